This design comes from an exercise in tuning for small area and a short achievable clock period on the open sky130 flow, not from production work. In this exercise RTL edits were held to simulation tests only and were not proved equivalent to the original. Runs are listed by start time; runs that overlapped did not see each other's results, and the first one shown may already differ from the original design. Some runs may be left out. An edit can pass the tests and still lose a function that they never use. Power figures rest on the tool's default switching activity, not on a simulated workload.

## config.mk

```make
export PLATFORM = sky130hd
export DESIGN_NAME = idStage
export DESIGN_NICKNAME = idStage
export VERILOG_FILES = /design/flow/design.v
export SDC_FILE = /design/flow/constraint.sdc
export NUM_CORES = 4
export LEC_CHECK = 0
export CAP_MARGIN = 20
export CORE_MARGIN = 2
export CORE_UTILIZATION = 40
export SLEW_MARGIN = 20
```

## constraint.sdc

```tcl
create_clock -name core_clock -period 6.0 [get_ports {clk}]
set_input_delay 1.2000 -clock core_clock [delete_from_list [all_inputs] [get_ports {clk}]]
set_output_delay 1.2000 -clock core_clock [all_outputs]
set_load 0.01 [all_outputs]
```

## design.v

```verilog
package mipsIsaPkg;
    typedef enum logic [5:0] {
        SPECIAL = 6'h00,
        J       = 6'h02,
        JAL     = 6'h03,
        BEQ     = 6'h04,
        BNE     = 6'h05,
        ADDI    = 6'h08,
        ADDIU   = 6'h09,
        ANDI    = 6'h0c,
        ORI     = 6'h0d,
        XORI    = 6'h0e,
        LW      = 6'h23,
        SW      = 6'h2b
    } opcode_e;
    typedef enum logic [5:0] {
        SLL  = 6'h00,
        SRL  = 6'h02,
        SRA  = 6'h03,
        SLLV = 6'h04,
        SRLV = 6'h06,
        SRAV = 6'h07,
        JR   = 6'h08,
        ADD  = 6'h20,
        ADDU = 6'h21,
        SUB  = 6'h22,
        SUBU = 6'h23,
        AND  = 6'h24,
        OR   = 6'h25,
        XOR  = 6'h26,
        NOR  = 6'h27,
        SLT  = 6'h2a
    } funct_e;
endpackage
package idCtrlPkg;
    typedef enum logic [4:0] {
        NOP,
        ADD,
        ADDU,
        SUB,
        SUBU,
        AND,
        OR,
        XOR,
        NOR,
        SLT,
        SLL,
        SRL,
        SRA,
        LOAD,
        STORE,
        LINK     
    } aluOp_e;
    typedef enum logic [1:0] {
        REG,
        SIGN_IMM,
        ZERO_IMM,
        SHAMT
    } opBSrc_e;
    typedef enum logic [2:0] {
        NONE,
        EQ,
        NE,
        JUMP,
        JUMP_REG
    } branchKind_e;
endpackage
module instrDecoder (
    input  logic [32-1:0]        instr_i,
    output logic [5-1:0]  rsAddr_o,
    output logic [5-1:0]  rtAddr_o,
    output logic                    rsUsed_o,
    output logic                    rtUsed_o,
    output idCtrlPkg::aluOp_e       aluOp_o,
    output idCtrlPkg::opBSrc_e      opBSrc_o,
    output logic [15:0]             imm_o,
    output logic [4:0]              shamt_o,
    output logic                    wbEn_o,
    output logic [5-1:0]  wbAddr_o,
    output idCtrlPkg::branchKind_e  branchKind_o,
    output logic [25:0]             jumpIndex_o,
    output logic                    isStore_o
);
    mipsIsaPkg::opcode_e    opcode;
    mipsIsaPkg::funct_e     funct;
    logic [5-1:0] rdAddr;
    function automatic idCtrlPkg::aluOp_e functAluOp(input mipsIsaPkg::funct_e f);
        case (f)
            mipsIsaPkg::ADD:  functAluOp = idCtrlPkg::ADD;
            mipsIsaPkg::ADDU: functAluOp = idCtrlPkg::ADDU;
            mipsIsaPkg::SUB:  functAluOp = idCtrlPkg::SUB;
            mipsIsaPkg::SUBU: functAluOp = idCtrlPkg::SUBU;
            mipsIsaPkg::AND:  functAluOp = idCtrlPkg::AND;
            mipsIsaPkg::OR:   functAluOp = idCtrlPkg::OR;
            mipsIsaPkg::XOR:  functAluOp = idCtrlPkg::XOR;
            mipsIsaPkg::NOR:  functAluOp = idCtrlPkg::NOR;
            mipsIsaPkg::SLT:  functAluOp = idCtrlPkg::SLT;
            mipsIsaPkg::SLL, mipsIsaPkg::SLLV: functAluOp = idCtrlPkg::SLL;
            mipsIsaPkg::SRL, mipsIsaPkg::SRLV: functAluOp = idCtrlPkg::SRL;
            mipsIsaPkg::SRA, mipsIsaPkg::SRAV: functAluOp = idCtrlPkg::SRA;
            default:          functAluOp = idCtrlPkg::NOP;  
        endcase
    endfunction
    assign opcode      = mipsIsaPkg::opcode_e'(instr_i[31:26]);
    assign funct       = mipsIsaPkg::funct_e'(instr_i[5:0]);
    assign rsAddr_o    = instr_i[25:21];
    assign rtAddr_o    = instr_i[20:16];
    assign rdAddr      = instr_i[15:11];
    assign shamt_o     = instr_i[10:6];
    assign imm_o       = instr_i[15:0];
    assign jumpIndex_o = instr_i[25:0];
    always_comb begin
        rsUsed_o     = 1'b0;
        rtUsed_o     = 1'b0;
        aluOp_o      = idCtrlPkg::NOP;
        opBSrc_o     = idCtrlPkg::REG;
        wbEn_o       = 1'b0;
        wbAddr_o     = '0;
        branchKind_o = idCtrlPkg::NONE;
        isStore_o    = 1'b0;
        case (opcode)
            mipsIsaPkg::SPECIAL: begin
                aluOp_o = functAluOp(funct);
                case (funct)
                    mipsIsaPkg::ADD, mipsIsaPkg::ADDU, mipsIsaPkg::SUB, mipsIsaPkg::SUBU,
                    mipsIsaPkg::AND, mipsIsaPkg::OR, mipsIsaPkg::XOR, mipsIsaPkg::NOR,
                    mipsIsaPkg::SLT, mipsIsaPkg::SLLV, mipsIsaPkg::SRLV, mipsIsaPkg::SRAV: begin
                        rsUsed_o = 1'b1;
                        rtUsed_o = 1'b1;
                        wbEn_o   = 1'b1;
                        wbAddr_o = rdAddr;
                    end
                    mipsIsaPkg::SLL, mipsIsaPkg::SRL, mipsIsaPkg::SRA: begin
                        rtUsed_o = 1'b1;
                        opBSrc_o = idCtrlPkg::SHAMT;
                        wbEn_o   = 1'b1;
                        wbAddr_o = rdAddr;
                    end
                    mipsIsaPkg::JR: begin
                        rsUsed_o     = 1'b1;
                        branchKind_o = idCtrlPkg::JUMP_REG;
                    end
                    default: ;
                endcase
            end
            mipsIsaPkg::ADDI, mipsIsaPkg::ADDIU, mipsIsaPkg::LW: begin
                rsUsed_o = 1'b1;
                opBSrc_o = idCtrlPkg::SIGN_IMM;
                wbEn_o   = 1'b1;
                wbAddr_o = rtAddr_o;
                if (opcode == mipsIsaPkg::ADDI)
                    aluOp_o = idCtrlPkg::ADD;
                else if (opcode == mipsIsaPkg::ADDIU)
                    aluOp_o = idCtrlPkg::ADDU;
                else
                    aluOp_o = idCtrlPkg::LOAD;
            end
            mipsIsaPkg::ANDI, mipsIsaPkg::ORI, mipsIsaPkg::XORI: begin
                rsUsed_o = 1'b1;
                opBSrc_o = idCtrlPkg::ZERO_IMM;
                wbEn_o   = 1'b1;
                wbAddr_o = rtAddr_o;
                if (opcode == mipsIsaPkg::ANDI)
                    aluOp_o = idCtrlPkg::AND;
                else if (opcode == mipsIsaPkg::ORI)
                    aluOp_o = idCtrlPkg::OR;
                else
                    aluOp_o = idCtrlPkg::XOR;
            end
            mipsIsaPkg::SW: begin
                rsUsed_o  = 1'b1;
                rtUsed_o  = 1'b1;
                opBSrc_o  = idCtrlPkg::SIGN_IMM;  
                aluOp_o   = idCtrlPkg::STORE;
                isStore_o = 1'b1;
            end
            mipsIsaPkg::BEQ, mipsIsaPkg::BNE: begin
                rsUsed_o     = 1'b1;
                rtUsed_o     = 1'b1;
                branchKind_o = (opcode == mipsIsaPkg::BEQ) ? idCtrlPkg::EQ : idCtrlPkg::NE;
            end
            mipsIsaPkg::J: branchKind_o = idCtrlPkg::JUMP;
            mipsIsaPkg::JAL: begin
                branchKind_o = idCtrlPkg::JUMP;
                aluOp_o      = idCtrlPkg::LINK;
                wbEn_o       = 1'b1;
                wbAddr_o     = 5'(31);
            end
            default: ;
        endcase
    end
endmodule
module regFile (
    input  logic                    clk,
    input  logic                    reset,
    input  logic [5-1:0]  rdAddrA_i,
    input  logic [5-1:0]  rdAddrB_i,
    input  logic                    wrEn_i,
    input  logic [5-1:0]  wrAddr_i,
    input  logic [32-1:0]        wrData_i,
    output logic [32-1:0]        rdDataA_o,
    output logic [32-1:0]        rdDataB_o
);
    logic [32-1:0] regs [32];
    logic             wrLive;
    assign wrLive = wrEn_i && (wrAddr_i != '0);  
    always_ff @(posedge clk) begin
        if (reset) begin
            for (int i = 0; i < 32; i++) begin
                regs[i] <= '0;
            end
        end else if (wrLive) begin
            regs[wrAddr_i] <= wrData_i;
        end
    end
    assign rdDataA_o = (wrLive && wrAddr_i == rdAddrA_i) ? wrData_i : regs[rdAddrA_i];
    assign rdDataB_o = (wrLive && wrAddr_i == rdAddrB_i) ? wrData_i : regs[rdAddrB_i];
endmodule
module operandForward (
    input  logic [5-1:0]  srcAddr_i,
    input  logic                    srcUsed_i,
    input  logic [32-1:0]        rfData_i,
    input  logic                    exWriteBack_i,
    input  logic                    exIsLoad_i,
    input  logic [5-1:0]  exAddr_i,
    input  logic [32-1:0]        exData_i,
    input  logic                    memWrite_i,
    input  logic [5-1:0]  memAddr_i,
    input  logic [32-1:0]        memData_i,
    output logic [32-1:0]        value_o,
    output logic                    loadHazard_o
);
    logic exHit;
    logic memHit;
    assign exHit  = exWriteBack_i && !exIsLoad_i && (exAddr_i == srcAddr_i);
    assign memHit = memWrite_i && (memAddr_i == srcAddr_i);
    assign loadHazard_o = srcUsed_i && exIsLoad_i && (exAddr_i != '0)
                          && (exAddr_i == srcAddr_i);
    always_comb begin
        if (!srcUsed_i || srcAddr_i == '0)
            value_o = '0;
        else if (exHit)
            value_o = exData_i;  
        else if (memHit)
            value_o = memData_i;
        else
            value_o = rfData_i;
    end
endmodule
module branchUnit (
    input  logic [32-1:0]        pc_i,
    input  idCtrlPkg::branchKind_e  branchKind_i,
    input  logic [15:0]             imm_i,
    input  logic [25:0]             jumpIndex_i,
    input  logic [32-1:0]        rsValue_i,
    input  logic [32-1:0]        rtValue_i,
    output logic                    taken_o,
    output logic [32-1:0]        target_o,
    output logic [32-1:0]        pcPlus4_o
);
    logic [32-1:0] relTarget;
    logic [32-1:0] absTarget;
    logic             equal;
    assign pcPlus4_o = pc_i + 4;
    assign relTarget = pcPlus4_o + {{(32-18){imm_i[15]}}, imm_i, 2'b00};
    assign absTarget = {pcPlus4_o[32-1:32-4], jumpIndex_i, 2'b00};  
    assign equal     = (rsValue_i == rtValue_i);
    always_comb begin
        taken_o  = 1'b0;
        target_o = '0;
        case (branchKind_i)
            idCtrlPkg::EQ: begin
                taken_o  = equal;
                target_o = equal ? relTarget : '0;
            end
            idCtrlPkg::NE: begin
                taken_o  = !equal;
                target_o = equal ? '0 : relTarget;
            end
            idCtrlPkg::JUMP: begin
                taken_o  = 1'b1;
                target_o = absTarget;
            end
            idCtrlPkg::JUMP_REG: begin
                taken_o  = 1'b1;
                target_o = rsValue_i;
            end
            default: ;
        endcase
    end
endmodule
module idStage (
    input  logic                    clk,
    input  logic                    reset,
    input  logic                    instrValid_i,
    input  logic [32-1:0]        pc_i,
    input  logic [32-1:0]        instr_i,
    input  logic                    wbEn_i,
    input  logic [5-1:0]  wbAddr_i,
    input  logic [32-1:0]        wbData_i,
    input  logic                    exWriteBack_i,
    input  logic                    exIsLoad_i,
    input  logic [5-1:0]  exAddr_i,
    input  logic [32-1:0]        exData_i,
    input  logic                    memWrite_i,
    input  logic [5-1:0]  memAddr_i,
    input  logic [32-1:0]        memData_i,
    output logic                    outValid_o,
    output logic                    stall_o,
    output idCtrlPkg::aluOp_e       aluOp_o,
    output logic [32-1:0]        operandA_o,
    output logic [32-1:0]        operandB_o,
    output logic [32-1:0]        storeData_o,
    output logic                    wbEnOut_o,
    output logic [5-1:0]  wbAddrOut_o,
    output logic                    branchEn_o,
    output logic [32-1:0]        branchTarget_o
);
    logic [5-1:0] rsAddr, rtAddr, decWbAddr;
    logic                   rsUsed, rtUsed, decWbEn, isStore;
    idCtrlPkg::aluOp_e      aluOp;
    idCtrlPkg::opBSrc_e     opBSrc;
    idCtrlPkg::branchKind_e branchKind;
    logic [15:0]            imm;
    logic [4:0]             shamt;
    logic [25:0]            jumpIndex;
    logic [32-1:0]       rfRs, rfRt, rsValue, rtValue;
    logic                   rsHazard, rtHazard, hazard;
    logic                   taken;
    logic [32-1:0]       target, pcPlus4;
    logic                   isShift;
    logic [32-1:0]       opA, opB, storeData;
    instrDecoder decoder (
        .instr_i(instr_i), .rsAddr_o(rsAddr), .rtAddr_o(rtAddr),
        .rsUsed_o(rsUsed), .rtUsed_o(rtUsed), .aluOp_o(aluOp), .opBSrc_o(opBSrc),
        .imm_o(imm), .shamt_o(shamt), .wbEn_o(decWbEn), .wbAddr_o(decWbAddr),
        .branchKind_o(branchKind), .jumpIndex_o(jumpIndex), .isStore_o(isStore)
    );
    regFile regs (
        .clk(clk), .reset(reset), .rdAddrA_i(rsAddr), .rdAddrB_i(rtAddr),
        .wrEn_i(wbEn_i), .wrAddr_i(wbAddr_i), .wrData_i(wbData_i),
        .rdDataA_o(rfRs), .rdDataB_o(rfRt)
    );
    operandForward fwdRs (
        .srcAddr_i(rsAddr), .srcUsed_i(rsUsed), .rfData_i(rfRs),
        .exWriteBack_i(exWriteBack_i), .exIsLoad_i(exIsLoad_i), .exAddr_i(exAddr_i),
        .exData_i(exData_i), .memWrite_i(memWrite_i), .memAddr_i(memAddr_i),
        .memData_i(memData_i), .value_o(rsValue), .loadHazard_o(rsHazard)
    );
    operandForward fwdRt (
        .srcAddr_i(rtAddr), .srcUsed_i(rtUsed), .rfData_i(rfRt),
        .exWriteBack_i(exWriteBack_i), .exIsLoad_i(exIsLoad_i), .exAddr_i(exAddr_i),
        .exData_i(exData_i), .memWrite_i(memWrite_i), .memAddr_i(memAddr_i),
        .memData_i(memData_i), .value_o(rtValue), .loadHazard_o(rtHazard)
    );
    branchUnit branch (
        .pc_i(pc_i), .branchKind_i(branchKind), .imm_i(imm), .jumpIndex_i(jumpIndex),
        .rsValue_i(rsValue), .rtValue_i(rtValue),
        .taken_o(taken), .target_o(target), .pcPlus4_o(pcPlus4)
    );
    assign hazard  = rsHazard | rtHazard;
    assign isShift = (aluOp == idCtrlPkg::SLL) || (aluOp == idCtrlPkg::SRL)
                     || (aluOp == idCtrlPkg::SRA);
    assign storeData = isStore ? rtValue : '0;
    always_comb begin
        if (aluOp == idCtrlPkg::LINK)
            opA = pcPlus4;
        else if (isShift)
            opA = rtValue;  
        else
            opA = rsValue;
        case (opBSrc)
            idCtrlPkg::SIGN_IMM: opB = {{(32-16){imm[15]}}, imm};
            idCtrlPkg::ZERO_IMM: opB = {{(32-16){1'b0}}, imm};
            idCtrlPkg::SHAMT:    opB = {{(32-5){1'b0}}, shamt};
            default:             opB = isShift ? rsValue : rtValue;  
        endcase
    end
    always_ff @(posedge clk) begin
        if (reset) begin
            outValid_o     <= 1'b0;
            stall_o        <= 1'b0;
            aluOp_o        <= idCtrlPkg::NOP;
            operandA_o     <= '0;
            operandB_o     <= '0;
            storeData_o    <= '0;
            wbEnOut_o      <= 1'b0;
            wbAddrOut_o    <= '0;
            branchEn_o     <= 1'b0;
            branchTarget_o <= '0;
        end else begin
            outValid_o <= instrValid_i && !hazard;
            stall_o    <= instrValid_i && hazard;  
            if (instrValid_i && !hazard) begin
                aluOp_o        <= aluOp;
                operandA_o     <= opA;
                operandB_o     <= opB;
                storeData_o    <= storeData;
                wbEnOut_o      <= decWbEn;
                wbAddrOut_o    <= decWbAddr;
                branchEn_o     <= taken;
                branchTarget_o <= target;
            end
        end
    end
endmodule
```

## run.sh

```bash
#!/bin/bash
# synth_recipe.tcl (not shown) runs the flow's synth.tcl, then flattens the netlist and writes it again
# the make line also repeats each setting of config.mk as NAME=value (left out here)
make -C /OpenROAD-flow-scripts/flow DESIGN_CONFIG=/design/flow/config.mk WORK_HOME=/design/flow/orfs CLKGATE_MAP_FILE= SYNTH_SCRIPT=/design/flow/synth_recipe.tcl finish
```

==> results of run 1 <==
==> how the worst max path moves through the flow <==
stage	start	end	slack, ns
2_1_floorplan	wbAddr_i[3]	regs.regs[12][0]	0.75
3_3_place_gp	pc_i[3]	branchTarget_o[31]	-0.09
3_5_place_dp	pc_i[3]	branchTarget_o[31]	-0.05
4_1_cts	pc_i[3]	branchTarget_o[31]	0.76
5_1_grt	pc_i[3]	branchTarget_o[31]	0.43
6_report	pc_i[3]	branchTarget_o[31]	0.70
==> synth_stat cells (all sizes together) (9+ instances only) <==
cell,number
a2111oi,11
a211o,11
a211oi,42
a21o,11
a21oi,170
a221o,19
a221oi,71
a222oi,9
a22o,16
a22oi,24
a31oi,22
a32oi,18
and2,880
and3,20
buf,176
clkbuf,347
dfxtp,141
edfxtp,1024
ha,36
inv,34
mux2,28
mux2i,191
mux4,481
nand2,250
nand2b,15
nand3,61
nand3b,13
nand4,24
nor2,286
nor2b,17
nor3,244
o2111ai,26
o211ai,33
o21a,10
o21ai,153
o221ai,16
o22ai,78
or2,11
xnor2,82
xor2,30
==> kinds of logic after synthesis <==
family	after synthesis	share of synthesized area, %
flops	1165	50.3
compound gates	815	8.60
buf+inv	557	4.10
xor+xnor	112	1.47
mux	700	19.6
simple gates	1873	15.2
fa+ha+maj	37	0.706
other cells	1	0.00562
==> cell usage in the layout, fill, tap and decap left out, drive strengths merged, types with 13 or more instances in the layout <==
cell type,count
a31oi,22
buf,454
mux2,28
nand4,24
clkdlybuf4s50,311
a22o,16
o221ai,16
o211ai,33
a221oi,71
dfxtp,141
mux2i,191
and2,880
a32oi,18
inv,41
nand2b,15
a22oi,24
nand3b,13
nor2b,17
conb,33
a21oi,170
a211oi,42
nor2,286
o2111ai,26
nand2,250
xor2,30
ha,36
clkinv,54
o22ai,78
nand3,61
a221o,19
mux4,481
nor3,244
clkbuf,172
edfxtp,1024
and3,20
o21ai,153
xnor2,82
diode,26
==> stage by stage <==
step	utilization [%]	setup WS [ns]
final	48.1	0.702
after global routing	48.1	0.427
after CTS	48.1	0.757
after global placement	45.5	-0.0864
after floorplan	-	0.753
after detailed placement	45.5	-0.0508
==> registers in the layout (all words and copies together) (netlist names) <==
register and count:
aluOp_o 4, branchEn_o 1, branchTarget_o 32, operandA_o 32, operandB_o 32, outValid_o 1, regs.regs 1024, stall_o 1
storeData_o 32, wbAddrOut_o 5, wbEnOut_o 1
==> layer usage <==
| metal | wire length (um) | up-vias | track usage, % |
|---|---|---|---|
| met3 | 43300 | 1064 | 12.4 |
| met5 | 204 | - | 0 |
| met2 | 128000 | 4335 | 50.7 |
| li1 | - | 21000 | - |
| met4 | 21100 | 32 | 21.1 |
| met1 | 107000 | 26400 | 44.1 |
==> area by class of cell <==
class                      count  area share, %
clock inverter                68          0.729
clock buffer                 171           4.66
inverter                      34          0.165
antenna                       26         0.0819
timing repair buffer         766           9.40
sequential                  1165           42.3
multi-input combinational   3570           39.3
tap                         2189           3.45
==> critical path, cell delays in order <==
cell	delay, ns
clkdlybuf4s50_1	0.52
ha_1	0.18
and3_1	0.18
nand3_1	0.11
nor2_1	0.35
and4_1	0.34
nand4_1	0.18
inv_1	0.09
nand2_1	0.07
xnor2_1	0.21
ha_1	0.30
o21ai_0	0.13
a21oi_1	0.13
a221o_1	0.33
a221o_1	0.39
a31oi_1	0.23
a211oi_1	0.15
a211o_1	0.28
a21oi_1	0.17
xnor2_1	0.14
o21ai_1	0.10
a221oi_2	0.22
==> power breakdown <==
group	internal (W)	switching [W]
registers	0.00923	0.000212
logic	0.00129	0.00194
clock network	0.00458	0.00362
total	0.0151	0.00577
==> run notes, run 1 <==
Setup-failing EPs final 0; Yosys warnings 5; f_max about 0.19 GHz; design area 0.0794 mm2; Hold Crit Class reg2reg; H-tree Lvls 4; Starting Density about two fifths; register area share after synthesis 50.3%; register area between 0.03 and 0.04 mm2; Slew headroom around 16%; GR Overflow Total 0; RSZ-0062 raised after global routing no; initial DRC count 8696; CTS Hold Buffers Added 0; async set-reset flop share out of synthesis 0%; Least-Margin Pin Slew about 1.3 ns; Tmin final 5.30 ns; hpwl dp just over 200000 um; Post-Route Setup TNS 0 ns; Post-Syn Instances approximately 5300; VDD IR max around 320 uV; CP Capture Type flop; Clock transition at path regs 0.06 ns; # clock sinks between 1000 and 1500; ratio of cells with drive above 1 in the final layout 22.2%; largest net degree at the start of global routing 138; hold path depth 2; Unique masters post-synth between 90 and 100; final clock skew a little under 0.04 ns; largest cells by area after synthesis edfxtp_1 46%, mux4_2 16%, and2_1 8.3%, dfxtp_1 4.2%, mux2i_1 2.9%; GP Congestion just over 1; Max-Cap Viols 0; Total GRT Usage between 30% and 40%; final WL ~300000 um; Routed wire per std cell 37.5 um; status complete, no violations; post-synth top area share a little under half; vias per inst between 6 and 7; die height slightly above 400 um; drt pass-1 iters 9; deepest clock path buffer count 3; DIE WIDTH just over 400 um; number of synthesized flops with an enable pin 1024; Post-Syn Area about 0.067 mm2; CTS tree built; die footprint approximately 0.17 mm2; first-pass GRT wire length around 400000 um; Primary FF master, synth edfxtp_1; CTS Buf Count 136; Post-DRT Antenna Nets 0; layout filler cell count approximately 15000; CP arrival 6.02 ns; power per cell area 263 mW/mm2; R2R Path End branchTarget_o[11]; Hold EP storeData_o[7]; Final Hold Vio Count 0; R2R Setup Slk 1.68 ns; # nets final ~6000; Setup crit start kind input port; Inst Count DP 7724; CTS resizes 0; vias approximately 53000; worst reg-to-reg path cell count 14; row cnt ~150; Req. time, crit path around 6.7 ns; Multi-input gate area between 0.03 and 0.04 mm2; Clk Latency, worst-skew pair 0.81 ns; final non-filler cell total approximately 8000; root buffer cell clkbuf_16; Min-Delay Startpoint storeData_o[7]; maximum fanout along the worst path 3; critical path class in2reg; leading area contributor after synthesis edfxtp_1; Layout area overhead 19.1%; post-route total power about 0.021 W; core footprint between 0.15 and 0.2 mm2; post-CTS setup buffers 0; PortBufs between 300 and 400; leak pwr approximately 27 nW; final routed DRC violation total 0; final hold slack approximately 0.45 ns; Slew Limit Fails 0; syn_area_per_cell roughly 13 um2; initial antenna violation count 35; #FFs+latches synth approximately 1200; period utilization roughly nine tenths; reg-to-reg startpoint regs.regs[23][29]; vias in the first global route 50500; DP Area 0.0751 mm2; io pins 324
==> inputs of run 2 (changes only) <==
==> design.v (replaced) <==
package mipsIsaPkg;
    typedef enum logic [5:0] {
        SPECIAL = 6'h00,
        J       = 6'h02,
        JAL     = 6'h03,
        BEQ     = 6'h04,
        BNE     = 6'h05,
        ADDI    = 6'h08,
        ADDIU   = 6'h09,
        ANDI    = 6'h0c,
        ORI     = 6'h0d,
        XORI    = 6'h0e,
        LW      = 6'h23,
        SW      = 6'h2b
    } opcode_e;
    typedef enum logic [5:0] {
        SLL  = 6'h00,
        SRL  = 6'h02,
        SRA  = 6'h03,
        SLLV = 6'h04,
        SRLV = 6'h06,
        SRAV = 6'h07,
        JR   = 6'h08,
        ADD  = 6'h20,
        ADDU = 6'h21,
        SUB  = 6'h22,
        SUBU = 6'h23,
        AND  = 6'h24,
        OR   = 6'h25,
        XOR  = 6'h26,
        NOR  = 6'h27,
        SLT  = 6'h2a
    } funct_e;
endpackage
package idCtrlPkg;
    typedef enum logic [4:0] {
        NOP,
        ADD,
        ADDU,
        SUB,
        SUBU,
        AND,
        OR,
        XOR,
        NOR,
        SLT,
        SLL,
        SRL,
        SRA,
        LOAD,
        STORE,
        LINK     
    } aluOp_e;
    typedef enum logic [1:0] {
        REG,
        SIGN_IMM,
        ZERO_IMM,
        SHAMT
    } opBSrc_e;
    typedef enum logic [2:0] {
        NONE,
        EQ,
        NE,
        JUMP,
        JUMP_REG
    } branchKind_e;
endpackage
module instrDecoder (
    input  logic [32-1:0]        instr_i,
    output logic                    rsUsed_o,
    output logic                    rtUsed_o,
    output idCtrlPkg::aluOp_e       aluOp_o,
    output logic                    aSelRs_o,    
    output logic                    aSelRt_o,    
    output logic                    bSelRs_o,    
    output logic                    bSelRt_o,    
    output logic [32-1:0]        immB_o,      
    output logic                    isLink_o,
    output logic                    isStore_o,
    output logic                    wbEn_o,
    output logic [5-1:0]  wbAddr_o,
    output logic                    isBeq_o,
    output logic                    isBne_o,
    output logic                    isJump_o,    
    output logic                    isJr_o
);
    logic [5:0] opcode, funct;
    logic [4:0] rs, rt, rd;
    logic       special, shiftGrp, shiftImm, rType, signImm, zeroImm;
    assign opcode = instr_i[31:26];
    assign funct  = instr_i[5:0];
    assign rs     = instr_i[25:21];
    assign rt     = instr_i[20:16];
    assign rd     = instr_i[15:11];
    assign special  = (opcode == 6'h00);
    assign shiftGrp = special && (funct[5:3] == 3'b000) && (funct[1:0] != 2'b01);
    assign shiftImm = shiftGrp && !funct[2];
    assign rType    = special && ((funct[5:3] == 3'b100) || (funct == 6'h2a));
    assign isJr_o   = special && (funct == 6'h08);
    assign signImm  = (opcode == 6'h08) || (opcode == 6'h09) || (opcode == 6'h23) || (opcode == 6'h2b);
    assign zeroImm  = (opcode == 6'h0c) || (opcode == 6'h0d) || (opcode == 6'h0e);
    assign isStore_o = (opcode == 6'h2b);
    assign isBeq_o  = (opcode == 6'h04);
    assign isBne_o  = (opcode == 6'h05);
    assign isJump_o = (opcode[5:1] == 5'b00001);
    assign isLink_o = (opcode == 6'h03);
    assign rsUsed_o = rType || (shiftGrp && funct[2]) || isJr_o || signImm || zeroImm
                      || isBeq_o || isBne_o;
    assign rtUsed_o = rType || shiftGrp || isStore_o || isBeq_o || isBne_o;
    assign aSelRs_o = rType || isJr_o || signImm || zeroImm || isBeq_o || isBne_o;
    assign aSelRt_o = shiftGrp;
    assign bSelRs_o = shiftGrp && funct[2];
    assign bSelRt_o = rType || isBeq_o || isBne_o;
    always_comb begin
        if (shiftImm)
            immB_o = {27'b0, instr_i[10:6]};
        else if (signImm)
            immB_o = {{16{instr_i[15]}}, instr_i[15:0]};
        else if (zeroImm)
            immB_o = {16'b0, instr_i[15:0]};
        else
            immB_o = '0;
    end
    assign wbEn_o = rType || shiftGrp || (signImm && !isStore_o) || zeroImm || isLink_o;
    always_comb begin
        if (rType || shiftGrp)
            wbAddr_o = rd;
        else if (isLink_o)
            wbAddr_o = 5'(31);
        else if (wbEn_o)
            wbAddr_o = rt;
        else
            wbAddr_o = '0;
    end
    always_comb begin
        aluOp_o = idCtrlPkg::NOP;
        if (special) begin
            case (funct)
                6'h20: aluOp_o = idCtrlPkg::ADD;
                6'h21: aluOp_o = idCtrlPkg::ADDU;
                6'h22: aluOp_o = idCtrlPkg::SUB;
                6'h23: aluOp_o = idCtrlPkg::SUBU;
                6'h24: aluOp_o = idCtrlPkg::AND;
                6'h25: aluOp_o = idCtrlPkg::OR;
                6'h26: aluOp_o = idCtrlPkg::XOR;
                6'h27: aluOp_o = idCtrlPkg::NOR;
                6'h2a: aluOp_o = idCtrlPkg::SLT;
                6'h00, 6'h04: aluOp_o = idCtrlPkg::SLL;
                6'h02, 6'h06: aluOp_o = idCtrlPkg::SRL;
                6'h03, 6'h07: aluOp_o = idCtrlPkg::SRA;
                default: aluOp_o = idCtrlPkg::NOP;
            endcase
        end else begin
            case (opcode)
                6'h08: aluOp_o = idCtrlPkg::ADD;
                6'h09: aluOp_o = idCtrlPkg::ADDU;
                6'h0c: aluOp_o = idCtrlPkg::AND;
                6'h0d: aluOp_o = idCtrlPkg::OR;
                6'h0e: aluOp_o = idCtrlPkg::XOR;
                6'h23: aluOp_o = idCtrlPkg::LOAD;
                6'h2b: aluOp_o = idCtrlPkg::STORE;
                6'h03: aluOp_o = idCtrlPkg::LINK;
                default: aluOp_o = idCtrlPkg::NOP;
            endcase
        end
    end
endmodule
module regFile (
    input  logic                          clk,
    input  logic                          reset,
    input  logic                          wrEn_i,
    input  logic [5-1:0]        wrAddr_i,
    input  logic [32-1:0]              wrData_i,
    output logic [32-1:1][32-1:0] rows_o
);
    logic [32-1:0] wrMasked;
    assign wrMasked = reset ? '0 : wrData_i;
    for (genvar i = 1; i < 32; i++) begin : g_row
        logic             rowEn;
        logic [32-1:0] row;
        assign rowEn = reset || (wrEn_i && (wrAddr_i == i));
        always_ff @(posedge clk) begin
            if (rowEn)
                row <= wrMasked;
        end
        assign rows_o[i] = row;
    end
endmodule
module operandForward (
    input  logic [5-1:0]          srcAddr_i,
    input  logic                            srcUsed_i,    
    input  logic [32-1:1][32-1:0] rows_i,
    input  logic                            exWriteBack_i,
    input  logic                            exIsLoad_i,
    input  logic [5-1:0]          exAddr_i,
    input  logic [32-1:0]                exData_i,
    input  logic                            memWrite_i,
    input  logic [5-1:0]          memAddr_i,
    input  logic [32-1:0]                memData_i,
    input  logic                            wbEn_i,
    input  logic [5-1:0]          wbAddr_i,
    input  logic [32-1:0]                wbData_i,
    output logic [32-1:0]                value_o,
    output logic                            loadHazard_o
);
    logic nonZero, exHit, memHit, wbHit, selEx, selMem, selWb, selRf;
    logic [32-1:1] dec;
    assign nonZero = (srcAddr_i != '0);
    assign exHit   = exWriteBack_i && !exIsLoad_i && (exAddr_i == srcAddr_i);
    assign memHit  = memWrite_i && (memAddr_i == srcAddr_i);
    assign wbHit   = wbEn_i && (wbAddr_i == srcAddr_i);
    assign loadHazard_o = srcUsed_i && nonZero && exIsLoad_i && (exAddr_i == srcAddr_i);
    assign selEx  = nonZero && exHit;
    assign selMem = nonZero && !exHit && memHit;
    assign selWb  = nonZero && !exHit && !memHit && wbHit;
    assign selRf  = !exHit && !memHit && !wbHit;
    for (genvar i = 1; i < 32; i++) begin : g_dec
        assign dec[i] = (srcAddr_i == i);
    end
    for (genvar b = 0; b < 32; b++) begin : g_bit
        logic [32-1:1] bitRows;
        for (genvar i = 1; i < 32; i++) begin : g_row
            assign bitRows[i] = rows_i[i][b];
        end
        readBit #(.N(32-1)) rd (
            .dec_i(dec), .row_i(bitRows),
            .fwdSel_i({selWb, selMem, selEx}), .fwdData_i({wbData_i[b], memData_i[b], exData_i[b]}),
            .selRf_i(selRf), .y_o(value_o[b])
        );
    end
endmodule
module readBit #(
    parameter int N = 3
) (
    input  logic [N-1:0] dec_i,
    input  logic [N-1:0] row_i,
    input  logic [2:0]   fwdSel_i,
    input  logic [2:0]   fwdData_i,
    input  logic         selRf_i,
    output logic         y_o
);
    localparam int G    = (N + 2) / 3;
    localparam int LAST = N - 3 * (G - 1);
    logic [G-1:0] groupN;
    logic         fwdN;
    for (genvar g = 0; g < G - 1; g++) begin : g_grp
        aoiN #(.M(3)) grp (.sel_i(dec_i[3*g +: 3]), .data_i(row_i[3*g +: 3]), .yN_o(groupN[g]));
    end
    aoiN #(.M(LAST)) grpLast (
        .sel_i(dec_i[N-1 -: LAST]), .data_i(row_i[N-1 -: LAST]), .yN_o(groupN[G-1])
    );
    aoiN #(.M(3)) grpFwd (.sel_i(fwdSel_i), .data_i(fwdData_i), .yN_o(fwdN));
    mergeOut #(.G(G)) merge (.groupN_i(groupN), .selRf_i(selRf_i), .fwdN_i(fwdN), .y_o(y_o));
endmodule
module mergeOut #(
    parameter int G = 2
) (
    input  logic [G-1:0] groupN_i,
    input  logic         selRf_i,
    input  logic         fwdN_i,
    output logic         y_o
);
    assign y_o = !fwdN_i || (selRf_i && !(&groupN_i));
endmodule
module aoiN #(
    parameter int M = 3
) (
    input  logic [M-1:0] sel_i,
    input  logic [M-1:0] data_i,
    output logic         yN_o
);
    assign yN_o = !(|(sel_i & data_i));
endmodule
module branchUnit (
    input  logic [32-1:0]  pc_i,
    input  logic [15:0]       imm_i,
    input  logic [25:0]       jumpIndex_i,
    input  logic              isBeq_i,
    input  logic              isBne_i,
    input  logic              isJump_i,
    input  logic              isJr_i,
    input  logic [32-1:0]  rsValue_i,
    input  logic [32-1:0]  rtValue_i,
    output logic              taken_o,
    output logic [32-1:0]  target_o,
    output logic [32-1:0]  pcPlus4_o
);
    logic [32-1:2] relHi;
    logic             equal;
    logic [32-1:2] pcHiPlus1;
    bkInc #(.W(32-2)) incr (.a_i(pc_i[32-1:2]), .sum_o(pcHiPlus1));
    bkAdd #(.W(32-2)) rel (
        .a_i(pc_i[32-1:2]), .b_i({{(32-18){imm_i[15]}}, imm_i}), .cin_i(1'b1),
        .sum_o(relHi)
    );
    assign pcPlus4_o = {pcHiPlus1, pc_i[1:0]};
    assign equal = (rsValue_i == rtValue_i);
    assign taken_o = (isBeq_i && equal) || (isBne_i && !equal) || isJump_i || isJr_i;
    always_comb begin
        if (isJr_i)
            target_o = rsValue_i;
        else if (isJump_i)
            target_o = {pcPlus4_o[32-1:32-4], jumpIndex_i, 2'b00};
        else
            target_o = {relHi, pc_i[1:0]};
    end
endmodule
module bkAdd #(
    parameter int W = 8
) (
    input  logic [W-1:0] a_i,
    input  logic [W-1:0] b_i,
    input  logic         cin_i,
    output logic [W-1:0] sum_o
);
    logic [W-1:0] p, g, gg, pp;
    logic [W:0]   c;
    assign p = a_i ^ b_i;
    assign g = a_i & b_i;
    always_comb begin
        gg = g;
        pp = p;
        gg[0] = g[0] | (p[0] & cin_i);
        for (int d = 1; d < W; d = d * 2) begin
            for (int i = 2 * d - 1; i < W; i = i + 2 * d) begin
                gg[i] = gg[i] | (pp[i] & gg[i-d]);
                pp[i] = pp[i] & pp[i-d];
            end
        end
        for (int d = 1 << 15; d >= 1; d = d / 2) begin   
            for (int i = 3 * d - 1; i < W; i = i + 2 * d) begin
                gg[i] = gg[i] | (pp[i] & gg[i-d]);
                pp[i] = pp[i] & pp[i-d];
            end
        end
    end
    assign c     = {gg, cin_i};
    assign sum_o = p ^ c[W-1:0];
endmodule
module bkInc #(
    parameter int W = 8
) (
    input  logic [W-1:0] a_i,
    output logic [W-1:0] sum_o
);
    logic [W-1:0] pp;    
    always_comb begin
        pp = a_i;
        for (int d = 1; d < W; d = d * 2) begin
            for (int i = 2 * d - 1; i < W; i = i + 2 * d)
                pp[i] = pp[i] & pp[i-d];
        end
        for (int d = 1 << 15; d >= 1; d = d / 2) begin   
            for (int i = 3 * d - 1; i < W; i = i + 2 * d)
                pp[i] = pp[i] & pp[i-d];
        end
    end
    assign sum_o = a_i ^ {pp[W-2:0], 1'b1};
endmodule
module idStage (
    input  logic                    clk,
    input  logic                    reset,
    input  logic                    instrValid_i,
    input  logic [32-1:0]        pc_i,
    input  logic [32-1:0]        instr_i,
    input  logic                    wbEn_i,
    input  logic [5-1:0]  wbAddr_i,
    input  logic [32-1:0]        wbData_i,
    input  logic                    exWriteBack_i,
    input  logic                    exIsLoad_i,
    input  logic [5-1:0]  exAddr_i,
    input  logic [32-1:0]        exData_i,
    input  logic                    memWrite_i,
    input  logic [5-1:0]  memAddr_i,
    input  logic [32-1:0]        memData_i,
    output logic                    outValid_o,
    output logic                    stall_o,
    output idCtrlPkg::aluOp_e       aluOp_o,
    output logic [32-1:0]        operandA_o,
    output logic [32-1:0]        operandB_o,
    output logic [32-1:0]        storeData_o,
    output logic                    wbEnOut_o,
    output logic [5-1:0]  wbAddrOut_o,
    output logic                    branchEn_o,
    output logic [32-1:0]        branchTarget_o
);
    logic [5-1:0] rsAddr, rtAddr, decWbAddr;
    logic                   rsUsed, rtUsed, isLink, isStore, decWbEn;
    logic                   aSelRs, aSelRt, bSelRs, bSelRt;
    logic                   isBeq, isBne, isJump, isJr;
    idCtrlPkg::aluOp_e      aluOp;
    logic [32-1:0]       immB;
    logic [32-1:1][32-1:0] rows;
    logic [32-1:0]       valA, valB;
    logic                   hazA, hazB, hazard;
    logic                   taken;
    logic [32-1:0]       target, pcPlus4;
    instrDecoder decoder (
        .instr_i(instr_i), .rsUsed_o(rsUsed), .rtUsed_o(rtUsed), .aluOp_o(aluOp),
        .aSelRs_o(aSelRs), .aSelRt_o(aSelRt), .bSelRs_o(bSelRs), .bSelRt_o(bSelRt),
        .immB_o(immB), .isLink_o(isLink), .isStore_o(isStore),
        .wbEn_o(decWbEn), .wbAddr_o(decWbAddr),
        .isBeq_o(isBeq), .isBne_o(isBne), .isJump_o(isJump), .isJr_o(isJr)
    );
    regFile regs (
        .clk(clk), .reset(reset), .wrEn_i(wbEn_i), .wrAddr_i(wbAddr_i),
        .wrData_i(wbData_i), .rows_o(rows)
    );
    operandForward fwdA (
        .srcAddr_i(rsAddr), .srcUsed_i(rsUsed), .rows_i(rows),
        .exWriteBack_i(exWriteBack_i), .exIsLoad_i(exIsLoad_i), .exAddr_i(exAddr_i),
        .exData_i(exData_i), .memWrite_i(memWrite_i), .memAddr_i(memAddr_i),
        .memData_i(memData_i), .wbEn_i(wbEn_i), .wbAddr_i(wbAddr_i),
        .wbData_i(wbData_i), .value_o(valA), .loadHazard_o(hazA)
    );
    operandForward fwdB (
        .srcAddr_i(rtAddr), .srcUsed_i(rtUsed), .rows_i(rows),
        .exWriteBack_i(exWriteBack_i), .exIsLoad_i(exIsLoad_i), .exAddr_i(exAddr_i),
        .exData_i(exData_i), .memWrite_i(memWrite_i), .memAddr_i(memAddr_i),
        .memData_i(memData_i), .wbEn_i(wbEn_i), .wbAddr_i(wbAddr_i),
        .wbData_i(wbData_i), .value_o(valB), .loadHazard_o(hazB)
    );
    branchUnit branch (
        .pc_i(pc_i), .imm_i(instr_i[15:0]), .jumpIndex_i(instr_i[25:0]),
        .isBeq_i(isBeq), .isBne_i(isBne), .isJump_i(isJump), .isJr_i(isJr),
        .rsValue_i(valA), .rtValue_i(valB),
        .taken_o(taken), .target_o(target), .pcPlus4_o(pcPlus4)
    );
    assign rsAddr = instr_i[25:21];
    assign rtAddr = instr_i[20:16];
    assign hazard = hazA | hazB;
    always_ff @(posedge clk) begin
        if (reset) begin
            outValid_o <= 1'b0;
            stall_o    <= 1'b0;
        end else begin
            outValid_o <= instrValid_i && !hazard;
            stall_o    <= instrValid_i && hazard;
        end
    end
    always_ff @(posedge clk) begin
        aluOp_o        <= aluOp;
        operandA_o     <= ({32{aSelRs}} & valA) | ({32{aSelRt}} & valB)
                          | ({32{isLink}} & pcPlus4);
        operandB_o     <= ({32{bSelRs}} & valA) | ({32{bSelRt}} & valB) | immB;
        storeData_o    <= {32{isStore}} & valB;
        wbEnOut_o      <= decWbEn;
        wbAddrOut_o    <= decWbAddr;
        branchEn_o     <= taken;
        branchTarget_o <= target;
    end
endmodule
--- a/config.mk
+++ b/config.mk
@@ -9,3 +9,5 @@
 export CORE_MARGIN = 2
-export CORE_UTILIZATION = 40
+export CORE_UTILIZATION = 60
+export SETUP_SLACK_MARGIN = 2.0
 export SLEW_MARGIN = 20
+export SYNTH_HIERARCHICAL = 1
==> run notes, run 2 <==
Multi-input gate area 0.0159 mm2 (was 0.0312 mm2); CTS Buf Count 112 (was 136); Final Hold Vio Count 0 (unchanged); vias 41500 (was 52900); Crit path largest cell delay 0.46 ns (was 0.52 ns); Total GRT Usage 49.6% (was 34.7%); drt pass-1 iters 17 (was 9); GP Congestion 1.09 (was 1.02); number of synthesized flops with an enable pin 992 (was 1024); PortBufs 323 (was 322); H-tree Lvls 3 (was 4); Unique masters post-synth 79 (was 93); Post-Syn Area 0.0483 mm2 (was 0.0667 mm2); initial DRC count 13700 (was 8696); most common cell after layout, fill and taps aside edfxtp_1 (unchanged); most common cell in the netlist edfxtp_1 (unchanged); deepest clock path buffer count 3 (unchanged); DIE WIDTH 288 um (was 412 um); largest net degree at the start of global routing 50 (was 138); Hold Crit Class in2reg (was reg2reg); most frequent cells in the layout 992 x edfxtp_1, 736 x a222oi_1, 295 x clkdlybuf4s50_1 (was 1024 x edfxtp_1, 880 x and2_1, 481 x mux4_2); Least-Margin Pin Slew 1.19 ns (was 1.25 ns); Post-DRT Antenna Nets 0 (unchanged); CP Capture Type flop (unchanged); commonest cells in the netlist 992 x edfxtp_1, 736 x a222oi_1, 208 x nand4_1 (was 1024 x edfxtp_1, 880 x and2_1, 481 x mux4_2); VDD IR max 300 uV (was 319 uV); GR Overflow Total 0 (unchanged); largest cells by area after synthesis edfxtp_1 62%, a222oi_1 15%, dfxtp_1 5.9%, nand4_1 2.7%, o32a_1 1.3% (was edfxtp_1 46%, mux4_2 16%, and2_1 8.3%, dfxtp_1 4.2%, mux2i_1 2.9%); register area share after synthesis 67.6% (was 50.3%); maximum fanout along the worst path 8 (was 3); vias in the first global route 39900 (was 50500); design area 0.0603 mm2 (was 0.0794 mm2); post-route total power 0.0192 W (was 0.0209 W); final clock skew 0.0497 ns (was 0.0395 ns); die height 288 um (was 412 um); Primary FF master, synth edfxtp_1 (unchanged); Slowest cell on crit path a222oi_1 (was clkdlybuf4s50_1); Routed wire per std cell 42.2 um (was 37.5 um); largest reg by FF count regs.g_row.row (was regs.regs); # nets final 4054 (was 5892); leading area contributor after synthesis edfxtp_1 (unchanged); Slew headroom 20.8% (was 16.5%); period utilization 73.2% (was 88.3%); hpwl dp 136000 um (was 202000 um); first-pass GRT wire length 287000 um (was 407000 um); power per cell area 319 mW/mm2 (was 263 mW/mm2); Starting Density 60.3% (was 40.4%); Max-Cap Viols 0 (unchanged); DP Area 0.0552 mm2 (was 0.0751 mm2); root buffer cell clkbuf_16 (unchanged); CP arrival 5.01 ns (was 6.02 ns); Post-Syn Instances 3123 (was 5260); Slew Limit Fails 0 (unchanged); Tmin final 4.39 ns (was 5.30 ns); #FFs+latches synth 1134 (was 1165); Yosys warnings 12 (was 5); CTS tree built (unchanged); leak pwr 21.3 nW (was 27.3 nW); max reg flops 992 (was 1024); ratio of cells with drive above 1 in the final layout 18.5% (was 22.2%); Clk Latency, worst-skew pair 0.73 ns (was 0.81 ns); Clock transition at path regs 0.06 ns (about the same); initial antenna violation count 9 (was 35); register area 0.0326 mm2 (was 0.0336 mm2); RSZ-0062 raised after global routing yes (was no); final routed DRC violation total 0 (unchanged); Req. time, crit path 6.62 ns (was 6.72 ns); io pins 324 (unchanged); critical path's most frequent cell buf_6; core footprint 0.0800 mm2 (was 0.165 mm2); die footprint 0.0827 mm2 (was 0.170 mm2); Setup crit start kind input port (unchanged); layout filler cell count 4935 (was 14600); status complete, no violations (unchanged); Layout area overhead 24.9% (was 19.1%); final WL 210000 um (was 299000 um); crit path cell chain buf_8 > buf_6 > xor2_2 > nor4_2 > and3_4 > nor4_4 > buf_6 > buf_12 > a222oi_1 > nand4_1 > o32a_1 > xnor2_4 > nand4_1 > nor4_4 > buf_6 > a2111oi_4 > a31oi_1 (was clkdlybuf4s50_1 > ha_1 > and3_1 > nand3_1 > nor2_1 > and4_1 > nand4_1 > inv_1 > nand2_1 > xnor2_1 > ha_1 > o21ai_0 > a21oi_1 > a221o_1 > a221o_1 > a31oi_1 > a211oi_1 > a211o_1 > a21oi_1 > xnor2_1 > o21ai_1 > a221oi_2); critical path class in2reg (unchanged); row cnt 104 (was 149); post-synth top area share 61.7% (was 46.1%); f_max 0.228 GHz (was 0.189 GHz); # clock sinks 1134 (was 1165); syn_area_per_cell 15.5 um2 (was 12.7 um2); async set-reset flop share out of synthesis 0% (unchanged); Setup-failing EPs final 0 (unchanged); vias per inst 8.35 (was 6.62)
## run 2: changes by cell type after synthesis, moves of 157 or more
cell,previous run,this run
mux2i_1,191,30
a21oi_1,170,13
mux4_2,481,0
clkbuf_1,347,18
a222oi_1,9,736
nor2_1,285,102
nor3_1,243,13
nand4_1,24,208
and2_1,880,46
## run 2: worst max-delay path, delay by kind of cell
kind	cells	cell delay, ns
AO/OA/AOI/OAI	4	1.18
XOR/XNOR	2	0.58
buffers and inverters	5	0.77
AND/OR/NAND/NOR	6	1.25
## run 2: Yosys stat by module (local to each module, per instance), a selection
module / flip-flops and latches / times used / cells inside / cell area [um2]
branchUnit: 0 / 1 / 152 / 1030
idStage: 142 / 1 / 292 / 3930
instrDecoder: 0 / 1 / 136 / 895
operandForward: 0 / 2 / 83 / 457
regFile: 992 / 1 / 1086 / 30400
## run 2: logic make-up (layout without fill, tap and decap cells)
group / after synthesis / after routing / share of synthesized area [%]
other: 2 / 4 / 0.0156
buffers and inverters: 219 / 1002 / 2.01
flip-flops: 1134 / 1134 / 67.6
XOR/XNOR: 87 / 87 / 1.58
adder cells (fa/ha/maj): 62 / 62 / 1.86
AND/OR/NAND/NOR: 622 / 622 / 7.11
multiplexers: 30 / 30 / 0.622
AO/OA/AOI/OAI: 967 / 967 / 19.2
## run 2: where the power goes
part | total, W | internal [W] | switching, W
clock | 0.00690 | 0.00381 | 0.00309
sequential | 0.00968 | 0.00932 | 0.000352
combinational | 0.00266 | 0.000965 | 0.00170
total | 0.0192 | 0.0141 | 0.00514
## run 2: repair_timing
action                                 CTS  global route
endpoints found under the hold margin    0             0
pin swaps                              116            40
hold buffers                             0             0
gates cloned                             4             0
setup buffers                           57            13
setup endpoints to repair               95            12
resized for setup                      214            37
## run 2: worst paths after layout
path	slack, ns	cells after the start	endpoint	startpoint
max	1.61	17	branchEn_o	instr_i[22]
min	0.85	3	branchTarget_o[26]	instr_i[24]
max reg2reg	2.68	9	branchEn_o	regs.g_row[1].row[16]
min reg2reg	0.88	5	operandA_o[21]	regs.g_row[31].row[21]
## run 2: metrics by stage
| step | hold slack (ns) | cells | TNS [ns] | utilization [%] | setup WS [ns] |
|---|---|---|---|---|---|
| finish | 0.847 | 4968 | 0 | 75.3 | 1.61 |
| global route | 0.836 | 4966 | 0 | 75.3 | 1.65 |
| CTS | 0.817 | 4950 | 0 | 74.8 | 1.90 |
| detailed placement | 0.858 | 4679 | -0.138 | 68.9 | -0.138 |
| global placement | 0.827 | 4678 | -0.0405 | 68.9 | -0.0405 |
| floorplan | 0.772 | 3123 | 0 | - | 1.59 |
## run 2: cell type report
cell class / count / area share (%)
multi-input cells: 1770 / 26.4
repair buffers: 651 / 10.4
diodes: 2 / 0.00830
well taps: 1060 / 2.20
clock inverters: 68 / 1.04
flip-flops and latches: 1134 / 54.1
inverters: 141 / 0.878
clock buffers: 142 / 4.97
## run 2: layer usage
| layer | vias to the layer above | wire, um | GRT usage, % |
|---|---|---|---|
| met5 | - | 103 | 0.174 |
| met1 | 19600 | 63600 | 59.2 |
| li1 | 15800 | - | - |
| met3 | 1176 | 41200 | 24.3 |
| met2 | 4962 | 86700 | 70.7 |
| met4 | 14 | 17900 | 33.6 |
==> inputs of run 3 (changes only) <==
--- a/design.v
+++ b/design.v
@@ -189,20 +189,17 @@
 module operandForward (
-    input  logic [5-1:0]          srcAddr_i,
-    input  logic                            srcUsed_i,    
-    input  logic [32-1:1][32-1:0] rows_i,
-    input  logic                            exWriteBack_i,
-    input  logic                            exIsLoad_i,
-    input  logic [5-1:0]          exAddr_i,
-    input  logic [32-1:0]                exData_i,
-    input  logic                            memWrite_i,
-    input  logic [5-1:0]          memAddr_i,
-    input  logic [32-1:0]                memData_i,
-    input  logic                            wbEn_i,
-    input  logic [5-1:0]          wbAddr_i,
-    input  logic [32-1:0]                wbData_i,
-    output logic [32-1:0]                value_o,
-    output logic                            loadHazard_o
+    input  logic [5-1:0]  srcAddr_i,
+    input  logic                    srcUsed_i,    
+    input  logic                    exWriteBack_i,
+    input  logic                    exIsLoad_i,
+    input  logic [5-1:0]  exAddr_i,
+    input  logic                    memWrite_i,
+    input  logic [5-1:0]  memAddr_i,
+    input  logic                    wbEn_i,
+    input  logic [5-1:0]  wbAddr_i,
+    output logic [32-1:1]    dec_o,
+    output logic [2:0]              fwdSel_o,     
+    output logic                    selRf_o,
+    output logic                    loadHazard_o
 );
-    logic nonZero, exHit, memHit, wbHit, selEx, selMem, selWb, selRf;
-    logic [32-1:1] dec;
+    logic nonZero, exHit, memHit, wbHit;
     assign nonZero = (srcAddr_i != '0);
@@ -212,18 +209,45 @@
     assign loadHazard_o = srcUsed_i && nonZero && exIsLoad_i && (exAddr_i == srcAddr_i);
-    assign selEx  = nonZero && exHit;
-    assign selMem = nonZero && !exHit && memHit;
-    assign selWb  = nonZero && !exHit && !memHit && wbHit;
-    assign selRf  = !exHit && !memHit && !wbHit;
+    assign fwdSel_o[0] = nonZero && exHit;
+    assign fwdSel_o[1] = nonZero && !exHit && memHit;
+    assign fwdSel_o[2] = nonZero && !exHit && !memHit && wbHit;
+    assign selRf_o     = !exHit && !memHit && !wbHit;
     for (genvar i = 1; i < 32; i++) begin : g_dec
-        assign dec[i] = (srcAddr_i == i);
+        assign dec_o[i] = (srcAddr_i == i);
     end
+endmodule
+module readPorts (
+    input  logic [32-1:1][32-1:0] rows_i,
+    input  logic [32-1:1]            decA_i,
+    input  logic [2:0]                      fwdSelA_i,
+    input  logic                            selRfA_i,
+    input  logic [32-1:1]            decB_i,
+    input  logic [2:0]                      fwdSelB_i,
+    input  logic                            selRfB_i,
+    input  logic [32-1:0]                exData_i,
+    input  logic [32-1:0]                memData_i,
+    input  logic [32-1:0]                wbData_i,
+    output logic [32-1:0]                valA_o,
+    output logic [32-1:0]                valB_o,
+    output logic [32-1:0]                diff_o
+);
+    localparam int N    = 32 - 1;
+    localparam int G    = (N + 2) / 3;
+    localparam int LAST = N - 3 * (G - 1);
     for (genvar b = 0; b < 32; b++) begin : g_bit
-        logic [32-1:1] bitRows;
-        for (genvar i = 1; i < 32; i++) begin : g_row
-            assign bitRows[i] = rows_i[i][b];
+        logic [N-1:0] bitRows;
+        logic [2:0]   fwdData;
+        logic [G-1:0] groupNA, groupNB;
+        logic         fwdNA, fwdNB;
+        for (genvar i = 1; i <= N; i++) begin : g_row
+            assign bitRows[i-1] = rows_i[i][b];
         end
-        readBit #(.N(32-1)) rd (
-            .dec_i(dec), .row_i(bitRows),
-            .fwdSel_i({selWb, selMem, selEx}), .fwdData_i({wbData_i[b], memData_i[b], exData_i[b]}),
-            .selRf_i(selRf), .y_o(value_o[b])
+        assign fwdData = {wbData_i[b], memData_i[b], exData_i[b]};
+        readGroups #(.N(N)) grpA (.dec_i(decA_i), .row_i(bitRows), .groupN_o(groupNA));
+        readGroups #(.N(N)) grpB (.dec_i(decB_i), .row_i(bitRows), .groupN_o(groupNB));
+        aoiN #(.M(3)) fwdA (.sel_i(fwdSelA_i), .data_i(fwdData), .yN_o(fwdNA));
+        aoiN #(.M(3)) fwdB (.sel_i(fwdSelB_i), .data_i(fwdData), .yN_o(fwdNB));
+        mergePair #(.G(G)) merge (
+            .groupNA_i(groupNA), .selRfA_i(selRfA_i), .fwdNA_i(fwdNA),
+            .groupNB_i(groupNB), .selRfB_i(selRfB_i), .fwdNB_i(fwdNB),
+            .a_o(valA_o[b]), .b_o(valB_o[b]), .diff_o(diff_o[b])
         );
@@ -231,11 +255,8 @@
 endmodule
-module readBit #(
+module readGroups #(
     parameter int N = 3
 ) (
-    input  logic [N-1:0] dec_i,
-    input  logic [N-1:0] row_i,
-    input  logic [2:0]   fwdSel_i,
-    input  logic [2:0]   fwdData_i,
-    input  logic         selRf_i,
-    output logic         y_o
+    input  logic [N-1:0]       dec_i,
+    input  logic [N-1:0]       row_i,
+    output logic [(N+2)/3-1:0] groupN_o
 );
@@ -243,22 +264,25 @@
     localparam int LAST = N - 3 * (G - 1);
-    logic [G-1:0] groupN;
-    logic         fwdN;
     for (genvar g = 0; g < G - 1; g++) begin : g_grp
-        aoiN #(.M(3)) grp (.sel_i(dec_i[3*g +: 3]), .data_i(row_i[3*g +: 3]), .yN_o(groupN[g]));
+        aoiN #(.M(3)) grp (.sel_i(dec_i[3*g +: 3]), .data_i(row_i[3*g +: 3]), .yN_o(groupN_o[g]));
     end
     aoiN #(.M(LAST)) grpLast (
-        .sel_i(dec_i[N-1 -: LAST]), .data_i(row_i[N-1 -: LAST]), .yN_o(groupN[G-1])
+        .sel_i(dec_i[N-1 -: LAST]), .data_i(row_i[N-1 -: LAST]), .yN_o(groupN_o[G-1])
     );
-    aoiN #(.M(3)) grpFwd (.sel_i(fwdSel_i), .data_i(fwdData_i), .yN_o(fwdN));
-    mergeOut #(.G(G)) merge (.groupN_i(groupN), .selRf_i(selRf_i), .fwdN_i(fwdN), .y_o(y_o));
 endmodule
-module mergeOut #(
+module mergePair #(
     parameter int G = 2
 ) (
-    input  logic [G-1:0] groupN_i,
-    input  logic         selRf_i,
-    input  logic         fwdN_i,
-    output logic         y_o
+    input  logic [G-1:0] groupNA_i,
+    input  logic         selRfA_i,
+    input  logic         fwdNA_i,
+    input  logic [G-1:0] groupNB_i,
+    input  logic         selRfB_i,
+    input  logic         fwdNB_i,
+    output logic         a_o,
+    output logic         b_o,
+    output logic         diff_o
 );
-    assign y_o = !fwdN_i || (selRf_i && !(&groupN_i));
+    assign a_o    = !fwdNA_i || (selRfA_i && !(&groupNA_i));
+    assign b_o    = !fwdNB_i || (selRfB_i && !(&groupNB_i));
+    assign diff_o = a_o ^ b_o;
 endmodule
@@ -282,3 +306,3 @@
     input  logic [32-1:0]  rsValue_i,
-    input  logic [32-1:0]  rtValue_i,
+    input  logic [32-1:0]  diff_i,       
     output logic              taken_o,
@@ -296,3 +320,3 @@
     assign pcPlus4_o = {pcHiPlus1, pc_i[1:0]};
-    assign equal = (rsValue_i == rtValue_i);
+    assign equal = !(|diff_i);
     assign taken_o = (isBeq_i && equal) || (isBne_i && !equal) || isJump_i || isJr_i;
@@ -408,15 +432,24 @@
     );
+    logic [32-1:1] decA, decB;
+    logic [2:0]           fwdSelA, fwdSelB;
+    logic                 selRfA, selRfB;
+    logic [32-1:0]     diff;
     operandForward fwdA (
-        .srcAddr_i(rsAddr), .srcUsed_i(rsUsed), .rows_i(rows),
+        .srcAddr_i(rsAddr), .srcUsed_i(rsUsed),
         .exWriteBack_i(exWriteBack_i), .exIsLoad_i(exIsLoad_i), .exAddr_i(exAddr_i),
-        .exData_i(exData_i), .memWrite_i(memWrite_i), .memAddr_i(memAddr_i),
-        .memData_i(memData_i), .wbEn_i(wbEn_i), .wbAddr_i(wbAddr_i),
-        .wbData_i(wbData_i), .value_o(valA), .loadHazard_o(hazA)
+        .memWrite_i(memWrite_i), .memAddr_i(memAddr_i), .wbEn_i(wbEn_i), .wbAddr_i(wbAddr_i),
+        .dec_o(decA), .fwdSel_o(fwdSelA), .selRf_o(selRfA), .loadHazard_o(hazA)
     );
     operandForward fwdB (
-        .srcAddr_i(rtAddr), .srcUsed_i(rtUsed), .rows_i(rows),
+        .srcAddr_i(rtAddr), .srcUsed_i(rtUsed),
         .exWriteBack_i(exWriteBack_i), .exIsLoad_i(exIsLoad_i), .exAddr_i(exAddr_i),
-        .exData_i(exData_i), .memWrite_i(memWrite_i), .memAddr_i(memAddr_i),
-        .memData_i(memData_i), .wbEn_i(wbEn_i), .wbAddr_i(wbAddr_i),
-        .wbData_i(wbData_i), .value_o(valB), .loadHazard_o(hazB)
+        .memWrite_i(memWrite_i), .memAddr_i(memAddr_i), .wbEn_i(wbEn_i), .wbAddr_i(wbAddr_i),
+        .dec_o(decB), .fwdSel_o(fwdSelB), .selRf_o(selRfB), .loadHazard_o(hazB)
+    );
+    readPorts read (
+        .rows_i(rows),
+        .decA_i(decA), .fwdSelA_i(fwdSelA), .selRfA_i(selRfA),
+        .decB_i(decB), .fwdSelB_i(fwdSelB), .selRfB_i(selRfB),
+        .exData_i(exData_i), .memData_i(memData_i), .wbData_i(wbData_i),
+        .valA_o(valA), .valB_o(valB), .diff_o(diff)
     );
@@ -425,3 +458,3 @@
         .isBeq_i(isBeq), .isBne_i(isBne), .isJump_i(isJump), .isJr_i(isJr),
-        .rsValue_i(valA), .rtValue_i(valB),
+        .rsValue_i(valA), .diff_i(diff),
         .taken_o(taken), .target_o(target), .pcPlus4_o(pcPlus4)
--- a/config.mk
+++ b/config.mk
@@ -9,3 +9,5 @@
 export CORE_MARGIN = 2
-export CORE_UTILIZATION = 60
+export CORE_UTILIZATION = 55
+export CTS_CLUSTER_DIAMETER = 60
+export CTS_CLUSTER_SIZE = 30
 export SETUP_SLACK_MARGIN = 2.0
==> run notes, run 3 <==
Total GRT Usage 46.6% (was 49.6%); GP Congestion 1.04 (was 1.09); register area share after synthesis 67.6% (about the same); #FFs+latches synth 1134 (unchanged); Yosys warnings 12 (unchanged); most common cell in the netlist edfxtp_1 (unchanged); post-synth top area share 61.7% (about the same); final routed DRC violation total 0 (unchanged); final non-filler cell total 5073 (was 4968); Inst Count DP 4837 (was 4679); vias in the first global route 39000 (was 39900); leading area contributor after synthesis edfxtp_1 (unchanged); Hold Crit Class in2reg (unchanged); Layout area overhead 24.7% (was 24.9%); critical path's most frequent cell buf_4 (was buf_6); CTS tree built (unchanged); hpwl dp 143000 um (was 136000 um); max reg flops 992 (unchanged); initial DRC count 13500 (was 13700); final WL 217000 um (was 210000 um); crit path cell chain buf_2 > buf_6 > or2_4 > buf_6 > buf_4 > nor2_2 > buf_4 > a222oi_1 > nand4_1 > o32a_1 > xor2_1 > nor4_2 > nand4_1 > buf_4 > buf_4 > nor3_2 > nand3b_1 (was buf_8 > buf_6 > xor2_2 > nor4_2 > and3_4 > nor4_4 > buf_6 > buf_12 > a222oi_1 > nand4_1 > o32a_1 > xnor2_4 > nand4_1 > nor4_4 > buf_6 > a2111oi_4 > a31oi_1); post-synthesis compound-gate area fraction 19.2% (about the same); Slowest cell on crit path nand4_1 (was a222oi_1); status complete, no violations (unchanged); Req. time, crit path 6.61 ns (was 6.62 ns); pre-CTS worst setup slack -0.156 ns (was -0.138 ns); Max-Cap Viols 0 (unchanged); number of synthesized flops with an enable pin 992 (unchanged); largest reg by FF count regs.g_row.row (unchanged); Post-Syn Instances 3124 (was 3123); final clock skew 0.0426 ns (was 0.0497 ns); multiplexer share of the synthesized area 0.622% (about the same); Setup crit start kind input port (unchanged); critical path class in2reg (unchanged); drt pass-1 iters 17 (unchanged); f_max 0.224 GHz (was 0.228 GHz); io pins 324 (unchanged); Setup WS post-layout 1.54 ns (was 1.61 ns); largest net degree at the start of global routing 43 (was 50); root buffer cell clkbuf_16 (unchanged); deepest clock path buffer count 3 (unchanged); syn_area_per_cell 15.5 um2 (about the same); die height 300 um (was 288 um); maximum fanout along the worst path 15 (was 8); DIE WIDTH 300 um (was 288 um); most common cell after layout, fill and taps aside edfxtp_1 (unchanged); die footprint 0.0902 mm2 (was 0.0827 mm2); layout filler cell count 5972 (was 4935); GR Overflow Total 0 (unchanged); CTS Buf Count 79 (was 112); Clock transition at path regs 0.08 ns (was 0.06 ns); # clock sinks 1134 (unchanged); Slew headroom 13.6% (was 20.8%); Slew Limit Fails 0 (unchanged); CP arrival 5.08 ns (was 5.01 ns); most frequent cells in the layout 992 x edfxtp_1, 736 x a222oi_1, 326 x buf_4 (was 992 x edfxtp_1, 736 x a222oi_1, 295 x clkdlybuf4s50_1); row cnt 108 (was 104); Clk Latency, worst-skew pair 0.71 ns (was 0.73 ns); largest cells by area after synthesis edfxtp_1 62%, a222oi_1 15%, dfxtp_1 5.9%, nand4_1 2.6%, o32a_1 1.3% (was edfxtp_1 62%, a222oi_1 15%, dfxtp_1 5.9%, nand4_1 2.7%, o32a_1 1.3%); post-synthesis simple-gate area fraction 7.11% (about the same); Routed wire per std cell 42.7 um (was 42.2 um); Starting Density 55.6% (was 60.3%); Primary FF master, synth edfxtp_1 (unchanged); Top Family by Delay on Critical Path simple AND/OR/NAND/NOR gates (unchanged); Least-Margin Pin Slew 1.30 ns (was 1.19 ns); XOR/XNOR Fraction of Synth Area 1.58% (about the same); CP Capture Type flop (unchanged); async set-reset flop share out of synthesis 0% (unchanged); Final Hold Vio Count 0 (unchanged); Crit path largest cell delay 0.55 ns (was 0.46 ns); commonest cells in the netlist 992 x edfxtp_1, 736 x a222oi_1, 202 x nand4_1 (was 992 x edfxtp_1, 736 x a222oi_1, 208 x nand4_1); first-pass GRT wire length 295000 um (was 287000 um); PortBufs 323 (unchanged); largest family of logic cells by synthesized area compound AO/OA/AOI/OAI gates (unchanged); Post-DRT Antenna Nets 0 (unchanged); period utilization 74.4% (was 73.2%); initial antenna violation count 4 (was 9); VDD IR max 379 uV (was 300 uV); core footprint 0.0869 mm2 (was 0.0800 mm2); leak pwr 21.3 nW (about the same); vias per inst 8.22 (was 8.35); RSZ-0062 raised after global routing yes (unchanged); # nets final 4093 (was 4054); H-tree Lvls 3 (unchanged); power per cell area 305 mW/mm2 (was 319 mW/mm2); critical path buffer and inverter count 7 (was 5); Setup-failing EPs final 0 (unchanged); Unique masters post-synth 78 (was 79); Tmin final 4.46 ns (was 4.39 ns); Post-Syn Area 0.0483 mm2 (about the same); vias 41700 (was 41500); adder-cell share of the synthesized area 1.86% (about the same); ratio of cells with drive above 1 in the final layout 19.2% (was 18.5%)
-- run 3: changes by cell type after synthesis, moves of 2 or more --
cell / previous run / this run
xnor2_1: 47 / 15
xor2_1: 40 / 72
nor4_1: 13 / 20
nand4_1: 208 / 202
buf_6: 4 / 7
buf_2: 35 / 33
-- run 3: layout make-up --
| type | count | area, um2 | area share, % |
|---|---|---|---|
| Sequential cell | 1134 | 32600 | 54.2 |
| Multi-Input combinational cell | 1771 | 15700 | 26.1 |
| Timing Repair Buffer | 721 | 6930 | 11.5 |
| Clock buffer | 82 | 1990 | 3.30 |
| Tap cell | 1155 | 1450 | 2.40 |
| Clock inverter | 64 | 945 | 1.57 |
| Inverter | 142 | 533 | 0.885 |
| Antenna cell | 4 | 10.0 | 0.0166 |
-- run 3: power breakdown --
group          total [W]  switching, W  leakage [nW]  internal [W]
combinational    0.00259       0.00166          9.12      0.000924
sequential       0.00964      0.000339          10.8       0.00930
clock            0.00611       0.00331          1.42       0.00280
total             0.0183       0.00531          21.3        0.0130
-- run 3: cell families after synthesis --
kind of cell / Yosys count
AOI/OAI and AO/OA: 966
other: 2
adders and majority gates: 62
buffers and inverters: 220
and+or+nand+nor: 623
xor gates and xnor gates: 87
DFF: 1134
muxes: 30
-- run 3: path summary, 6_finish.rpt --
kind	from	to	slack, ns	cells past startpoint
setup reg to reg	regs.g_row[10].row[11]	branchEn_o	2.62	10
setup / recovery	instr_i[18]	branchEn_o	1.54	17
hold reg to reg	regs.g_row[31].row[31]	storeData_o[31]	0.98	5
hold / removal	pc_i[2]	operandA_o[2]	0.91	4
-- run 3: worst reg2reg max path, stage by stage (launching register included) --
cell and delay [ns]:
edfxtp_1 0.41, a222oi_1 0.76, nand4_1 0.55, o32a_1 0.55
xor2_1 0.18, nor4_2 0.18, nand4_1 0.13, buf_4 0.18
buf_4 0.13, nor3_2 0.09, nand3b_1 0.12
-- run 3: through the flow --
| step | TNS (ns) | area, um2 | util, % | total power, W | hold slack [ns] |
|---|---|---|---|---|---|
| 2_1_floorplan | 0 | 48300 | - | 0.0107 | 0.771 |
| 3_3_place_gp | -0.217 | 55800 | 64.2 | 0.0120 | 0.930 |
| 3_5_place_dp | -0.156 | 55800 | 64.3 | 0.0121 | 0.942 |
| 4_1_cts | 0 | 59900 | 68.9 | 0.0181 | 0.957 |
| 5_1_grt | 0 | 60200 | 69.3 | 0.0186 | 0.922 |
| 6_report | 0 | 60200 | 69.3 | 0.0183 | 0.911 |
-- run 3: timing repair --
| item | 4_1_cts | 5_1_grt |
|---|---|---|
| cloned | 2 | 0 |
| setup buffers | 68 | 15 |
| gates resized for setup | 187 | 37 |
| hold buffers | 0 | 0 |
| pin swaps | 75 | 39 |
| setup endpoints to repair | 101 | 13 |
-- run 3: modules after synthesis (local to each module, per instance), a selection --
module          cells inside  flip-flops and latches  copies in the design  cell area (um2)
regFile                 1086                     992                     1            30400
idStage                  292                     142                     1             3930
instrDecoder             136                       0                     1              895
branchUnit               121                       0                     1              759
operandForward            83                       0                     2              457
-- run 3: metal layers --
layer | track usage [%] | vias up | part of all wire, %
met2 | 66.5 | 4685 | 41
met3 | 19.6 | 1055 | 19
li1 | - | 15800 | -
met5 | 1.32 | - | 0.099
met1 | 58.9 | 20200 | 32
met4 | 28.3 | 10 | 7.9
==> inputs of run 4 (changes only) <==
==> flow/run.sh (new file) <==
#!/bin/bash
# The standard layout (standard.sh: standard synthesis, floorplan,
# placement, CTS, routing) with two changes:
#  - ports are buffered with buf_2 instead of the default delay-cell buffer;
#  - CTS inserts no dummy loads.
# Every tool's output goes to the ORFS logs under orfs/logs; make's own
# output goes to flow_make.log here.
set -euo pipefail
bash standard.sh \
  "BUFFER_PORTS_ARGS=-buffer_cell sky130_fd_sc_hd__buf_2" \
  "CTS_ARGS=-sink_clustering_enable -repair_clock_nets -dont_use_dummy_load" \
  finish > flow_make.log 2>&1
==> standard.sh (new file) <==
#!/bin/bash
# synth_recipe.tcl (not shown) runs the flow's synth.tcl, then flattens the netlist and writes it again
# the make line also repeats each setting of config.mk as NAME=value (left out here)
make -C /OpenROAD-flow-scripts/flow DESIGN_CONFIG=/design/flow/config.mk WORK_HOME=/design/flow/orfs CLKGATE_MAP_FILE= SYNTH_SCRIPT=/design/flow/synth_recipe.tcl "${@:-finish}"
removed: run.sh
==> run notes, run 4 <==
status complete, no violations (unchanged); Crit path largest cell delay 0.63 ns (was 0.55 ns); vias in the first global route 37600 (was 39000); CTS Buf Count 112 (was 79); R2R Setup Slk 2.70 ns (was 2.62 ns); adder-cell share of the synthesized area 1.86% (unchanged); post-synthesis compound-gate area fraction 19.2% (unchanged); largest cells by area after synthesis edfxtp_1 62%, a222oi_1 15%, dfxtp_1 5.9%, nand4_1 2.6%, o32a_1 1.3% (unchanged); ratio of cells with drive above 1 in the final layout 24.6% (was 19.2%); final clock skew 0.0673 ns (was 0.0426 ns); H-tree Lvls 3 (unchanged); largest family of logic cells by synthesized area compound AO/OA/AOI/OAI gates (unchanged); GP Congestion 0.988 (was 1.04); power per cell area 311 mW/mm2 (was 305 mW/mm2); register area share after synthesis 67.6% (unchanged); Max-Cap Viols 0 (unchanged); Hold Crit Class in2reg (unchanged); deepest clock path buffer count 3 (unchanged); root buffer cell clkbuf_16 (unchanged); vias per inst 8.20 (was 8.22); Req. time, crit path 6.58 ns (was 6.61 ns); CP Capture Type flop (unchanged); die height 300 um (unchanged); hold path depth 3 (was 4); Yosys warnings 12 (unchanged); reg-to-reg startpoint regs.g_row[22].row[15] (was regs.g_row[10].row[11]); async set-reset flop share out of synthesis 0% (unchanged); Routed wire per std cell 41.7 um (was 42.7 um); most common cell after layout, fill and taps aside edfxtp_1 (unchanged); Final Hold Vio Count 0 (unchanged); VDD IR max 358 uV (was 379 uV); XOR/XNOR Fraction of Synth Area 1.58% (unchanged); Post-Syn Instances 3124 (unchanged); number of synthesized flops with an enable pin 992 (unchanged); syn_area_per_cell 15.5 um2 (unchanged); core footprint 0.0869 mm2 (unchanged); io pins 324 (unchanged); critical path class in2reg (unchanged); Least-Margin Pin Slew 1.29 ns (was 1.30 ns); Slew headroom 13.7% (was 13.6%); Clk Latency, worst-skew pair 0.72 ns (was 0.71 ns); final routed DRC violation total 0 (unchanged); design area 0.0573 mm2 (was 0.0602 mm2); Unique masters post-synth 78 (unchanged); fin util 66.0% (was 69.3%); post-synthesis simple-gate area fraction 7.11% (unchanged); DP Area 0.0530 mm2 (was 0.0558 mm2); critical path's most frequent cell nand4_1 (was buf_4); largest reg by FF count regs.g_row.row (unchanged); hpwl dp 137000 um (was 143000 um); most frequent cells in the layout 992 x edfxtp_1, 736 x a222oi_1, 313 x buf_2 (was 992 x edfxtp_1, 736 x a222oi_1, 326 x buf_4); GR Overflow Total 0 (unchanged); row cnt 108 (unchanged); f_max 0.235 GHz (was 0.224 GHz); #FFs+latches synth 1134 (unchanged); DIE WIDTH 300 um (unchanged); Slowest cell on crit path a222oi_1 (was nand4_1); layout filler cell count 6224 (was 5972); Post-Route Setup TNS 0 ns (unchanged); post-synth top area share 61.7% (unchanged); initial antenna violation count 13 (was 4); die footprint 0.0902 mm2 (unchanged); most common cell in the netlist edfxtp_1 (unchanged); Layout area overhead 18.8% (was 24.7%); final WL 206000 um (was 217000 um); Setup-failing EPs final 0 (unchanged); drt pass-1 iters 15 (was 17); multiplexer share of the synthesized area 0.622% (unchanged); max reg flops 992 (unchanged); vias 40500 (was 41700); worst reg-to-reg path cell count 8 (was 10); # clock sinks 1134 (unchanged); CTS tree built (unchanged); maximum fanout along the worst path 20 (was 15); Primary FF master, synth edfxtp_1 (unchanged); Min-Delay Startpoint pc_i[1] (was pc_i[2]); PortBufs 323 (unchanged); Hold EP operandA_o[1] (was operandA_o[2]); period utilization 70.9% (was 74.4%); crit path cell chain buf_8 > nor2_1 > nand2_2 > nor2_4 > buf_4 > a222oi_1 > nand4_1 > o32a_1 > xor2_1 > nor4_2 > nand4_1 > o21ai_2 > nand3b_1 (was buf_2 > buf_6 > or2_4 > buf_6 > buf_4 > nor2_2 > buf_4 > a222oi_1 > nand4_1 > o32a_1 > xor2_1 > nor4_2 > nand4_1 > buf_4 > buf_4 > nor3_2 > nand3b_1); commonest cells in the netlist 992 x edfxtp_1, 736 x a222oi_1, 202 x nand4_1 (unchanged); Post-Syn Area 0.0483 mm2 (unchanged); Clock transition at path regs 0.05 ns (was 0.08 ns); Slew Limit Fails 0 (unchanged); largest net degree at the start of global routing 44 (was 43); Post-DRT Antenna Nets 0 (unchanged); Starting Density 55.6% (unchanged); CP arrival 4.83 ns (was 5.08 ns); CTS Hold Buffers Added 0 (unchanged); first-pass GRT wire length 277000 um (was 295000 um); Tmin final 4.25 ns (was 4.46 ns); Setup crit start instr_i[19] (was instr_i[18]); RSZ-0062 raised after global routing yes (unchanged); # nets final 4021 (was 4093); leading area contributor after synthesis edfxtp_1 (unchanged); initial DRC count 11900 (was 13500); R2R Path End branchEn_o (unchanged); Total GRT Usage 43.6% (was 46.6%); Setup crit start kind input port (unchanged); leak pwr 20.8 nW (was 21.3 nW)
## run 4: changes by cell type in the layout (fill, tap and decap cells not counted), moves of 7 or more
cell	delta
inv_6	-10
inv_16	-11
nor2_2	+23
dlygate4sd2_1	-7
buf_2	+301
inv_12	-10
clkinv_8	-11
o32a_1	-15
clkbuf_16	+37
buf_4	-76
clkdlybuf4s50_1	-292
buf_12	-31
o32a_2	+11
nor2_4	-22
## run 4: kinds of logic after synthesis
| family | after synthesis |
|---|---|
| multiplexers | 30 |
| AO/OA/AOI/OAI | 966 |
| XOR/XNOR | 87 |
| adder cells (fa/ha/maj) | 62 |
| other | 2 |
| AND/OR/NAND/NOR | 623 |
| flip-flops | 1134 |
| buffers and inverters | 220 |
## run 4: how the worst max path moves through the flow
stage / cells after the start / end / slack (ns)
after global placement: 13 / branchEn_o / 0.41
after CTS: 13 / branchEn_o / 1.79
final: 13 / branchEn_o / 1.75
after detailed placement: 13 / branchEn_o / 0.39
after global routing: 15 / branchEn_o / 1.75
after floorplan: 3 / regs.g_row[20].row[0] / 1.59
## run 4: area by class of cell
class	count	area (um2)	area share (%)
clock buffer	112	2800	4.89
antenna	7	17.5	0.0305
multi-input combinational	1771	15600	27.2
tap	1155	1450	2.52
inverter	142	536	0.934
timing repair buffer	616	4300	7.50
sequential	1134	32600	56.9
## run 4: per-layer routing
layer / wire (um) / vias up / track usage, %
met5: 161 / - / 0
met4: 11200 / 12 / 18.2
met3: 39000 / 799 / 19.0
met2: 87900 / 4335 / 64.1
met1: 67600 / 19800 / 56.6
li1: - / 15600 / -
## run 4: through the flow
stage	hold slack, ns	cells	worst slack [ns]	power, W
6_report	0.817	4937	1.75	0.0178
5_1_grt	0.820	4931	1.75	0.0182
4_1_cts	0.794	4848	1.79	0.0175
3_5_place_dp	0.921	4722	0.389	0.0117
3_3_place_gp	0.892	4720	0.412	0.0116
2_1_floorplan	0.771	3124	1.59	0.0107
## run 4: repair_timing
item                                    4_1_cts  5_1_grt
setup buffers                                14       75
gates cloned                                  0        5
gates resized for setup                      28      129
pin swaps                                    33      147
endpoints found under the setup margin       20        9
## run 4: power by group
group | leakage (nW) | total [W] | internal, W | switching, W
registers | 10.8 | 0.00967 | 0.00933 | 0.000344
logic | 8.70 | 0.00220 | 0.000691 | 0.00151
clock network | 1.38 | 0.00598 | 0.00324 | 0.00273
total | 20.8 | 0.0178 | 0.0133 | 0.00459
## run 4: worst max-delay path: cells and delay by family
kind	cells	cell delay, ns
AND/OR/NAND/NOR	7	1.63
AO/OA/AOI/OAI	3	1.33
XOR/XNOR	1	0.18
buffers and inverters	2	0.44
## run 4: modules after synthesis (local to each module, per instance), excerpt
| module | flip-flops and latches | times used | cell area, um2 |
|---|---|---|---|
| regFile | 992 | 1 | 30400 |
| branchUnit | 0 | 1 | 759 |
| operandForward | 0 | 2 | 457 |
| idStage | 142 | 1 | 3930 |
| instrDecoder | 0 | 1 | 895 |
==> inputs of run 5 (changes only) <==
--- a/design.v
+++ b/design.v
@@ -232,5 +232,4 @@
 );
-    localparam int N    = 32 - 1;
-    localparam int G    = (N + 2) / 3;
-    localparam int LAST = N - 3 * (G - 1);
+    localparam int N = 32 - 1;
+    localparam int G = (N + 2) / 3;
     for (genvar b = 0; b < 32; b++) begin : g_bit
@@ -239,3 +238,2 @@
         logic [G-1:0] groupNA, groupNB;
-        logic         fwdNA, fwdNB;
         for (genvar i = 1; i <= N; i++) begin : g_row
@@ -246,7 +244,6 @@
         readGroups #(.N(N)) grpB (.dec_i(decB_i), .row_i(bitRows), .groupN_o(groupNB));
-        aoiN #(.M(3)) fwdA (.sel_i(fwdSelA_i), .data_i(fwdData), .yN_o(fwdNA));
-        aoiN #(.M(3)) fwdB (.sel_i(fwdSelB_i), .data_i(fwdData), .yN_o(fwdNB));
         mergePair #(.G(G)) merge (
-            .groupNA_i(groupNA), .selRfA_i(selRfA_i), .fwdNA_i(fwdNA),
-            .groupNB_i(groupNB), .selRfB_i(selRfB_i), .fwdNB_i(fwdNB),
+            .groupNA_i(groupNA), .selRfA_i(selRfA_i), .fwdSelA_i(fwdSelA_i),
+            .groupNB_i(groupNB), .selRfB_i(selRfB_i), .fwdSelB_i(fwdSelB_i),
+            .fwdData_i(fwdData),
             .a_o(valA_o[b]), .b_o(valB_o[b]), .diff_o(diff_o[b])
@@ -276,6 +273,7 @@
     input  logic         selRfA_i,
-    input  logic         fwdNA_i,
+    input  logic [2:0]   fwdSelA_i,
     input  logic [G-1:0] groupNB_i,
     input  logic         selRfB_i,
-    input  logic         fwdNB_i,
+    input  logic [2:0]   fwdSelB_i,
+    input  logic [2:0]   fwdData_i,
     output logic         a_o,
@@ -284,4 +282,4 @@
 );
-    assign a_o    = !fwdNA_i || (selRfA_i && !(&groupNA_i));
-    assign b_o    = !fwdNB_i || (selRfB_i && !(&groupNB_i));
+    assign a_o    = (|(fwdSelA_i & fwdData_i)) || (selRfA_i && !(&groupNA_i));
+    assign b_o    = (|(fwdSelB_i & fwdData_i)) || (selRfB_i && !(&groupNB_i));
     assign diff_o = a_o ^ b_o;
--- a/flow/run.sh
+++ b/flow/run.sh
@@ -4,3 +4,3 @@
 #  - ports are buffered with buf_2 instead of the default delay-cell buffer;
-#  - CTS inserts no dummy loads.
+#  - CTS clusters up to 30 sinks and inserts no dummy loads.
 # Every tool's output goes to the ORFS logs under orfs/logs; make's own
@@ -10,3 +10,3 @@
   "BUFFER_PORTS_ARGS=-buffer_cell sky130_fd_sc_hd__buf_2" \
-  "CTS_ARGS=-sink_clustering_enable -repair_clock_nets -dont_use_dummy_load" \
+  "CTS_ARGS=-sink_clustering_enable -repair_clock_nets -dont_use_dummy_load -sink_clustering_size 30 -sink_clustering_max_diameter 60" \
   finish > flow_make.log 2>&1
==> run notes, run 5 <==
PortBufs 323 (unchanged); Slew Limit Fails 0 (unchanged); H-tree Lvls 3 (unchanged); largest cells by area after synthesis edfxtp_1 62%, a222oi_1 15%, dfxtp_1 5.9%, nand4_1 1.8%, nand2_1 1.5% (was edfxtp_1 62%, a222oi_1 15%, dfxtp_1 5.9%, nand4_1 2.6%, o32a_1 1.3%); syn_area_per_cell 15.4 um2 (was 15.5 um2); # nets final 4029 (was 4021); CP Capture Type flop (unchanged); Unique masters post-synth 77 (was 78); Yosys warnings 12 (unchanged); pre-CTS worst setup slack 0.385 ns (was 0.389 ns); CTS tree built (unchanged); DIE WIDTH 300 um (about the same); Inst Count DP 4718 (was 4722); RSZ-0062 raised after global routing yes (unchanged); Final Hold Vio Count 0 (unchanged); Slowest cell on crit path a222oi_1 (unchanged); largest net degree at the start of global routing 38 (was 44); reg-to-reg startpoint regs.g_row[4].row[2] (was regs.g_row[22].row[15]); most frequent cells in the layout 992 x edfxtp_1, 736 x a222oi_1, 312 x buf_2 (was 992 x edfxtp_1, 736 x a222oi_1, 313 x buf_2); CTS Buf Count 77 (was 112); post-synth top area share 62.0% (was 61.7%); critical path's most frequent cell buf_4 (was nand4_1); CP Capture Point branchEn_o (unchanged); Slew headroom 16.7% (was 13.7%); Primary FF master, synth edfxtp_1 (unchanged); power per cell area 295 mW/mm2 (was 311 mW/mm2); vias in the first global route 37100 (was 37600); fin util 66.3% (was 66.0%); deepest clock path buffer count 3 (unchanged); CP arrival 4.81 ns (was 4.83 ns); Req. time, crit path 6.55 ns (was 6.58 ns); final WL 215000 um (was 206000 um); # clock sinks 1134 (unchanged); drt pass-1 iters 20 (was 15); CTS Hold Buffers Added 0 (unchanged); period utilization 71.0% (was 70.9%); Setup-failing EPs final 0 (unchanged); max reg flops 992 (unchanged); worst reg-to-reg path cell count 12 (was 8); final non-filler cell total 4949 (was 4937); #FFs+latches synth 1134 (unchanged); initial DRC count 14000 (was 11900); maximum fanout along the worst path 9 (was 20); crit path cell chain buf_8 > or2_4 > buf_4 > buf_4 > nor2_2 > a222oi_1 > nand4_1 > o31ai_2 > buf_4 > nand2_1 > xor2_1 > nor4_2 > buf_4 > nand4_1 > buf_4 > nor3_2 > nand3b_1 (was buf_8 > nor2_1 > nand2_2 > nor2_4 > buf_4 > a222oi_1 > nand4_1 > o32a_1 > xor2_1 > nor4_2 > nand4_1 > o21ai_2 > nand3b_1); Hold Crit Class in2reg (unchanged); largest reg by FF count regs.g_row.row (unchanged); leading area contributor after synthesis edfxtp_1 (unchanged); root buffer cell clkbuf_16 (unchanged); Least-Margin Pin Slew 1.25 ns (was 1.29 ns); Setup WS post-layout 1.74 ns (was 1.75 ns); Max-Cap Viols 0 (unchanged); GR Overflow Total 0 (unchanged); first-pass GRT wire length 285000 um (was 277000 um); critical path class in2reg (unchanged); Tmin final 4.26 ns (was 4.25 ns); final routed DRC violation total 0 (unchanged); status complete, no violations (unchanged); layout filler cell count 6162 (was 6224); leak pwr 20.5 nW (was 20.8 nW); register area share after synthesis 67.9% (was 67.6%); Post-Syn Instances 3124 (unchanged); Total GRT Usage 45.0% (was 43.6%); vias 41200 (was 40500); row cnt 108 (unchanged); Clock transition at path regs 0.08 ns (was 0.05 ns); Post-Route Setup TNS 0 ns (unchanged); f_max 0.235 GHz (about the same); async set-reset flop share out of synthesis 0% (unchanged); core footprint 0.0866 mm2 (was 0.0869 mm2); most common cell after layout, fill and taps aside edfxtp_1 (unchanged); number of synthesized flops with an enable pin 992 (unchanged); R2R Setup Slk 2.60 ns (was 2.70 ns); final clock skew 0.0885 ns (was 0.0673 ns); Clk Latency, worst-skew pair 0.69 ns (was 0.72 ns); ratio of cells with drive above 1 in the final layout 26.7% (was 24.6%); die footprint 0.0897 mm2 (was 0.0902 mm2); most common cell in the netlist edfxtp_1 (unchanged); Crit path largest cell delay 0.48 ns (was 0.63 ns); VDD IR max 309 uV (was 358 uV); R2R Path End branchEn_o (unchanged); Starting Density 55.5% (was 55.6%); Layout area overhead 19.6% (was 18.8%); Post-DRT Antenna Nets 0 (unchanged); hpwl dp 142000 um (was 137000 um); commonest cells in the netlist 992 x edfxtp_1, 736 x a222oi_1, 189 x nand2_1 (was 992 x edfxtp_1, 736 x a222oi_1, 202 x nand4_1); Routed wire per std cell 43.5 um (was 41.7 um); Setup crit start instr_i[20] (was instr_i[19]); vias per inst 8.33 (was 8.20); Post-Syn Area 0.0480 mm2 (was 0.0483 mm2); initial antenna violation count 19 (was 13); Setup crit start kind input port (unchanged); die height 300 um (about the same); GP Congestion 1.09 (was 0.988); io pins 324 (unchanged)
## run 5: changes by cell type in the layout (fill, tap and decap cells not counted), sizes merged
cell / previous run / this run
inv: 142 / 78
o32a: 64 / 0
o31ai: 2 / 66
nor2: 104 / 110
or2: 3 / 4
clkbuf: 119 / 89
buf: 609 / 640
nand3: 11 / 75
nand4: 203 / 139
diode: 7 / 11
nand2: 125 / 189
## run 5: power by group
part           switching, W  leakage [nW]  internal (W)  total (W)
Sequential         0.000369          10.8       0.00931    0.00968
Combinational       0.00169          8.78      0.000776    0.00247
Clock               0.00252         0.949       0.00227    0.00479
## run 5: repair_timing
action	CTS	global route
resized for setup	149	125
gates cloned	4	15
endpoints found under the setup margin	42	7
setup buffers	34	90
pin swaps	112	151
## run 5: logic make-up after synthesis
| kind of cell | Yosys count | synth area share [%] |
|---|---|---|
| muxes | 30 | 0.625 |
| buffers and inverters | 156 | 1.57 |
| other | 2 | 0.0156 |
| AOI/OAI and AO/OA | 966 | 18.9 |
| adders and majority gates | 62 | 1.86 |
| and+or+nand+nor | 687 | 7.48 |
| xor gates and xnor gates | 87 | 1.59 |
| DFF | 1134 | 67.9 |
## run 5: final cells by class
cell class / instances / area, um2 / area share (%)
Tap cell: 1155 / 1450 / 2.52
Inverter: 78 / 293 / 0.510
Sequential cell: 1134 / 32600 / 56.8
Multi-Input combinational cell: 1842 / 16200 / 28.1
Antenna cell: 11 / 27.5 / 0.0479
Timing Repair Buffer: 652 / 4950 / 8.62
Clock buffer: 77 / 1930 / 3.35
## run 5: worst min path at each step
| stage | startpoint | end | slack (ns) | cells after the start |
|---|---|---|---|---|
| after floorplan | regs.g_row[20].row[29] | branchTarget_o[29] | 0.75 | 6 |
| after global placement | regs.g_row[20].row[18] | operandA_o[18] | 0.97 | 6 |
| after detailed placement | regs.g_row[20].row[13] | storeData_o[13] | 0.98 | 5 |
| after CTS | pc_i[0] | branchTarget_o[0] | 0.80 | 2 |
| after global routing | pc_i[0] | branchTarget_o[0] | 0.83 | 2 |
| final | pc_i[0] | branchTarget_o[0] | 0.81 | 2 |
## run 5: worst max-delay path, delay by kind of cell
family                 cells  cell delay (ns)
AND/OR/NAND/NOR            8             1.51
AO/OA/AOI/OAI              2             0.84
buffers and inverters      6             1.04
XOR/XNOR                   1             0.19
## run 5: per-layer routing
layer	vias up	track usage [%]	wire, um
met4	20	20.9	16200
met1	19900	59.7	69900
li1	15500	-	-
met5	-	0	166
met3	1007	15.5	38700
met2	4743	67.1	90400
## run 5: per-module statistics from Yosys, one instance, submodules excluded, a selection
module / flip-flops and latches / cells inside
instrDecoder: 0 / 136
idStage: 142 / 292
operandForward: 0 / 83
branchUnit: 0 / 121
regFile: 992 / 1086
## run 5: stage by stage
step                      cell area, um2  power [W]  hold WS [ns]
after floorplan                    48100     0.0106         0.748
after global placement             52800     0.0118         0.974
after detailed placement           52900     0.0119         0.976
after CTS                          55800     0.0166         0.797
after global routing               57400     0.0172         0.832
final                              57400     0.0169         0.813
==> inputs of run 6 (changes only) <==
==> flow/run.sh (replaced) <==
#!/bin/bash
# The standard layout (standard.sh: standard synthesis, floorplan,
# placement, CTS, routing) with three changes:
#  - ports are buffered with buf_2 instead of the default delay-cell buffer;
#  - CTS clusters up to 30 sinks and inserts no dummy loads;
#  - timing repair may resize a cell to any equivalent cell, not only to
#    one with the same footprint.
# Every tool's output goes to the ORFS logs under orfs/logs; make's own
# output goes to flow_make.log here.
set -euo pipefail
bash standard.sh \
  "BUFFER_PORTS_ARGS=-buffer_cell sky130_fd_sc_hd__buf_2" \
  "CTS_ARGS=-sink_clustering_enable -repair_clock_nets -dont_use_dummy_load -sink_clustering_size 30 -sink_clustering_max_diameter 60" \
  "MATCH_CELL_FOOTPRINT=0" \
  finish > flow_make.log 2>&1
==> run notes, run 6 <==
ratio of cells with drive above 1 in the final layout 26.6% (was 26.7%); reg-to-reg startpoint regs.g_row[4].row[11] (was regs.g_row[4].row[2]); Clock transition at path regs 0.08 ns (about the same); Slew Limit Fails 0 (unchanged); initial antenna violation count 21 (was 19); CTS tree built (unchanged); PortBufs 323 (unchanged); critical path buffer and inverter count 4 (was 6); core footprint 0.0866 mm2 (unchanged); final WL 215000 um (about the same); Slew headroom 20.8% (was 16.7%); CTS Hold Buffers Added 0 (unchanged); largest reg by FF count regs.g_row.row (unchanged); Primary FF master, synth edfxtp_1 (unchanged); largest family of logic cells by synthesized area compound AO/OA/AOI/OAI gates (unchanged); post-synthesis simple-gate area fraction 7.48% (unchanged); post-synthesis compound-gate area fraction 18.9% (unchanged); CTS Buf Count 77 (unchanged); syn_area_per_cell 15.4 um2 (unchanged); Req. time, crit path 6.55 ns (about the same); top sig layer met5 (unchanged); Top Family by Delay on Critical Path simple AND/OR/NAND/NOR gates (unchanged); largest net degree at the start of global routing 38 (unchanged); Post-Syn Area 0.0480 mm2 (unchanged); Total GRT Usage 45.2% (was 45.0%); most frequent cells in the layout 992 x edfxtp_1, 736 x a222oi_1, 313 x buf_2 (was 992 x edfxtp_1, 736 x a222oi_1, 312 x buf_2); most common cell in the netlist edfxtp_1 (unchanged); Slowest cell on crit path nand4_1 (was a222oi_1); RSZ-0062 raised after global routing yes (unchanged); Layout area overhead 19.6% (about the same); Met2 Wirelength 90800 um (was 90400 um); DIE WIDTH 300 um (unchanged); critical path class in2reg (unchanged); fin util 66.4% (was 66.3%); vias in the first global route 37200 (was 37100); GR Overflow Total 0 (unchanged); Setup crit start kind input port (unchanged); Worst path depth 15 (was 17); initial DRC count 13300 (was 14000); Post-DRT Antenna Nets 0 (unchanged); hpwl dp 142000 um (about the same); die height 300 um (unchanged); Routed met3 length 38200 um (was 38700 um); Hold Crit Class in2reg (unchanged); largest cells by area after synthesis edfxtp_1 62%, a222oi_1 15%, dfxtp_1 5.9%, nand4_1 1.8%, nand2_1 1.5% (unchanged); maximum fanout along the worst path 12 (was 9); register area share after synthesis 67.9% (unchanged); deepest clock path buffer count 3 (unchanged); period utilization 71.8% (was 71.0%); leading area contributor after synthesis edfxtp_1 (unchanged); Post-Syn Instances 3124 (unchanged); crit path cell chain buf_8 > or3b_4 > buf_6 > nor2_4 > buf_12 > a222oi_1 > nand4_1 > o31ai_4 > nand2_2 > xor2_2 > nor4_2 > nand4_1 > buf_4 > nor3_2 > nand3b_1 (was buf_8 > or2_4 > buf_4 > buf_4 > nor2_2 > a222oi_1 > nand4_1 > o31ai_2 > buf_4 > nand2_1 > xor2_1 > nor4_2 > buf_4 > nand4_1 > buf_4 > nor3_2 > nand3b_1); io pins 324 (unchanged); Setup-failing EPs final 0 (unchanged); leak pwr 20.5 nW (about the same); R2R Path End branchEn_o (unchanged); vias 41200 (about the same); Unique masters post-synth 77 (unchanged); worst reg-to-reg path cell count 10 (was 12); VDD IR max 329 uV (was 309 uV); CP arrival 4.86 ns (was 4.81 ns); multiplexer share of the synthesized area 0.625% (unchanged); Yosys warnings 12 (unchanged); Starting Density 55.5% (unchanged); Max-Cap Viols 0 (unchanged); GP Congestion 1.09 (unchanged); root buffer cell clkbuf_16 (unchanged); R2R Setup Slk 2.57 ns (was 2.60 ns); Post-Route Setup TNS 0 ns (unchanged); Tmin final 4.31 ns (was 4.26 ns); async set-reset flop share out of synthesis 0% (unchanged); final clock skew 0.0964 ns (was 0.0885 ns); die footprint 0.0897 mm2 (unchanged); critical path's most frequent cell nand4_1 (was buf_4); Crit path largest cell delay 0.60 ns (was 0.48 ns); final routed DRC violation total 0 (unchanged); first-pass GRT wire length 286000 um (was 285000 um); post-synth top area share 62.0% (unchanged); XOR/XNOR Fraction of Synth Area 1.59% (unchanged); most common cell after layout, fill and taps aside edfxtp_1 (unchanged); Min-Delay Startpoint pc_i[0] (unchanged); power per cell area 295 mW/mm2 (about the same); CP Capture Type flop (unchanged); Clk Latency, worst-skew pair 0.69 ns (about the same); # clock sinks 1134 (unchanged); # nets final 4023 (was 4029); number of synthesized flops with an enable pin 992 (unchanged); #FFs+latches synth 1134 (unchanged); commonest cells in the netlist 992 x edfxtp_1, 736 x a222oi_1, 189 x nand2_1 (unchanged); Setup crit start instr_i[16] (was instr_i[20]); adder-cell share of the synthesized area 1.86% (unchanged); Least-Margin Pin Slew 1.18 ns (was 1.25 ns); vias per inst 8.33 (about the same); status complete, no violations (unchanged); CP Capture Point branchEn_o (unchanged); max reg flops 992 (unchanged); M1 WL 70100 um (was 69900 um); f_max 0.232 GHz (was 0.235 GHz); row cnt 108 (unchanged); Final Hold Vio Count 0 (unchanged); Routed wire per std cell 43.4 um (was 43.5 um); H-tree Lvls 3 (unchanged); drt pass-1 iters 20 (unchanged)
-- run 6: cell types whose count changed in the layout (fill, tap and decap cells not counted), moves of 2 or more --
cell	before	now
buf_12	35	40
buf_4	242	236
buf_6	42	37
buf_8	9	11
inv_2	5	3
nand2_2	27	24
nand2_4	4	6
nor2_4	27	25
o31ai_1	17	20
o31ai_2	26	22
xor2_1	70	67
xor2_2	2	5
-- run 6: layout make-up --
| type | instances | area, um2 |
|---|---|---|
| flip-flops and latches | 1134 | 32600 |
| fillers | 6150 | 29100 |
| multi-input cells | 1840 | 16200 |
| repair buffers | 648 | 4980 |
| clock buffers | 77 | 1930 |
| well taps | 1155 | 1450 |
| inverters | 78 | 295 |
| diodes | 11 | 27.5 |
-- run 6: how the worst min path moves through the flow --
stage / end / slack [ns] / cells after the start
after floorplan: branchTarget_o[29] / 0.75 / 6
after global placement: operandA_o[18] / 0.97 / 6
after detailed placement: storeData_o[13] / 0.98 / 5
after global routing: branchTarget_o[0] / 0.83 / 2
after CTS: branchTarget_o[0] / 0.80 / 2
final: branchTarget_o[0] / 0.82 / 2
-- run 6: report_power, final --
group | total, W | internal (W) | switching [W] | leakage [nW]
sequential | 0.00968 | 0.00931 | 0.000370 | 10.8
combinational | 0.00249 | 0.000787 | 0.00170 | 8.77
clock | 0.00480 | 0.00227 | 0.00253 | 0.949
total | 0.0170 | 0.0124 | 0.00460 | 20.5
-- run 6: metrics by stage --
stage	std cells	worst slack (ns)	cell area [um2]	total power (W)	hold WS [ns]
floorplan	3124	1.59	48100	0.0106	0.748
global placement	4715	0.352	52800	0.0118	0.974
detailed placement	4718	0.385	52900	0.0119	0.976
CTS	4843	1.96	55900	0.0166	0.797
global route	4936	1.76	57500	0.0173	0.833
finish	4943	1.69	57500	0.0170	0.822
-- run 6: worst reg2reg max path, stage by stage (launching register included) --
cell and delay, ns:
edfxtp_1 0.39, a222oi_1 0.51, nand4_1 0.60, o31ai_4 0.51
nand2_2 0.18, xor2_2 0.22, nor4_2 0.26, nand4_1 0.21
buf_4 0.19, nor3_2 0.12, nand3b_1 0.12
-- run 6: cell families (layout without fill, tap and decap cells) --
kind of cell / Yosys count / after routing
DFF: 1134 / 1134
AOI/OAI and AO/OA: 966 / 966
and+or+nand+nor: 687 / 693
buffers and inverters: 156 / 803
xor gates and xnor gates: 87 / 87
adders and majority gates: 62 / 62
muxes: 30 / 30
other: 2 / 13
-- run 6: what timing repair did --
action / CTS / global route
cloned: 5 / 11
gates resized for setup: 164 / 140
pin swaps: 127 / 130
setup buffers: 43 / 77
endpoints found under the setup margin: 42 / 9
-- run 6: per-module statistics from Yosys (local to each module, per instance), excerpt --
module	area, um2	cells inside
regFile	30400	1086
idStage	3930	292
instrDecoder	895	136
branchUnit	759	121
operandForward	457	83
-- run 6: layer usage --
layer	up-vias	global-route usage [%]
met1	20000	59.2
met2	4704	67.8
met4	16	20.1
met5	-	0
li1	15500	-
met3	937	16.5
==> inputs of run 7 (changes only) <==
--- a/config.mk
+++ b/config.mk
@@ -12,3 +12,3 @@
 export CTS_CLUSTER_SIZE = 30
-export SETUP_SLACK_MARGIN = 2.0
+export SETUP_SLACK_MARGIN = 2.6
 export SLEW_MARGIN = 20
==> run notes, run 7 <==
RSZ-0062 raised after global routing yes (unchanged); Clock transition at path regs 0.07 ns (was 0.08 ns); post-route total power 0.0174 W (was 0.0170 W); final non-filler cell total 5121 (was 4943); final routed DRC violation total 0 (unchanged); PortBufs 323 (unchanged); critical path class in2reg (unchanged); largest cells by area after synthesis edfxtp_1 62%, a222oi_1 15%, dfxtp_1 5.9%, nand4_1 1.8%, nand2_1 1.5% (unchanged); H-tree Lvls 3 (unchanged); Max-Cap Viols 0 (unchanged); CP arrival 4.90 ns (was 4.86 ns); core footprint 0.0866 mm2 (unchanged); most common cell after layout, fill and taps aside edfxtp_1 (unchanged); io pins 324 (unchanged); VDD IR max 287 uV (was 329 uV); status complete, no violations (unchanged); GP Congestion 1.06 (was 1.09); CTS Hold Buffers Added 0 (unchanged); vias in the first global route 37800 (was 37200); vias per inst 8.31 (was 8.33); fin util 69.8% (was 66.4%); vias 42500 (was 41200); initial antenna violation count 16 (was 21); CTS tree built (unchanged); most frequent cells in the layout 992 x edfxtp_1, 736 x a222oi_1, 308 x buf_2 (was 992 x edfxtp_1, 736 x a222oi_1, 313 x buf_2); maximum fanout along the worst path 8 (was 12); Final Hold Vio Count 0 (unchanged); first-pass GRT wire length 297000 um (was 286000 um); Req. time, crit path 6.57 ns (was 6.55 ns); CP Capture Type flop (unchanged); layout filler cell count 5769 (was 6150); Layout area overhead 25.8% (was 19.6%); Setup crit start instr_i[23] (was instr_i[16]); die footprint 0.0897 mm2 (unchanged); row cnt 108 (unchanged); Primary FF master, synth edfxtp_1 (unchanged); Psw 0.00477 W (was 0.00460 W); Post-Route Setup TNS 0 ns (unchanged); Total GRT Usage 47.3% (was 45.2%); Post-Syn Instances 3124 (unchanged); Clk Latency, worst-skew pair 0.71 ns (was 0.69 ns); leak pwr 21.9 nW (was 20.5 nW); Setup-failing EPs final 0 (unchanged); register area share after synthesis 67.9% (unchanged); Routed wire per std cell 45.0 um (was 43.4 um); reg-to-reg startpoint regs.g_row[4].row[17] (was regs.g_row[4].row[11]); Unique masters post-synth 77 (unchanged); Int Power 0.0126 W (was 0.0124 W); Setup crit start kind input port (unchanged); Yosys warnings 12 (unchanged); period utilization 72.2% (was 71.8%); initial DRC count 15000 (was 13300); Min-Delay Startpoint instrValid_i (was pc_i[0]); async set-reset flop share out of synthesis 0% (unchanged); Clk network pwr share 28.5% (was 28.3%); final clock skew 0.0876 ns (was 0.0964 ns); Inst Count DP 4720 (was 4718); number of synthesized flops with an enable pin 992 (unchanged); Post-DRT Antenna Nets 0 (unchanged); power per cell area 288 mW/mm2 (was 295 mW/mm2); hpwl dp 148000 um (was 142000 um); Hold Crit Class in2reg (unchanged); GR Overflow Total 0 (unchanged); most common cell in the netlist edfxtp_1 (unchanged); Tmin final 4.33 ns (was 4.31 ns); hold path depth 3 (was 2); register area 0.0326 mm2 (unchanged); die height 300 um (unchanged); Multi-input gate area 0.0167 mm2 (was 0.0162 mm2); drt pass-1 iters 22 (was 20); deepest clock path buffer count 3 (unchanged); CTS Buf Count 81 (was 77); final hold slack 0.825 ns (was 0.822 ns); Least-Margin Pin Slew 1.26 ns (was 1.18 ns); #FFs+latches synth 1134 (unchanged); Slew headroom 15.9% (was 20.8%); Switching Share 27.4% (was 27.1%); Flop pwr share 55.8% (was 57.1%); root buffer cell clkbuf_16 (unchanged); f_max 0.231 GHz (was 0.232 GHz); syn_area_per_cell 15.4 um2 (unchanged); final WL 231000 um (was 215000 um); ratio of cells with drive above 1 in the final layout 31.6% (was 26.6%); # nets final 4199 (was 4023); largest net degree at the start of global routing 38 (unchanged); Post-Syn Area 0.0480 mm2 (unchanged); post-synth top area share 62.0% (unchanged); # clock sinks 1134 (unchanged); combinational share of power 15.7% (was 14.7%); DIE WIDTH 300 um (unchanged); largest reg by FF count regs.g_row.row (unchanged); Starting Density 55.5% (unchanged); commonest cells in the netlist 992 x edfxtp_1, 736 x a222oi_1, 189 x nand2_1 (unchanged); Slew Limit Fails 0 (unchanged); leading area contributor after synthesis edfxtp_1 (unchanged); max reg flops 992 (unchanged); worst reg-to-reg path cell count 10 (unchanged)
run 7: cell count changes in the layout (fill, tap and decap cells not counted), sizes merged:
| cell | delta |
|---|---|
| buf | +155 |
| clkbuf | +22 |
| clkinv | +1 |
| diode | +2 |
| inv | -1 |
| or2 | -1 |
run 7: area by class of cell:
class / count / share of cell area [%]
antenna: 13 / 0.0538
clock buffer: 81 / 3.35
inverter: 78 / 0.522
multi-input combinational: 1839 / 27.7
sequential: 1134 / 54.0
tap: 1155 / 2.39
timing repair buffer: 821 / 12.0
run 7: logic make-up after synthesis:
logic type,after synthesis,synth area share (%)
AND/OR/NAND/NOR,687,7.48
AO/OA/AOI/OAI,966,18.9
XOR/XNOR,87,1.59
multiplexers,30,0.625
adder cells (fa/ha/maj),62,1.86
other,2,0.0156
flip-flops,1134,67.9
buffers and inverters,156,1.57
run 7: Yosys stat by module, one instance, submodules excluded, a selection:
| module | cell area, um2 | cells | copies in the design |
|---|---|---|---|
| regFile | 30400 | 1086 | 1 |
| idStage | 3930 | 292 | 1 |
| instrDecoder | 895 | 136 | 1 |
| branchUnit | 759 | 121 | 1 |
| operandForward | 457 | 83 | 2 |
run 7: routing by layer:
layer | GRT usage [%] | wire, um | share of wire, % | vias to the layer above
li1 | - | - | - | 15900
met1 | 60.5 | 71700 | 31 | 20400
met2 | 69.3 | 94600 | 41 | 4994
met3 | 18.7 | 43700 | 19 | 1206
met4 | 25.7 | 20600 | 8.9 | 10
met5 | 0 | 62 | 0.027 | -
run 7: timing repair:
action | CTS | global route
pin swaps | 215 | 269
endpoints found under the setup margin | 129 | 94
setup buffers | 109 | 162
cloned | 12 | 24
gates resized for setup | 352 | 213
run 7: final timing paths:
kind	to	slack, ns
worst max-delay path	branchEn_o	1.67
worst min register to register	operandB_o[18]	0.94
worst min-delay path	stall_o	0.83
worst max register to register	branchEn_o	2.55
run 7: per-stage QoR:
stage	cell area, um2	setup slack (ns)
2_1_floorplan	48400	2.04
3_3_place_gp	52900	0.374
3_5_place_dp	53000	0.422
4_1_cts	57600	2.00
5_1_grt	60400	1.73
6_report	60400	1.67
run 7: critical path, cell delays in order:
cell and delay [ns]:
buf_12 0.13, or2_4 0.26, nor2_4 0.13, buf_8 0.16
buf_4 0.14, a222oi_1 0.57, nand4_1 0.61, o31ai_4 0.51
nand2_2 0.16, xor2_1 0.20, nor4_1 0.26, nand4_1 0.19
nor3_1 0.20, nand3b_1 0.15
run 7: power groups by stage:
stage / Combinational (W) / Sequential [W] / Clock, W
after floorplan: 0.000918 / 0.00973 / 0
after global placement: 0.00200 / 0.00978 / 0
after detailed placement: 0.00202 / 0.00982 / 0
after CTS: 0.00233 / 0.00965 / 0.00491
after global routing: 0.00272 / 0.00973 / 0.00516
final: 0.00274 / 0.00970 / 0.00495
==> inputs of run 8 (changes only) <==
--- a/design.v
+++ b/design.v
@@ -198,3 +198,4 @@
     input  logic [5-1:0]  wbAddr_i,
-    output logic [32-1:1]    dec_o,
+    output logic [32-1:1]    decLo_o,      
+    output logic [32-1:1]    decHi_o,      
     output logic [2:0]              fwdSel_o,     
@@ -213,4 +214,11 @@
     assign selRf_o     = !exHit && !memHit && !wbHit;
+    rowDecode decLo (.addr_i(srcAddr_i), .dec_o(decLo_o));
+    rowDecode decHi (.addr_i(srcAddr_i), .dec_o(decHi_o));
+endmodule
+module rowDecode (
+    input  logic [5-1:0] addr_i,
+    output logic [32-1:1]   dec_o
+);
     for (genvar i = 1; i < 32; i++) begin : g_dec
-        assign dec_o[i] = (srcAddr_i == i);
+        assign dec_o[i] = (addr_i == i);
     end
@@ -219,6 +227,8 @@
     input  logic [32-1:1][32-1:0] rows_i,
-    input  logic [32-1:1]            decA_i,
+    input  logic [32-1:1]            decALo_i,
+    input  logic [32-1:1]            decAHi_i,
     input  logic [2:0]                      fwdSelA_i,
     input  logic                            selRfA_i,
-    input  logic [32-1:1]            decB_i,
+    input  logic [32-1:1]            decBLo_i,
+    input  logic [32-1:1]            decBHi_i,
     input  logic [2:0]                      fwdSelB_i,
@@ -242,4 +252,8 @@
         assign fwdData = {wbData_i[b], memData_i[b], exData_i[b]};
-        readGroups #(.N(N)) grpA (.dec_i(decA_i), .row_i(bitRows), .groupN_o(groupNA));
-        readGroups #(.N(N)) grpB (.dec_i(decB_i), .row_i(bitRows), .groupN_o(groupNB));
+        readGroups #(.N(N)) grpA (
+            .dec_i(b < 32 / 2 ? decALo_i : decAHi_i), .row_i(bitRows), .groupN_o(groupNA)
+        );
+        readGroups #(.N(N)) grpB (
+            .dec_i(b < 32 / 2 ? decBLo_i : decBHi_i), .row_i(bitRows), .groupN_o(groupNB)
+        );
         mergePair #(.G(G)) merge (
@@ -430,3 +444,3 @@
     );
-    logic [32-1:1] decA, decB;
+    logic [32-1:1] decALo, decAHi, decBLo, decBHi;
     logic [2:0]           fwdSelA, fwdSelB;
@@ -438,3 +452,3 @@
         .memWrite_i(memWrite_i), .memAddr_i(memAddr_i), .wbEn_i(wbEn_i), .wbAddr_i(wbAddr_i),
-        .dec_o(decA), .fwdSel_o(fwdSelA), .selRf_o(selRfA), .loadHazard_o(hazA)
+        .decLo_o(decALo), .decHi_o(decAHi), .fwdSel_o(fwdSelA), .selRf_o(selRfA), .loadHazard_o(hazA)
     );
@@ -444,3 +458,3 @@
         .memWrite_i(memWrite_i), .memAddr_i(memAddr_i), .wbEn_i(wbEn_i), .wbAddr_i(wbAddr_i),
-        .dec_o(decB), .fwdSel_o(fwdSelB), .selRf_o(selRfB), .loadHazard_o(hazB)
+        .decLo_o(decBLo), .decHi_o(decBHi), .fwdSel_o(fwdSelB), .selRf_o(selRfB), .loadHazard_o(hazB)
     );
@@ -448,4 +462,4 @@
         .rows_i(rows),
-        .decA_i(decA), .fwdSelA_i(fwdSelA), .selRfA_i(selRfA),
-        .decB_i(decB), .fwdSelB_i(fwdSelB), .selRfB_i(selRfB),
+        .decALo_i(decALo), .decAHi_i(decAHi), .fwdSelA_i(fwdSelA), .selRfA_i(selRfA),
+        .decBLo_i(decBLo), .decBHi_i(decBHi), .fwdSelB_i(fwdSelB), .selRfB_i(selRfB),
         .exData_i(exData_i), .memData_i(memData_i), .wbData_i(wbData_i),
==> run notes, run 8 <==
status complete, no violations (unchanged); critical path class in2reg (unchanged); f_max 0.239 GHz (was 0.231 GHz); M1 WL 65400 um (was 71700 um); register area 0.0326 mm2 (unchanged); top sig layer met5 (unchanged); most common cell in the netlist edfxtp_1 (unchanged); most common cell after layout, fill and taps aside edfxtp_1 (unchanged); XOR/XNOR Fraction of Synth Area 1.64% (was 1.59%); multiplexer share of the synthesized area 0.620% (was 0.625%); Yosys warnings 12 (unchanged); Clock transition at path regs 0.08 ns (was 0.07 ns); period utilization 69.7% (was 72.2%); final routed DRC violation total 0 (unchanged); largest family of logic cells by synthesized area compound AO/OA/AOI/OAI gates (unchanged); Post-Route Setup TNS 0 ns (unchanged); initial DRC count 11700 (was 15000); GR Overflow Total 0 (unchanged); Primary FF master, synth edfxtp_1 (unchanged); Req. time, crit path 6.47 ns (was 6.57 ns); Slew headroom 20.5% (was 15.9%); Top Family by Delay on Critical Path simple AND/OR/NAND/NOR gates (unchanged); Least-Margin Pin Slew 1.19 ns (was 1.26 ns); CTS Buf Count 80 (was 81); Clk Latency, worst-skew pair 0.67 ns (was 0.71 ns); Crit path largest cell delay 0.55 ns (was 0.61 ns); Post-Syn Instances 3204 (was 3124); post-synthesis simple-gate area fraction 8.34% (was 7.48%); largest net degree at the start of global routing 47 (was 38); leading area contributor after synthesis edfxtp_1 (unchanged); first-pass GRT wire length 266000 um (was 297000 um); io pins 324 (unchanged); Setup crit start kind input port (unchanged); post-synth top area share 61.5% (was 62.0%); VDD IR max 264 uV (was 287 uV); leak pwr 20.5 nW (was 21.9 nW); core footprint 0.0870 mm2 (was 0.0866 mm2); pre-CTS worst setup slack 0.502 ns (was 0.422 ns); Final Hold Vio Count 0 (unchanged); power per cell area 293 mW/mm2 (was 288 mW/mm2); adder-cell share of the synthesized area 1.85% (was 1.86%); largest cells by area after synthesis edfxtp_1 61%, a222oi_1 15%, dfxtp_1 5.9%, nand4_1 1.8%, nand2_1 1.5% (was edfxtp_1 62%, a222oi_1 15%, dfxtp_1 5.9%, nand4_1 1.8%, nand2_1 1.5%); number of synthesized flops with an enable pin 992 (unchanged); Layout area overhead 18.6% (was 25.8%); CTS Hold Buffers Added 0 (unchanged); vias 39700 (was 42500); commonest cells in the netlist 992 x edfxtp_1, 736 x a222oi_1, 189 x nand2_1 (unchanged); Tmin final 4.18 ns (was 4.33 ns); maximum fanout along the worst path 16 (was 8); root buffer cell clkbuf_16 (unchanged); syn_area_per_cell 15.1 um2 (was 15.4 um2); layout filler cell count 6259 (was 5769); Routed met3 length 33700 um (was 43700 um); register area share after synthesis 67.3% (was 67.9%); # clock sinks 1134 (unchanged); ratio of cells with drive above 1 in the final layout 26.0% (was 31.6%); Post-Syn Area 0.0485 mm2 (was 0.0480 mm2); Routed wire per std cell 38.8 um (was 45.0 um); Slew Limit Fails 0 (unchanged); final WL 193000 um (was 231000 um); deepest clock path buffer count 3 (unchanged); row cnt 108 (unchanged); critical path buffer and inverter count 3 (unchanged); vias per inst 7.96 (was 8.31); initial antenna violation count 4 (was 16); CTS tree built (unchanged); Hold Crit Class in2reg (unchanged); PortBufs 323 (unchanged); Unique masters post-synth 76 (was 77); Slowest cell on crit path nand4_1 (unchanged); Setup-failing EPs final 0 (unchanged); # nets final 4071 (was 4199); Total GRT Usage 41.1% (was 47.3%); hpwl dp 126000 um (was 148000 um); DIE WIDTH 301 um (was 300 um); #FFs+latches synth 1134 (unchanged); most frequent cells in the layout 992 x edfxtp_1, 736 x a222oi_1, 314 x buf_2 (was 992 x edfxtp_1, 736 x a222oi_1, 308 x buf_2); async set-reset flop share out of synthesis 0% (unchanged); post-synthesis compound-gate area fraction 18.7% (was 18.9%); die footprint 0.0905 mm2 (was 0.0897 mm2); Met2 Wirelength 83100 um (was 94600 um); crit path cell chain buf_6 > buf_12 > or2_4 > nor2_1 > buf_6 > a222oi_1 > nand4_1 > o31ai_4 > nand2_2 > xor2_1 > nor4_4 > nand4_1 > o21ai_1 > nand3b_1 (was buf_12 > or2_4 > nor2_4 > buf_8 > buf_4 > a222oi_1 > nand4_1 > o31ai_4 > nand2_2 > xor2_1 > nor4_1 > nand4_1 > nor3_1 > nand3b_1); CP Capture Type flop (unchanged); Starting Density 55.7% (was 55.5%); Setup WS post-layout 1.82 ns (was 1.67 ns); Post-DRT Antenna Nets 0 (unchanged); die height 301 um (was 300 um); max reg flops 992 (unchanged); Multi-input gate area 0.0167 mm2 (about the same); H-tree Lvls 3 (unchanged); Max-Cap Viols 0 (unchanged); drt pass-1 iters 17 (was 22); CP arrival 4.65 ns (was 4.90 ns); GP Congestion 1.01 (was 1.06); RSZ-0062 raised after global routing yes (unchanged); final clock skew 0.0748 ns (was 0.0876 ns); largest reg by FF count regs.g_row.row (unchanged); vias in the first global route 37200 (was 37800)
[run 8: cell count changes after synthesis, moves of 4 or more]
cell      before  now
nor2_1       102  162
or3b_4         0   12
buf_2         33   25
clkbuf_1      17   25
xor2_1        72   80
nand3b_1       8   14
nand2b_1      13   17
or2_2          1    5
or3b_2         4    0
xnor2_1       15   11
[run 8: metal layers]
metal  GRT usage [%]  up-vias
met5               0        -
met4            18.8        2
met3            14.4      693
met2            61.3     4072
met1            54.3    19200
li1                -    15700
[run 8: power breakdown]
group	total [W]	internal, W	switching, W
Clock	0.00486	0.00235	0.00250
Sequential	0.00967	0.00931	0.000358
Combinational	0.00231	0.000758	0.00156
Total	0.0168	0.0124	0.00442
[run 8: modules after synthesis, one instance, submodules excluded, excerpt]
module | cells inside | area (um2) | flip-flops and latches | copies in the design
regFile | 1086 | 30400 | 992 | 1
idStage | 292 | 3930 | 142 | 1
instrDecoder | 136 | 895 | 0 | 1
branchUnit | 121 | 759 | 0 | 1
operandForward | 31 | 231 | 0 | 2
rowDecode | 46 | 218 | 0 | 4
[run 8: kinds of logic (layout without fill, tap and decap cells)]
family	Yosys count	after routing
flip-flops	1134	1134
AO/OA/AOI/OAI	962	962
AND/OR/NAND/NOR	771	773
buffers and inverters	152	771
XOR/XNOR	91	91
adder cells (fa/ha/maj)	62	62
multiplexers	30	30
other	2	9
[run 8: layout make-up]
| cell class | instances | share of cell area, % |
|---|---|---|
| Tap cell | 1155 | 2.51 |
| Sequential cell | 1134 | 56.8 |
| Multi-Input combinational cell | 1920 | 29.0 |
| Antenna cell | 7 | 0.0305 |
| Inverter | 74 | 0.514 |
| Clock buffer | 80 | 3.48 |
| Timing Repair Buffer | 617 | 7.68 |
[run 8: path summary, 6_finish.rpt]
kind,start,to,slack [ns],depth (start not counted)
max,instr_i[20],branchEn_o,1.82,14
max reg2reg,regs.g_row[4].row[16],branchEn_o,2.80,10
min reg2reg,regs.g_row[31].row[23],operandA_o[23],0.86,6
min,instr_i[11],wbAddrOut_o[0],0.83,2
[run 8: worst register-to-register path, stage by stage (launching register included)]
cell,delay (ns)
edfxtp_1,0.44
a222oi_1,0.44
nand4_1,0.57
o31ai_2,0.44
nand2_1,0.18
xor2_1,0.22
nor4_2,0.19
nand4_1,0.12
buf_4,0.18
o21ai_1,0.13
nand3b_1,0.09
[run 8: stage by stage]
step                      area, um2  std cells  hold WS [ns]  util [%]  total power [W]
after global placement        52900       4799         0.867      60.8           0.0116
after CTS                     56700       4954         0.807      65.1           0.0166
after detailed placement      53000       4802         0.893      60.9           0.0117
final                         57500       4987         0.834      66.0           0.0168
after floorplan               48700       3204         0.748         -           0.0106
after global routing          57500       4981         0.831      66.0           0.0172
[run 8: what timing repair did]
action	4_1_cts	5_1_grt
gates resized for setup	257	111
cloned	11	5
setup endpoints to repair	128	73
setup buffers	61	20
pin swaps	139	123
==> inputs of run 9 (changes only) <==
--- a/config.mk
+++ b/config.mk
@@ -12,3 +12,3 @@
 export CTS_CLUSTER_SIZE = 30
-export SETUP_SLACK_MARGIN = 2.6
+export SETUP_SLACK_MARGIN = 2.0
 export SLEW_MARGIN = 20
==> run notes, run 9 <==
Psw 0.00441 W (was 0.00442 W); Routed wire per std cell 39.0 um (was 38.8 um); Post-Route Setup TNS 0 ns (unchanged); CP arrival 4.55 ns (was 4.65 ns); Switching Share 26.5% (was 26.2%); H-tree Lvls 3 (unchanged); post-synthesis compound-gate area fraction 18.7% (unchanged); Tmin final 4.11 ns (was 4.18 ns); Slowest cell on crit path nand4_1 (unchanged); Inst Count DP 4795 (was 4802); DP Area 0.0529 mm2 (was 0.0530 mm2); largest cells by area after synthesis edfxtp_1 61%, a222oi_1 15%, dfxtp_1 5.9%, nand4_1 1.8%, nand2_1 1.5% (unchanged); combinational share of power 13.7% (about the same); #FFs+latches synth 1134 (unchanged); most common cell in the netlist edfxtp_1 (unchanged); first-pass GRT wire length 265000 um (was 266000 um); reg-to-reg startpoint regs.g_row[1].row[29] (was regs.g_row[4].row[16]); f_max 0.243 GHz (was 0.239 GHz); deepest clock path buffer count 3 (unchanged); Int Power 0.0122 W (was 0.0124 W); Top Family by Delay on Critical Path simple AND/OR/NAND/NOR gates (unchanged); number of synthesized flops with an enable pin 992 (unchanged); io pins 324 (unchanged); DIE WIDTH 301 um (unchanged); register area share after synthesis 67.3% (unchanged); period utilization 68.5% (was 69.7%); hold path depth 2 (unchanged); CTS Buf Count 76 (was 80); Min-Delay Startpoint pc_i[1] (was instr_i[11]); VDD IR max 278 uV (was 264 uV); CP Capture Type flop (unchanged); Final Hold Vio Count 0 (unchanged); final WL 193000 um (about the same); GP Congestion 0.996 (was 1.01); syn_area_per_cell 15.1 um2 (unchanged); Clk Latency, worst-skew pair 0.67 ns (about the same); Setup crit start instr_i[17] (was instr_i[20]); XOR/XNOR Fraction of Synth Area 1.64% (unchanged); initial antenna violation count 10 (was 4); Slew Limit Fails 0 (unchanged); leak pwr 20.2 nW (was 20.5 nW); commonest cells in the netlist 992 x edfxtp_1, 736 x a222oi_1, 189 x nand2_1 (unchanged); Post-Syn Area 0.0485 mm2 (unchanged); vias per inst 8.02 (was 7.96); critical path buffer and inverter count 4 (was 3); Yosys warnings 12 (unchanged); Flop pwr share 58.0% (was 57.4%); root buffer cell clkbuf_16 (unchanged); R2R Path End branchEn_o (unchanged); vias in the first global route 37200 (about the same); final non-filler cell total 4951 (was 4987); post-synth top area share 61.5% (unchanged); die height 301 um (unchanged); CTS tree built (unchanged); GR Overflow Total 0 (unchanged); largest net degree at the start of global routing 33 (was 47); Clock transition at path regs 0.09 ns (was 0.08 ns); die footprint 0.0905 mm2 (unchanged); max reg flops 992 (unchanged); Least-Margin Pin Slew 1.23 ns (was 1.19 ns); power per cell area 294 mW/mm2 (was 293 mW/mm2); initial DRC count 12000 (was 11700); worst reg-to-reg path cell count 10 (unchanged); ratio of cells with drive above 1 in the final layout 24.8% (was 26.0%); crit path cell chain buf_12 > nand3b_1 > buf_4 > nor2_1 > buf_4 > a222oi_1 > nand4_1 > o31ai_2 > nand2_2 > xor2_1 > nor4_2 > nand4_1 > buf_6 > o21ai_2 > nand3b_1 (was buf_6 > buf_12 > or2_4 > nor2_1 > buf_6 > a222oi_1 > nand4_1 > o31ai_4 > nand2_2 > xor2_1 > nor4_4 > nand4_1 > o21ai_1 > nand3b_1); drt pass-1 iters 15 (was 17); Unique masters post-synth 76 (unchanged); Primary FF master, synth edfxtp_1 (unchanged); # clock sinks 1134 (unchanged); Hold EP branchTarget_o[1] (was wbAddrOut_o[0]); post-synthesis simple-gate area fraction 8.34% (unchanged); Setup crit start kind input port (unchanged); largest reg by FF count regs.g_row.row (unchanged); most frequent cells in the layout 992 x edfxtp_1, 736 x a222oi_1, 317 x buf_2 (was 992 x edfxtp_1, 736 x a222oi_1, 314 x buf_2); leading area contributor after synthesis edfxtp_1 (unchanged); Hold Crit Class in2reg (unchanged); Clk network pwr share 28.3% (was 28.8%); design area 0.0567 mm2 (was 0.0575 mm2); status complete, no violations (unchanged); Req. time, crit path 6.44 ns (was 6.47 ns); register area 0.0326 mm2 (unchanged); Setup-failing EPs final 0 (unchanged); layout filler cell count 6232 (was 6259); hpwl dp 129000 um (was 126000 um); critical path class in2reg (unchanged); final routed DRC violation total 0 (unchanged); # nets final 4036 (was 4071); core footprint 0.0870 mm2 (unchanged); Post-DRT Antenna Nets 0 (unchanged); vias 39700 (about the same); post-route total power 0.0167 W (was 0.0168 W); Max-Cap Viols 0 (unchanged); Post-Syn Instances 3204 (unchanged); Slew headroom 17.8% (was 20.5%); PortBufs 323 (unchanged); Layout area overhead 17.0% (was 18.6%); maximum fanout along the worst path 17 (was 16); async set-reset flop share out of synthesis 0% (unchanged); Total GRT Usage 40.7% (was 41.1%); final clock skew 0.0752 ns (was 0.0748 ns); adder-cell share of the synthesized area 1.85% (unchanged); most common cell after layout, fill and taps aside edfxtp_1 (unchanged); multiplexer share of the synthesized area 0.620% (unchanged); fin util 65.2% (was 66.0%); Starting Density 55.7% (unchanged); largest family of logic cells by synthesized area compound AO/OA/AOI/OAI gates (unchanged); row cnt 108 (unchanged); Multi-input gate area 0.0165 mm2 (was 0.0167 mm2); Crit path largest cell delay 0.57 ns (was 0.55 ns); RSZ-0062 raised after global routing yes (unchanged); R2R Setup Slk 2.68 ns (was 2.80 ns)
[run 9: cell counts after synthesis]
No cell type changed its count.
[run 9: stage by stage]
| step | hold slack [ns] | worst slack [ns] |
|---|---|---|
| floorplan | 0.748 | 1.59 |
| global placement | 0.916 | 0.517 |
| detailed placement | 0.950 | 0.592 |
| CTS | 0.816 | 1.88 |
| global route | 0.826 | 1.87 |
| finish | 0.849 | 1.89 |
[run 9: how the worst max path moves through the flow]
stage,endpoint,slack (ns),cells after the start
after floorplan,regs.g_row[20].row[0],1.59,3
after global placement,branchEn_o,0.52,13
after detailed placement,branchEn_o,0.59,14
after CTS,branchEn_o,1.88,14
after global routing,branchEn_o,1.87,14
final,branchEn_o,1.89,15
[run 9: Yosys stat by module (local to each module, per instance), a selection]
| module | times used | area [um2] | cells inside | flip-flops and latches |
|---|---|---|---|---|
| rowDecode | 4 | 218 | 46 | 0 |
| operandForward | 2 | 231 | 31 | 0 |
| idStage | 1 | 3930 | 292 | 142 |
| regFile | 1 | 30400 | 1086 | 992 |
| instrDecoder | 1 | 895 | 136 | 0 |
| branchUnit | 1 | 759 | 121 | 0 |
[run 9: worst register-to-register path: cells and delay by family (launching register included)]
kind | cells | cell delay [ns]
and+or+nand+nor | 5 | 1.30
AOI/OAI and AO/OA | 3 | 1.03
xor gates and xnor gates | 1 | 0.21
DFF | 1 | 0.42
buffers and inverters | 1 | 0.17
[run 9: cells by family after synthesis]
group	after synthesis
muxes	30
xor gates and xnor gates	91
and+or+nand+nor	771
DFF	1134
adders and majority gates	62
buffers and inverters	152
AOI/OAI and AO/OA	962
other	2
[run 9: layer usage]
metal	vias to the layer above	share of wire, %	GRT usage (%)	wire length [um]
met4	16	4.9	15.9	9500
met2	4060	42	59.9	81900
met1	19400	34	54.6	66300
li1	15600	-	-	-
met3	632	18	15.7	34900
met5	-	0.12	1.16	230
[run 9: layout make-up]
type	count	share of cell area, %
inverter	74	0.490
tap	1155	2.55
timing repair buffer	588	6.94
clock buffer	76	3.35
antenna	6	0.0265
multi-input combinational	1918	29.1
sequential	1134	57.6
[run 9: timing repair]
| action | CTS | global route |
|---|---|---|
| gates cloned | 0 | 7 |
| setup endpoints to repair | 12 | 6 |
| hold buffers | 0 | 0 |
| setup buffers | 16 | 51 |
| gates resized for setup | 114 | 159 |
| pin swaps | 43 | 125 |
[run 9: power groups by stage]
stage                     clock (W)  sequential, W  combinational [W]
after floorplan                   0        0.00974           0.000907
after global routing        0.00500        0.00970            0.00233
after detailed placement          0        0.00980            0.00194
final                       0.00472        0.00965            0.00228
after CTS                   0.00472        0.00963            0.00202
after global placement            0        0.00976            0.00191

port drivers added, routing unchanged:
The results above use ideal ports. As a check the final layouts listed here were re-extracted and re-timed, cells and wires unchanged. Step 1, drivers: a clkbuf_16 drives clk and a buf_2 each remaining input, both assumed. Step 2 adds t to the input delays and takes it off the output delays; t is the mean of the earliest and latest rising clock arrival at the registers after step 1. Input paths then give back, and output paths get back, about the clock's delay inside the block. Slacks: ideal / step 1 / step 2; pairs: ideal / step 1.
run	t (ns)	setup WS [ns]	latest minus earliest clock arrival (ns)	worst data-port slew with drivers (ns)	pins driven straight from the clock port
run 1	0.874	0.702 / 0.741 / -0.133	0.043 / 0.042	0.25	1
run 2	0.780	1.605 / 1.629 / 0.849	0.051 / 0.051	0.16	1
run 3	0.766	1.537 / 1.546 / 0.780	0.051 / 0.052	0.10	1
run 4	0.761	1.747 / 1.759 / 0.998	0.073 / 0.074	0.16	1
run 5	0.711	1.742 / 1.738 / 1.028	0.104 / 0.103	0.22	1
run 6	0.709	1.690 / 1.673 / 0.964	0.112 / 0.112	0.22	1
run 7	0.733	1.667 / 1.569 / 0.837	0.095 / 0.095	0.27	1
run 8	0.701	1.818 / 1.698 / 0.997	0.087 / 0.087	0.27	1
run 9	0.703	1.890 / 1.748 / 1.045	0.076 / 0.075	0.30	1
With both steps, setup timing fails in run 1, where it was met with ideal ports. The setup slack of run 9, which loses most, moves by -0.142 ns with the drivers and by -0.845 ns with both steps.
